Source: an optimization exercise on an open RTL-to-GDS flow (aim: small area). Production flows keep margins and buffers that such runs may drop. Where RTL was checked, it was by simulation tests only, not by an equivalence proof against the original. The runs stand in the order in which they began. Some may have run side by side, so a run need not build on the results above it, and the first need not be the original design. The series may have gaps, and a smaller design here may also do less where the tests do not look. Only the layout flow was run in runs 5 and 7; the RTL was not checked for function there. No driver is modelled on the clock port, so clocking that relies on it looks cheaper here than on a real chip. No activity file was given, so power comes from the tool's default toggle rates.

--- run.sh ---
#!/bin/bash
# synth_recipe.tcl (not shown) runs the flow's synth.tcl, then flattens the netlist and writes it again
# the make line also repeats each setting of config.mk as NAME=value (left out here)
make -C /OpenROAD-flow-scripts/flow DESIGN_CONFIG=/design/flow/config.mk WORK_HOME=/design/flow/orfs CLKGATE_MAP_FILE= SYNTH_SCRIPT=/design/flow/synth_recipe.tcl finish
--- constraint.sdc ---
create_clock -name core_clock -period 5.0 [get_ports {clk}]
set_input_delay 1.0000 -clock core_clock [delete_from_list [all_inputs] [get_ports {clk}]]
set_output_delay 1.0000 -clock core_clock [all_outputs]
set_load 0.01 [all_outputs]
--- config.mk ---
export PLATFORM = sky130hd
export DESIGN_NAME = tsp_coord_loader
export DESIGN_NICKNAME = tsp_coord_loader
export VERILOG_FILES = /design/flow/design.v
export SDC_FILE = /design/flow/constraint.sdc
export NUM_CORES = 4
export LEC_CHECK = 0
export CAP_MARGIN = 20
export CORE_MARGIN = 2
export CORE_UTILIZATION = 40
export SLEW_MARGIN = 20
--- design.v ---
package tsp_pkg;
  localparam int         NCITY   = 64;
  localparam int         COORD_W = 8;
  localparam int         IDX_W   = $clog2(NCITY);
  localparam logic [7:0] HDR     = 8'hA5;
  localparam int         TIMEOUT = 2_000;
  typedef enum logic [2:0] {
    IDLE,
    COUNT,
    XB,
    YB,
    CSUM,
    DONE
  } ld_state_t;
endpackage
module tsp_coord_loader #(
  parameter int         NCITY   = tsp_pkg::NCITY,
  parameter int         COORD_W = tsp_pkg::COORD_W,
  parameter logic [7:0] HDR     = tsp_pkg::HDR,
  parameter int         TIMEOUT = tsp_pkg::TIMEOUT,
  localparam int        IDX_W   = $clog2(NCITY)
) (
  input  logic               clk,
  input  logic               rst,
  input  logic [7:0]         in_data,
  input  logic               in_valid,
  output logic               in_ready,
  output logic [NCITY*COORD_W-1:0] xs,   
  output logic [NCITY*COORD_W-1:0] ys,   
  output logic [IDX_W:0]     n_cities,
  output logic               coord_valid,
  output logic               solver_rst,
  output logic               err
);
  localparam int             TO_W    = $clog2(TIMEOUT + 1);
  localparam logic [TO_W-1:0] TO_LAST = TO_W'(TIMEOUT - 1);
  tsp_pkg::ld_state_t state;
  logic [IDX_W:0]   n_lat;      
  logic [IDX_W-1:0] idx;        
  logic [7:0]       sum;        
  logic [TO_W-1:0]  idle_cnt;   
  logic             accept;
  logic [COORD_W-1:0] xs_r [NCITY];   
  logic [COORD_W-1:0] ys_r [NCITY];
  for (genvar g = 0; g < NCITY; g++) begin : g_flat
    assign xs[g*COORD_W +: COORD_W] = xs_r[g];
    assign ys[g*COORD_W +: COORD_W] = ys_r[g];
  end
  assign accept = in_valid && in_ready;
  always_ff @(posedge clk or posedge rst) begin
    if (rst) begin
      state       <= tsp_pkg::IDLE;
      n_lat       <= '0;
      idx         <= '0;
      sum         <= '0;
      idle_cnt    <= '0;
      in_ready    <= 1'b0;
      coord_valid <= 1'b0;
      solver_rst  <= 1'b0;
      err         <= 1'b0;
      n_cities    <= '0;
      for (int i = 0; i < NCITY; i++) begin
        xs_r[i] <= '0;
        ys_r[i] <= '0;
      end
    end else begin
      err        <= 1'b0;
      solver_rst <= 1'b0;
      in_ready   <= 1'b1;
      if (state != tsp_pkg::IDLE && state != tsp_pkg::DONE) begin
        if (accept) begin
          idle_cnt <= '0;
        end else if (idle_cnt == TO_LAST) begin
          idle_cnt <= '0;
          err      <= 1'b1;
          state    <= tsp_pkg::IDLE;
        end else begin
          idle_cnt <= idle_cnt + 1'b1;
        end
      end else begin
        idle_cnt <= '0;
      end
      case (state)
        tsp_pkg::IDLE: begin
          if (accept && in_data == HDR) state <= tsp_pkg::COUNT;
        end
        tsp_pkg::COUNT: begin
          if (accept) begin
            if (in_data == 8'd0 || int'(in_data) > NCITY) begin
              err   <= 1'b1;
              state <= tsp_pkg::IDLE;
            end else begin
              n_lat       <= (IDX_W+1)'(in_data);
              idx         <= '0;
              sum         <= in_data;
              coord_valid <= 1'b0;
              for (int i = 0; i < NCITY; i++) begin
                xs_r[i] <= '0;
                ys_r[i] <= '0;
              end
              state <= tsp_pkg::XB;
            end
          end
        end
        tsp_pkg::XB: begin
          if (accept) begin
            xs_r[idx] <= COORD_W'(in_data);
            sum     <= sum + in_data;
            state   <= tsp_pkg::YB;
          end
        end
        tsp_pkg::YB: begin
          if (accept) begin
            ys_r[idx] <= COORD_W'(in_data);
            sum     <= sum + in_data;
            if ({1'b0, idx} == n_lat - 1'b1) begin
              state <= tsp_pkg::CSUM;
            end else begin
              idx   <= idx + 1'b1;
              state <= tsp_pkg::XB;
            end
          end
        end
        tsp_pkg::CSUM: begin
          if (accept) begin
            if (in_data == sum) begin
              n_cities <= n_lat;
              in_ready <= 1'b0;
              state    <= tsp_pkg::DONE;
            end else begin
              err   <= 1'b1;
              state <= tsp_pkg::IDLE;
            end
          end
        end
        tsp_pkg::DONE: begin
          coord_valid <= 1'b1;
          solver_rst  <= 1'b1;
          state       <= tsp_pkg::IDLE;
        end
        default: state <= tsp_pkg::IDLE;
      endcase
    end
  end
endmodule
==> results of run 1 <==
[critical path: stages]
cell	delay [ns]
clkdlybuf4s50_1	0.53
or3_4	0.45
o21a_1	0.24
o41ai_2	0.43
nand2_4	0.44
buf_4	0.37
nor2_1	0.46
a22o_1	0.23
[flip-flops by register name, indices dropped and copies added (netlist names)]
register and cells:
ys_r 512, idle_cnt 11, state 3, solver_rst 1, n_lat 7, sum 8
n_cities 7, xs_r 512, coord_valid 1, idx 6, in_ready 1, err 1
[where the power goes]
| group | switching, mW | internal, mW |
|---|---|---|
| Sequential | 0.705 | 9.68 |
| Combinational | 4.72 | 3.20 |
| Clock | 3.59 | 5.13 |
| Total | 9.01 | 18.0 |
[cells in the final DEF, fill, tap and decap left out, types with 4 or more instances in the layout]
cell type | netlist | final
bufinv_16 | 0 | 6
a21oi_4 | 60 | 60
clkbuf_8 | 0 | 41
clkinv_2 | 0 | 21
dfrtp_1 | 1070 | 1070
nand3_1 | 13 | 13
nor2_1 | 52 | 50
nor2_4 | 53 | 55
and2_2 | 0 | 6
xor2_1 | 11 | 11
nand2_1 | 107 | 106
mux2_4 | 56 | 56
clkbuf_1 | 125 | 22
nor2b_1 | 9 | 8
o21ai_1 | 3 | 4
and3_1 | 26 | 19
mux2_2 | 461 | 461
or3_1 | 5 | 5
inv_1 | 16 | 15
a22o_1 | 513 | 513
ha_1 | 13 | 13
clkbuf_16 | 0 | 115
a21o_1 | 56 | 56
a21oi_1 | 12 | 12
buf_12 | 5 | 19
buf_4 | 6 | 53
o21ai_0 | 20 | 19
nor3_1 | 14 | 13
and3_2 | 0 | 4
nand2b_1 | 4 | 4
clkdlybuf4s50_1 | 0 | 1045
xnor2_1 | 9 | 9
and2_1 | 15 | 8
a211oi_1 | 5 | 5
mux2_1 | 6 | 6
[logic make-up (layout without fill, tap and decap cells)]
kind of cell | Yosys count | count (layout)
flops | 1070 | 1070
xor+xnor | 20 | 20
fa+ha+maj | 14 | 14
mux | 526 | 526
buf+inv | 191 | 1345
compound gates | 693 | 693
simple gates | 317 | 317
[area by class of cell]
| type | count | area, µm² | area share |
|---|---|---|---|
| well taps | 1391 | 1740 | 0.0298 |
| clock inverters | 34 | 375 | 0.00642 |
| clock buffers | 178 | 3520 | 0.0603 |
| flip-flops and latches | 1070 | 26800 | 0.458 |
| inverters | 16 | 63.8 | 0.00109 |
| multi-input cells | 1570 | 14700 | 0.252 |
| repair buffers | 1117 | 11200 | 0.192 |
[metal layers]
layer	part of all wire	GRT usage
met4	0.040	0.105
met5	0	0
met3	0.079	0.0911
met2	0.48	0.486
met1	0.40	0.385
[final timing paths]
kind,start,endpoint,depth (start not counted)
max in group asynchronous,rst,xs_r[25][4],3
min,idle_cnt[0],idle_cnt[0],1
max reg2reg,idx[4],ys_r[25][6],4
max,in_data[1],xs_r[4][0],8
min reg2reg,idle_cnt[0],idle_cnt[0],1
min in group asynchronous,rst,xs_r[21][6],2
[synth_stat cells, drive strengths merged (2+ instances only)]
| library cell | instances | area [µm²] |
|---|---|---|
| and2 | 15 | 93.8 |
| o21ai | 23 | 115 |
| a211oi | 5 | 37.5 |
| nand3 | 13 | 65.1 |
| nand2 | 107 | 402 |
| a211o | 2 | 17.5 |
| nor2 | 105 | 792 |
| xor2 | 11 | 96.3 |
| a21oi | 73 | 1040 |
| o21bai | 3 | 22.5 |
| or3 | 6 | 42.5 |
| nor3 | 17 | 106 |
| or2 | 2 | 12.5 |
| inv | 16 | 60.1 |
| dfrtp | 1070 | 26800 |
| nand4 | 3 | 18.8 |
| clkbuf | 125 | 469 |
| a31oi | 2 | 12.5 |
| ha | 13 | 163 |
| and3 | 26 | 163 |
| nor4 | 2 | 12.5 |
| nand2b | 4 | 25.0 |
| mux2i | 3 | 30.0 |
| mux2 | 523 | 6100 |
| a22o | 513 | 4490 |
| buf | 50 | 350 |
| xnor2 | 9 | 78.8 |
| nor2b | 9 | 56.3 |
| a2111oi | 2 | 17.5 |
| nor3b | 3 | 22.5 |
| a21o | 56 | 420 |
[through the flow]
stage	hold slack, ns	total power [mW]	cell area [µm²]	setup WS [ns]	cells
after floorplan	0.433	14.4	42300	-10.76	2831
after global placement	0.449	18.4	54600	0.733	5164
after detailed placement	0.467	18.4	54600	0.676	5164
after CTS	0.474	27.2	58500	1.44	5376
after global routing	0.499	28.0	58500	1.26	5376
final	0.473	27.0	58500	1.41	5376
==> flow_summary.ini, run 1 <==
[routing]
vias_per_cell = 5.56
drcViolationCount = 0
ant_nets = 0
drt_iter0_drc = 1900
dr.pass1.iters = 5
vias = 29876
wirelength_um = 167000
wl_per_cell_um = 31.1

[pwr]
max-vdd-ir-drop_mv = 0.363
p_per_area_mw_per_mm2 = 462
power.leakage_nw = 26.5

[final_layout]
fin_util = 0.556
n_fill_cell = 8784
drive_gt1_frac = 0.231
antenna_cells = 0
area_delta_synth_final_pct = 38.1
final_nets = 3913

[timing]
tightest_slew_ns = 1.17
grt_setup_unrepaired = no
relSlewSlack = 0.220
fmax_mhz = 279
min_period_ns = 3.59
finalSetupViolations = 0
clock_skew_ns = 0.0210
drv_slew = 0
tns_ns = 0
post-route-period-util = 0.718
finalHoldViolCount = 0

[yosys]
synth-compound-area-share = 0.149
ys_async_sr_fraction = 1.00
synth_adder_area_share = 0.00432
synth_comb_area_leader = compound AO/OA/AOI/OAI gates
syn_inst = 2831
synth_mux_area_frac = 0.145
ys.flop_type = dfrtp_1
avgSynthCellArea_um2 = 14.9
synth_xor_area_frac = 0.00414
synth_area_mm2 = 0.0423
ys_seq_elements = 1070
ys_seq_area_frac = 0.633
yosys_warnings = 3
synth_simple_gate_area_share = 0.0439
synth_edf_count = 0
synthDistinctLibCells = 64
synthesis.nets = 2856

[clock_tree]
post-cts-setup-buffer-count = 0
cts_tree = done
clkSlewWorstSetupHoldPaths_ns = 0.06
htreeDepth = 3
cts_sinks = 1070
root_buffer = clkbuf_16
cts_repair_resize_count = 0
cts_made_buffers = 113
clockBufferDepth = 3
cts_hold_buffers = 0
clkLatencyLatePin_ns = 0.72

[run_status]
status = no timing/DRC/antenna violations

[worst_hold_path]
hp-class = flop to flop

[worst_setup_path]
cp-start-kind = input port
crit_path_end_kind = flop
arrival_ns = 4.23
worstSetupPathType = input port to flop
cp_max_fo = 30
critPathRequiredTime_ns = 5.64
rrSetupSlack_ns = 1.65

[die]
core_mm2 = 0.105
io_pins = 1046
die_area_mm2 = 0.108
die-height_um = 329
start_util = 0.403
rows = 119
chipWidth_um = 329

[placed_design]
globalplace.congestion = 0.865
portBuffers = 1045
hpwl_um = 121000

[grt]
grt_pass1_wl_um = 235000
gr-total-overflow = 0
grt_max_degree = 166
grt_pass1_vias = 29599
grt.total_usage = 0.301
antenna_found_initial = 0

[flow_run]
max_cap_violations = 0
==> run 2, diff against run 1 <==
--- a/design.v
+++ b/design.v
@@ -41,4 +41,5 @@
   logic [TO_W-1:0]  idle_cnt;   
   logic             accept;
+  logic             wr_x, wr_y;
   logic [COORD_W-1:0] xs_r [NCITY];   
   logic [COORD_W-1:0] ys_r [NCITY];
@@ -48,11 +49,39 @@
   end
   assign accept = in_valid && in_ready;
+  assign wr_x   = accept && state == tsp_pkg::XB;
+  assign wr_y   = accept && state == tsp_pkg::YB;
+  for (genvar g = 0; g < NCITY; g++) begin : g_arr
+    always_ff @(posedge clk) begin
+      if (wr_x && idx == IDX_W'(g)) xs_r[g] <= COORD_W'(in_data);
+      if (wr_y && idx == IDX_W'(g)) ys_r[g] <= COORD_W'(in_data);
+    end
+  end
+  always_ff @(posedge clk) begin
+    if (state != tsp_pkg::IDLE && state != tsp_pkg::DONE && !accept &&
+        idle_cnt != TO_LAST)
+      idle_cnt <= idle_cnt + 1'b1;
+    else
+      idle_cnt <= '0;
+    case (state)
+      tsp_pkg::COUNT: begin
+        n_lat <= (IDX_W+1)'(in_data);
+        idx   <= '0;
+        sum   <= in_data;
+      end
+      tsp_pkg::XB: begin
+        if (accept) sum <= sum + in_data;
+      end
+      tsp_pkg::YB: begin
+        if (accept) begin
+          sum <= sum + in_data;
+          idx <= idx + 1'b1;
+        end
+      end
+      default: ;
+    endcase
+  end
   always_ff @(posedge clk or posedge rst) begin
     if (rst) begin
       state       <= tsp_pkg::IDLE;
-      n_lat       <= '0;
-      idx         <= '0;
-      sum         <= '0;
-      idle_cnt    <= '0;
       in_ready    <= 1'b0;
       coord_valid <= 1'b0;
@@ -60,24 +89,12 @@
       err         <= 1'b0;
       n_cities    <= '0;
-      for (int i = 0; i < NCITY; i++) begin
-        xs_r[i] <= '0;
-        ys_r[i] <= '0;
-      end
     end else begin
       err        <= 1'b0;
       solver_rst <= 1'b0;
       in_ready   <= 1'b1;
-      if (state != tsp_pkg::IDLE && state != tsp_pkg::DONE) begin
-        if (accept) begin
-          idle_cnt <= '0;
-        end else if (idle_cnt == TO_LAST) begin
-          idle_cnt <= '0;
-          err      <= 1'b1;
-          state    <= tsp_pkg::IDLE;
-        end else begin
-          idle_cnt <= idle_cnt + 1'b1;
-        end
-      end else begin
-        idle_cnt <= '0;
+      if (state != tsp_pkg::IDLE && state != tsp_pkg::DONE && !accept &&
+          idle_cnt == TO_LAST) begin
+        err   <= 1'b1;
+        state <= tsp_pkg::IDLE;
       end
       case (state)
@@ -91,33 +108,16 @@
               state <= tsp_pkg::IDLE;
             end else begin
-              n_lat       <= (IDX_W+1)'(in_data);
-              idx         <= '0;
-              sum         <= in_data;
               coord_valid <= 1'b0;
-              for (int i = 0; i < NCITY; i++) begin
-                xs_r[i] <= '0;
-                ys_r[i] <= '0;
-              end
-              state <= tsp_pkg::XB;
+              state       <= tsp_pkg::XB;
             end
           end
         end
         tsp_pkg::XB: begin
-          if (accept) begin
-            xs_r[idx] <= COORD_W'(in_data);
-            sum     <= sum + in_data;
-            state   <= tsp_pkg::YB;
-          end
+          if (accept) state <= tsp_pkg::YB;
         end
         tsp_pkg::YB: begin
           if (accept) begin
-            ys_r[idx] <= COORD_W'(in_data);
-            sum     <= sum + in_data;
-            if ({1'b0, idx} == n_lat - 1'b1) begin
-              state <= tsp_pkg::CSUM;
-            end else begin
-              idx   <= idx + 1'b1;
-              state <= tsp_pkg::XB;
-            end
+            if ({1'b0, idx} == n_lat - 1'b1) state <= tsp_pkg::CSUM;
+            else                             state <= tsp_pkg::XB;
           end
         end
==> flow_summary.ini, run 2 <==
[routing]
wl_per_cell_um = 32.6
drt_iter0_drc = 1513
drcViolationCount = 0
dr.pass1.iters = 5
vias_per_cell = 5.05
wirelength_um = 126000
ant_nets = 0
vias = 19451

[pwr]
p_per_area_mw_per_mm2 = 369
max-vdd-ir-drop_mv = 0.301
power.leakage_nw = 16.3

[worst_setup_path]
r2r.worst_path.cells = 5
rrSetupSlack_ns = 1.63
r2r_start = state[2]
arrival_ns = 3.74
r2r-end = xs_r[63][4]
crit_path_start = in_valid
crit_path_cell_trace = clkdlybuf4s50_1 > nand2_1 > nor3_2 > nand3_1 > buf_4 > nor2_1
worstSetupPathType = input port to flop
crit_path_end_kind = flop
slowest_delay_ns = 0.63
critPathRequiredTime_ns = 5.30
cp_slowest_cell = nor2_1
cp_max_fo = 10
cp-start-kind = input port

[yosys]
synth_top_area_frac = 0.921
yosys_warnings = 3
syn_inst = 1456
synthDistinctLibCells = 55
ys_seq_elements = 1070
synth_edf_count = 1045
ys.flop_type = edfxtp_1
ys_async_sr_fraction = 0.0131
yosysMostFrequentCell = edfxtp_1
synth_top_cell_by_area = edfxtp_1
avgSynthCellArea_um2 = 23.4
synthesis.nets = 1481
synthTopCellsByArea = edfxtp_1 92%, nor2_1 1.7%, dfrtp_1 1.0%
ys_seq_area_frac = 0.937
synth_common_cells = 1045 x edfxtp_1, 158 x nor2_1, 37 x nand2_1
synth_area_mm2 = 0.0341

[placed_design]
hpwl_um = 86900
place_ws_ns = 0.876
globalplace.congestion = 0.895
dpl-instance-area_mm2 = 0.0461
placed_cells = 3654
portBuffers = 1045

[final_layout]
fin_cells = 3853
layout_common_cells = 1045 x edfxtp_1, 1037 x clkdlybuf4s50_1, 156 x nor2_1
final_nets = 2643
layout_commonest_cell = edfxtp_1
area_delta_synth_final_pct = 46.0
final_cell_area_mm2 = 0.0498
drive_gt1_frac = 0.0823
seqCellArea_mm2 = 0.0320
top_regs = xs_r (512), ys_r (512), idle_cnt (11)
n_fill_cell = 6252
antenna_cells = 0
multi_input_area_mm2 = 0.00200

[die]
rows = 107
io_pins = 1046
die-height_um = 296
start_util = 0.402
core_mm2 = 0.0847
die_area_mm2 = 0.0876
chipWidth_um = 296

[clock_tree]
cts_tree = done
clkSlewWorstSetupHoldPaths_ns = 0.06
cts_made_buffers = 106
post-cts-setup-buffer-count = 0
clockBufferDepth = 3
root_buffer = clkbuf_16
cts_sinks = 1070
htreeDepth = 3
clkLatencyLatePin_ns = 0.67
cts_hold_buffers = 0
cts_repair_resize_count = 0

[timing]
tns_ns = 0
clock_skew_ns = 0.0320
relSlewSlack = 0.299
drv_slew = 0
finalSetupViolations = 0
grt_setup_unrepaired = no
finalHoldViolCount = 0
post-route-period-util = 0.689
worst_slack_ns = 1.55
tightest_slew_ns = 1.05
fmax_mhz = 290
min_period_ns = 3.45

[grt]
grt_max_degree = 102
gr-total-overflow = 0
grt.total_usage = 0.278
antenna_found_initial = 2
grt_pass1_vias = 18866
grt_pass1_wl_um = 165000

[worst_hold_path]
hp-class = flop to flop
hp-start = idle_cnt[0]
hold_end = idle_cnt[0]
hold_depth = 1

[run_status]
status = no timing/DRC/antenna violations

[flow_run]
max_cap_violations = 0
==> run 2: cell count changes after synthesis, sizes merged, moves of 68 or more <==
| cell | change |
|---|---|
| dfrtp | -1056 |
| mux2 | -515 |
| nand2 | -69 |
| a21oi | -68 |
| a22o | -512 |
| clkbuf | -112 |
| edfxtp | +1045 |
==> run 2: cell type report <==
| cell class | count | share of cell area |
|---|---|---|
| flip-flops and latches | 1070 | 0.642 |
| repair buffers | 1074 | 0.215 |
| clock buffers | 129 | 0.0559 |
| multi-input cells | 352 | 0.0401 |
| well taps | 1144 | 0.0288 |
| clock inverters | 70 | 0.0171 |
| inverters | 14 | 0.00106 |
==> run 2: layer usage <==
metal,share of wire,wire length [µm],GRT usage
met1,0.36,45600,0.334
met2,0.51,64100,0.478
met3,0.099,12400,0.0908
met4,0.028,3520,0.0799
met5,0,0,0
==> run 2: worst max-delay path: cells and delay by family <==
kind,cells,cell delay (ns)
simple gates,4,1.80
buf+inv,2,0.94
==> run 2: kinds of logic (layout without fill, tap and decap cells) <==
| family | count (synthesis) | in the layout | share of synthesized area |
|---|---|---|---|
| adder cells (fa/ha/maj) | 14 | 14 | 0.00536 |
| buffers and inverters | 34 | 1287 | 0.00430 |
| XOR/XNOR | 27 | 27 | 0.00694 |
| AND/OR/NAND/NOR | 263 | 263 | 0.0347 |
| flip-flops | 1070 | 1070 | 0.937 |
| multiplexers | 8 | 8 | 0.00264 |
| AO/OA/AOI/OAI | 40 | 40 | 0.00855 |
==> run 2: worst max path at each step <==
stage | end | slack, ns | cells past startpoint
after floorplan | xs_r[15][0] | 2.25 | 4
after global placement | xs_r[63][2] | 0.90 | 6
after detailed placement | xs_r[63][6] | 0.88 | 6
after CTS | xs_r[63][4] | 1.56 | 5
after global routing | xs_r[48][4] | 1.35 | 5
final | xs_r[63][4] | 1.55 | 6
==> run 2: power breakdown <==
part	leakage, nW	internal [mW]	switching, mW
Combinational	4.92	0.0363	0.233
Sequential	9.66	9.84	0.00402
Clock	1.77	4.81	3.41
Total	16.3	14.7	3.65
==> run 2: stage by stage <==
stage	hold slack, ns	util	power (mW)
floorplan	0.413	-	10.1
global placement	0.421	0.544	10.3
detailed placement	0.440	0.544	10.3
CTS	0.453	0.587	18.4
global route	0.467	0.587	18.8
finish	0.448	0.587	18.3
==> run 3, diff against run 2 <==
--- a/config.mk
+++ b/config.mk
@@ -8,4 +8,4 @@
 export CAP_MARGIN = 20
 export CORE_MARGIN = 2
-export CORE_UTILIZATION = 40
+export CORE_UTILIZATION = 65
 export SLEW_MARGIN = 20
==> flow_summary.ini, run 3 <==
[yosys]
synth_top_area_frac = 0.921
synth_adder_area_share = 0.00536
synth_mux_area_frac = 0.00264
synthDistinctLibCells = 55
synthesis.nets = 1481
avgSynthCellArea_um2 = 23.4
synth_area_mm2 = 0.0341
synth-compound-area-share = 0.00855
yosysMostFrequentCell = edfxtp_1
synth_simple_gate_area_share = 0.0347
synth_top_cell_by_area = edfxtp_1
synth_common_cells = 1045 x edfxtp_1, 158 x nor2_1, 37 x nand2_1
synthTopCellsByArea = edfxtp_1 92%, nor2_1 1.7%, dfrtp_1 1.0%
synth_xor_area_frac = 0.00694
yosys_warnings = 3
synth_comb_area_leader = simple AND/OR/NAND/NOR gates
synth_edf_count = 1045
ys.flop_type = edfxtp_1
ys_async_sr_fraction = 0.0131
ys_seq_area_frac = 0.937
ys_seq_elements = 1070
syn_inst = 1456

[run_status]
status = did not finish
stop_stage = I/O pin placement (3_2_place_iop)
firstError = [ERROR PPL-0024] Number of IO pins (1046) exceeds maximum number of available positions (836). Increase the die perimeter from 931.92um to 1422.56um.

[die]
die-height_um = 233
chipWidth_um = 233
rows = 83
start_util = 0.660
run 3: cells by family after synthesis:
family | count (synthesis)
flip-flops | 1070
AND/OR/NAND/NOR | 263
AO/OA/AOI/OAI | 40
buffers and inverters | 34
XOR/XNOR | 27
adder cells (fa/ha/maj) | 14
multiplexers | 8
==> run 4, diff against run 3 <==
==> flow/run.sh (new file) <==
#!/bin/bash
# Standard ORFS layout, with the port buffers that global placement inserts
# made from the smallest plain buffer instead of the library default.
set -euo pipefail
export BUFFER_PORTS_ARGS="-buffer_cell sky130_fd_sc_hd__buf_1"
bash standard.sh > standard.log 2>&1
==> standard.sh (new file) <==
#!/bin/bash
# synth_recipe.tcl (not shown) runs the flow's synth.tcl, then flattens the netlist and writes it again
# the make line also repeats each setting of config.mk as NAME=value (left out here)
make -C /OpenROAD-flow-scripts/flow DESIGN_CONFIG=/design/flow/config.mk WORK_HOME=/design/flow/orfs CLKGATE_MAP_FILE= SYNTH_SCRIPT=/design/flow/synth_recipe.tcl "${@:-finish}"
--- a/config.mk
+++ b/config.mk
@@ -8,4 +8,4 @@
 export CAP_MARGIN = 20
 export CORE_MARGIN = 2
-export CORE_UTILIZATION = 65
+export CORE_UTILIZATION = 40
 export SLEW_MARGIN = 20
removed: run.sh
==> flow_summary.ini, run 4 <==
[pwr]
p_per_area_mw_per_mm2 = 416
power.leakage_nw = 13.4
max-vdd-ir-drop_mv = 0.305
totalPowerFinal_mw = 17.9

[clock_tree]
clkLatencyLatePin_ns = 0.66
clkSlewWorstSetupHoldPaths_ns = 0.07
cts_sinks = 1070
root_buffer = clkbuf_16
cts_hold_buffers = 0
clockBufferDepth = 3
cts_tree = done
cts_repair_resize_count = 0
htreeDepth = 3
post-cts-setup-buffer-count = 0
cts_made_buffers = 103

[yosys]
synth_common_cells = 1045 x edfxtp_1, 158 x nor2_1, 37 x nand2_1
synth_edf_count = 1045
synthDistinctLibCells = 55
ys.flop_type = edfxtp_1
synth_adder_area_share = 0.00536
yosysMostFrequentCell = edfxtp_1
yosys_warnings = 3
synth_top_area_frac = 0.921
synth_xor_area_frac = 0.00694
ys_async_sr_fraction = 0.0131
synth_simple_gate_area_share = 0.0347
synth_top_cell_by_area = edfxtp_1
synthTopCellsByArea = edfxtp_1 92%, nor2_1 1.7%, dfrtp_1 1.0%
synth_comb_area_leader = simple AND/OR/NAND/NOR gates
avgSynthCellArea_um2 = 23.4
ys_seq_area_frac = 0.937
synth_mux_area_frac = 0.00264
syn_inst = 1456
ys_seq_elements = 1070
synthesis.nets = 1481
synth-compound-area-share = 0.00855
synth_area_mm2 = 0.0341

[flow_run]
max_cap_violations = 0

[grt]
grt_pass1_wl_um = 154000
gr-total-overflow = 0
antenna_found_initial = 4
grt.total_usage = 0.255
grt_max_degree = 122
grt_pass1_vias = 18943

[final_layout]
layout_commonest_cell = edfxtp_1
top_regs = xs_r (512), ys_r (512), idle_cnt (11)
final_nets = 2632
layout_common_cells = 1045 x edfxtp_1, 1037 x buf_1, 155 x nor2_1
drive_gt1_frac = 0.0789
area_delta_synth_final_pct = 26.2
fin_cells = 3833

[timing]
drv_slew = 0
clock_skew_ns = 0.0313
post-route-period-util = 0.710
relSlewSlack = 0.348
fmax_mhz = 282
finalHoldViolCount = 0
min_period_ns = 3.55
grt_setup_unrepaired = no
tns_ns = 0
finalSetupViolations = 0
tightest_slew_ns = 0.967

[routing]
wirelength_um = 117000
dr.pass1.iters = 7
ant_nets = 0
drcViolationCount = 0
drt_iter0_drc = 1734
vias = 19572
wl_per_cell_um = 30.5
vias_per_cell = 5.11

[worst_setup_path]
arrival_ns = 3.82
cp_slowest_cell = nor2_1
crit_path_start = state[2]
cp-start-kind = flop
cp_max_fo = 20
critPathRequiredTime_ns = 5.27
slowest_delay_ns = 0.62
crit_path_end_kind = flop
crit_path_cell_trace = nand2b_1 > nor3_2 > nand3_2 > buf_4 > nor2_1
r2r_start = state[2]
worstSetupPathType = flop to flop

[worst_hold_path]
hp-class = input port to asynchronous set/reset pin

[die]
die-height_um = 296
io_pins = 1046
core_mm2 = 0.0847
start_util = 0.402
chipWidth_um = 296
rows = 107
die_area_mm2 = 0.0876

[placed_design]
hpwl_um = 78400
globalplace.congestion = 0.878
portBuffers = 1045
placed_cells = 3646

[run_status]
status = no timing/DRC/antenna violations
## run 4: cell counts after synthesis
No cell type changed its count.
## run 4: logic make-up (layout without fill, tap and decap cells)
| family | after synthesis | in the layout |
|---|---|---|
| buffers and inverters | 34 | 1266 |
| AND/OR/NAND/NOR | 263 | 263 |
| flip-flops | 1070 | 1070 |
| XOR/XNOR | 27 | 27 |
| other | 0 | 1 |
| AO/OA/AOI/OAI | 40 | 40 |
| multiplexers | 8 | 8 |
| adder cells (fa/ha/maj) | 14 | 14 |
## run 4: report_power, final
| part | switching (mW) | internal [mW] | total, mW |
|---|---|---|---|
| Sequential | 0.00417 | 9.84 | 9.84 |
| Clock | 3.40 | 4.39 | 7.79 |
| Combinational | 0.231 | 0.0351 | 0.267 |
| Total | 3.64 | 14.3 | 17.9 |
## run 4: area by class of cell
type | count | area [µm²]
antenna | 1 | 2.50
tap | 1144 | 1430
fill | 7020 | 41700
clock buffer | 117 | 2670
inverter | 14 | 52.6
timing repair buffer | 1066 | 4160
sequential | 1070 | 32000
multi-input combinational | 352 | 2020
clock inverter | 69 | 723
## run 4: path summary, 6_finish.rpt
| kind | to | slack, ns | depth (start not counted) |
|---|---|---|---|
| min reg2reg | idle_cnt[0] | 0.45 | 1 |
| min | n_cities[0] | 0.36 | 2 |
| max reg2reg | xs_r[63][7] | 1.45 | 5 |
| max in group asynchronous | coord_valid | 4.26 | 2 |
| min in group core_clock | idle_cnt[0] | 0.45 | 1 |
| max | xs_r[63][7] | 1.45 | 5 |
## run 4: worst max-delay path: cells and delay by family, from the launching register on
family	cells	cell delay, ns
buffers and inverters	1	0.41
flip-flops	1	0.52
AND/OR/NAND/NOR	4	2.21
## run 4: per-layer routing
metal	wire length [µm]	track usage	up-vias
met3	11400	0.0797	221
met4	4440	0.0988	0
met2	58100	0.427	1163
li1	-	-	7978
met5	0	0	-
met1	42900	0.310	10210
## run 4: metrics by stage
step                setup slack, ns   util  hold slack, ns  area [µm²]
finish                         1.45  0.508           0.363       43000
CTS                            1.37  0.507           0.331       43000
detailed placement             1.06  0.467           0.437       39600
floorplan                      2.25      -           0.413       34100
global route                   1.19  0.507           0.375       43000
global placement               1.12  0.467           0.424       39600
==> run 5, diff against run 4 <==
--- a/design.v
+++ b/design.v
@@ -33,6 +33,13 @@
   output logic               err
 );
-  localparam int             TO_W    = $clog2(TIMEOUT + 1);
-  localparam logic [TO_W-1:0] TO_LAST = TO_W'(TIMEOUT - 1);
+  localparam int             TO_W    = 11;
+  function automatic logic [TO_W-1:0] lfsr_next(input logic [TO_W-1:0] q);
+    lfsr_next = {q[TO_W-2:0], ~(q[10] ^ q[8])};
+  endfunction
+  function automatic logic [TO_W-1:0] lfsr_after(input int steps);
+    lfsr_after = '0;
+    for (int i = 0; i < steps; i++) lfsr_after = lfsr_next(lfsr_after);
+  endfunction
+  localparam logic [TO_W-1:0] TO_LAST = lfsr_after(TIMEOUT - 1);
   tsp_pkg::ld_state_t state;
   logic [IDX_W:0]   n_lat;      
@@ -60,5 +67,5 @@
     if (state != tsp_pkg::IDLE && state != tsp_pkg::DONE && !accept &&
         idle_cnt != TO_LAST)
-      idle_cnt <= idle_cnt + 1'b1;
+      idle_cnt <= lfsr_next(idle_cnt);
     else
       idle_cnt <= '0;
--- a/config.mk
+++ b/config.mk
@@ -9,3 +9,5 @@
 export CORE_MARGIN = 2
 export CORE_UTILIZATION = 40
+export CTS_BUF_LIST = sky130_fd_sc_hd__clkbuf_4
+export CTS_CLUSTER_SIZE = 20
 export SLEW_MARGIN = 20
==> flow_summary.ini, run 5 <==
[grt]
antenna_found_initial = 7
grt_max_degree = 97
grt.total_usage = 0.263
grt_pass1_wl_um = 157000
grt_pass1_vias = 20459
gr-total-overflow = 0

[worst_setup_path]
arrival_ns = 3.97
crit_path_end_kind = flop
cp_max_fo = 10
cp-start-kind = flop
critPathRequiredTime_ns = 5.71
worstSetupPathType = flop to flop

[clock_tree]
clkLatencyLatePin_ns = 1.15
post-cts-setup-buffer-count = 0
clockBufferDepth = 4
root_buffer = clkbuf_4
cts_tree = done
cts_sinks = 1070
cts_hold_buffers = 1
htreeDepth = 5
cts_made_buffers = 284
cts_repair_resize_count = 0
clkSlewWorstSetupHoldPaths_ns = 0.07

[die]
io_pins = 1046
rows = 106
chipWidth_um = 295
start_util = 0.405
die_area_mm2 = 0.0872
die-height_um = 295
core_mm2 = 0.0838

[final_layout]
final_nets = 2794
final_cell_area_mm2 = 0.0428
drive_gt1_frac = 0.156
area_delta_synth_final_pct = 26.0
layout_commonest_cell = edfxtp_1
layout_common_cells = 1045 x edfxtp_1, 1037 x buf_1, 395 x clkbuf_4
top_regs = xs_r (512), ys_r (512), idle_cnt (11)

[yosys]
synthDistinctLibCells = 56
synthesis.nets = 1455
syn_inst = 1431
synth_edf_count = 1045
yosys_warnings = 3
synth_area_mm2 = 0.0339
synth_top_area_frac = 0.925
ys_async_sr_fraction = 0.0131
yosysMostFrequentCell = edfxtp_1
synth_top_cell_by_area = edfxtp_1
synth_common_cells = 1045 x edfxtp_1, 145 x nor2_1, 37 x nand2_1
synthTopCellsByArea = edfxtp_1 92%, nor2_1 1.6%, dfrtp_1 1.0%
ys_seq_elements = 1070
ys_seq_area_frac = 0.941
ys.flop_type = edfxtp_1
avgSynthCellArea_um2 = 23.7

[routing]
wirelength_um = 118000
drcViolationCount = 0
vias = 20475
drt_iter0_drc = 1596
ant_nets = 0
vias_per_cell = 5.03
wl_per_cell_um = 29.0
dr.pass1.iters = 5

[timing]
clock_skew_ns = 0.0538
drv_slew = 0
fmax_mhz = 306
min_period_ns = 3.27
finalSetupViolations = 0
post-route-period-util = 0.653
relSlewSlack = 0.330
tns_ns = 0
grt_setup_unrepaired = no
hold_slack_ns = 0.360
finalHoldViolCount = 0
tightest_slew_ns = 1.01

[pwr]
power.leakage_nw = 13.7
max-vdd-ir-drop_mv = 0.273
p_per_area_mw_per_mm2 = 404

[run_status]
status = no timing/DRC/antenna violations

[placed_design]
portBuffers = 1045
hpwl_um = 79800
dpl-instance-area_mm2 = 0.0395
globalplace.congestion = 0.903

[worst_hold_path]
hp-class = input port to flop

[flow_run]
max_cap_violations = 0
-- run 5: changes by cell type after synthesis, moves of 3 or more --
cell / change
mux2_2: -8
nor2_1: -13
o21ai_1: +3
mux2_1: +7
nand3_1: -3
xnor2_1: -8
nor3b_1: -4
buf_2: +6
and3_1: -6
and2_1: +11
clkbuf_1: -5
-- run 5: routing by layer --
| metal | share of wire | vias up | GRT usage |
|---|---|---|---|
| met5 | 0 | - | 0 |
| li1 | - | 8433 | - |
| met1 | 0.37 | 10483 | 0.314 |
| met4 | 0.034 | 0 | 0.106 |
| met3 | 0.10 | 210 | 0.0984 |
| met2 | 0.50 | 1349 | 0.431 |
-- run 5: layout make-up --
| type | count | area, µm² |
|---|---|---|
| Fill cell | 7037 | 41000 |
| Antenna cell | 4 | 10.0 |
| Tap cell | 1134 | 1420 |
| Inverter | 13 | 48.8 |
| Sequential cell | 1070 | 32000 |
| Timing Repair Buffer | 1072 | 4170 |
| Clock buffer | 387 | 2910 |
| Multi-Input combinational cell | 329 | 1900 |
| Clock inverter | 63 | 373 |
-- run 5: path summary, 6_finish.rpt --
check                             from           to  slack, ns  cells after the start
hold / removal              in_data[3]   xs_r[1][3]       0.36                      1
max in group asynchronous          rst     state[2]       4.13                      3
setup / recovery              state[1]  ys_r[59][6]       1.73                      6
hold reg to reg            idle_cnt[3]  idle_cnt[4]       0.45                      1
setup reg to reg              state[1]  ys_r[59][6]       1.73                      6
min in group asynchronous          rst   solver_rst       0.45                      3
-- run 5: metrics by stage --
stage	total power, mW	util	std cells	setup WS (ns)
finish	17.3	0.510	4072	1.73
floorplan	10.1	-	1431	2.08
detailed placement	10.3	0.471	3617	1.18
global route	17.9	0.510	4072	1.56
global placement	10.3	0.471	3617	0.940
CTS	17.5	0.510	4068	1.77
-- run 5: cell families after synthesis --
kind of cell | after synthesis | share of synthesized area
compound gates | 39 | 0.00822
buf+inv | 32 | 0.00387
xor+xnor | 20 | 0.00516
fa+ha+maj | 13 | 0.00501
flops | 1070 | 0.941
mux | 8 | 0.00262
simple gates | 249 | 0.0338
-- run 5: critical path: stages, from the launching register on --
cell and delay, ns:
dfrtp_1 0.50, and2b_1 0.29, nand2_1 0.19, nor2_2 0.33, nand3_2 0.40, buf_4 0.39, nor2_1 0.72
-- run 5: report_power, final --
part / internal, mW / switching, mW / total, mW
clock: 3.80 / 3.40 / 7.20
sequential: 9.84 / 0.00418 / 9.84
combinational: 0.0317 / 0.225 / 0.257
total: 13.7 / 3.62 / 17.3
==> run 6, diff against run 5 <==
--- a/design.v
+++ b/design.v
@@ -6,10 +6,12 @@
   localparam int         TIMEOUT = 2_000;
   typedef enum logic [2:0] {
-    IDLE,
-    COUNT,
-    XB,
-    YB,
-    CSUM,
-    DONE
+    IDLE  = 3'b000,
+    PUB   = 3'b001,
+    DONE  = 3'b010,
+    RST   = 3'b011,
+    COUNT = 3'b100,
+    XB    = 3'b101,
+    YB    = 3'b110,
+    CSUM  = 3'b111
   } ld_state_t;
 endpackage
@@ -45,6 +47,9 @@
   logic [IDX_W:0]   n_lat;      
   logic [IDX_W-1:0] idx;        
+  logic [IDX_W:0]   idx_inc;    
   logic [7:0]       sum;        
   logic [TO_W-1:0]  idle_cnt;   
+  logic             rx;         
+  logic             timeout;
   logic             accept;
   logic             wr_x, wr_y;
@@ -55,7 +60,12 @@
     assign ys[g*COORD_W +: COORD_W] = ys_r[g];
   end
-  assign accept = in_valid && in_ready;
-  assign wr_x   = accept && state == tsp_pkg::XB;
-  assign wr_y   = accept && state == tsp_pkg::YB;
+  assign in_ready   = state[2] || !state[1];          
+  assign solver_rst = state == tsp_pkg::PUB;
+  assign accept  = in_valid && in_ready;
+  assign rx      = state[2];
+  assign timeout = rx && !accept && idle_cnt == TO_LAST;
+  assign wr_x    = accept && state == tsp_pkg::XB;
+  assign wr_y    = accept && state == tsp_pkg::YB;
+  assign idx_inc = {1'b0, idx} + 1'b1;
   for (genvar g = 0; g < NCITY; g++) begin : g_arr
     always_ff @(posedge clk) begin
@@ -65,6 +75,5 @@
   end
   always_ff @(posedge clk) begin
-    if (state != tsp_pkg::IDLE && state != tsp_pkg::DONE && !accept &&
-        idle_cnt != TO_LAST)
+    if (rx && !accept && idle_cnt != TO_LAST)
       idle_cnt <= lfsr_next(idle_cnt);
     else
@@ -82,5 +91,5 @@
         if (accept) begin
           sum <= sum + in_data;
-          idx <= idx + 1'b1;
+          idx <= idx_inc[IDX_W-1:0];
         end
       end
@@ -90,23 +99,11 @@
   always_ff @(posedge clk or posedge rst) begin
     if (rst) begin
-      state       <= tsp_pkg::IDLE;
-      in_ready    <= 1'b0;
+      state       <= tsp_pkg::RST;
       coord_valid <= 1'b0;
-      solver_rst  <= 1'b0;
       err         <= 1'b0;
       n_cities    <= '0;
     end else begin
-      err        <= 1'b0;
-      solver_rst <= 1'b0;
-      in_ready   <= 1'b1;
-      if (state != tsp_pkg::IDLE && state != tsp_pkg::DONE && !accept &&
-          idle_cnt == TO_LAST) begin
-        err   <= 1'b1;
-        state <= tsp_pkg::IDLE;
-      end
+      err <= timeout;
       case (state)
-        tsp_pkg::IDLE: begin
-          if (accept && in_data == HDR) state <= tsp_pkg::COUNT;
-        end
         tsp_pkg::COUNT: begin
           if (accept) begin
@@ -118,13 +115,18 @@
               state       <= tsp_pkg::XB;
             end
+          end else if (timeout) begin
+            state <= tsp_pkg::IDLE;
           end
         end
         tsp_pkg::XB: begin
-          if (accept) state <= tsp_pkg::YB;
+          if (accept)       state <= tsp_pkg::YB;
+          else if (timeout) state <= tsp_pkg::IDLE;
         end
         tsp_pkg::YB: begin
           if (accept) begin
-            if ({1'b0, idx} == n_lat - 1'b1) state <= tsp_pkg::CSUM;
-            else                             state <= tsp_pkg::XB;
+            if (idx_inc == n_lat) state <= tsp_pkg::CSUM;
+            else                  state <= tsp_pkg::XB;
+          end else if (timeout) begin
+            state <= tsp_pkg::IDLE;
           end
         end
@@ -133,5 +135,4 @@
             if (in_data == sum) begin
               n_cities <= n_lat;
-              in_ready <= 1'b0;
               state    <= tsp_pkg::DONE;
             end else begin
@@ -139,12 +140,16 @@
               state <= tsp_pkg::IDLE;
             end
+          end else if (timeout) begin
+            state <= tsp_pkg::IDLE;
           end
         end
         tsp_pkg::DONE: begin
           coord_valid <= 1'b1;
-          solver_rst  <= 1'b1;
-          state       <= tsp_pkg::IDLE;
+          state       <= tsp_pkg::PUB;
         end
-        default: state <= tsp_pkg::IDLE;
+        default: begin
+          if (accept && in_data == HDR) state <= tsp_pkg::COUNT;
+          else                          state <= tsp_pkg::IDLE;
+        end
       endcase
     end
==> flow/run.sh (replaced) <==
#!/bin/bash
# Standard ORFS layout with two changes: the port buffers that global
# placement inserts are the smallest plain buffer, and CTS builds its tree
# with the clustering below and without dummy balancing loads.
set -euo pipefail
export BUFFER_PORTS_ARGS="-buffer_cell sky130_fd_sc_hd__buf_1"
export CTS_ARGS="-sink_clustering_enable -repair_clock_nets -dont_use_dummy_load -buf_list sky130_fd_sc_hd__clkbuf_8 -sink_clustering_size 18 -sink_clustering_max_diameter 50"
bash standard.sh > standard.log 2>&1
--- a/config.mk
+++ b/config.mk
@@ -7,7 +7,6 @@
 export LEC_CHECK = 0
 export CAP_MARGIN = 20
+export CORE_ASPECT_RATIO = 0.25
 export CORE_MARGIN = 2
-export CORE_UTILIZATION = 40
-export CTS_BUF_LIST = sky130_fd_sc_hd__clkbuf_4
-export CTS_CLUSTER_SIZE = 20
+export CORE_UTILIZATION = 65
 export SLEW_MARGIN = 20
==> flow_summary.ini, run 6 <==
[clock_tree]
htreeDepth = 3
cts_repair_resize_count = 0
cts_made_buffers = 69
cts_tree = done
root_buffer = clkbuf_8
cts_sinks = 1068
clkLatencyLatePin_ns = 0.70
clkSlewWorstSetupHoldPaths_ns = 0.12
clockBufferDepth = 3
post-cts-setup-buffer-count = 0
cts_hold_buffers = 0

[final_layout]
drive_gt1_frac = 0.0474
top_regs = xs_r (512), ys_r (512), idle_cnt (11)
seqCellArea_mm2 = 0.0319
fin_util = 0.781
layout_common_cells = 1045 x edfxtp_1, 1037 x buf_1, 141 x nor2_1
final_nets = 2555
layout_commonest_cell = edfxtp_1
final_cell_area_mm2 = 0.0397
n_fill_cell = 2861
multi_input_area_mm2 = 0.00173
area_delta_synth_final_pct = 17.5

[timing]
fmax_mhz = 300
post-route-period-util = 0.666
drv_slew = 0
grt_setup_unrepaired = no
relSlewSlack = 0.349
clock_skew_ns = 0.0539
tns_ns = 0
finalSetupViolations = 0
hold_slack_ns = 0.271
min_period_ns = 3.33
finalHoldViolCount = 0
tightest_slew_ns = 0.969

[pwr]
p_int_mw = 11.1
p_comb_frac = 0.016
power.leakage_nw = 12.1
power_switching_share = 0.197
clock_power_share = 0.274
max-vdd-ir-drop_mv = 0.207
p_per_area_mw_per_mm2 = 348
netSwitchingPower_mw = 2.72
power_frac_seq = 0.710

[yosys]
synth_xor_area_frac = 0.00415
synth_top_cell_by_area = edfxtp_1
synth_common_cells = 1045 x edfxtp_1, 141 x nor2_1, 37 x nand2_1
synth-compound-area-share = 0.00675
ys.flop_type = edfxtp_1
synth_comb_area_leader = simple AND/OR/NAND/NOR gates
synth_top_area_frac = 0.930
synthesis.nets = 1435
synthTopCellsByArea = edfxtp_1 93%, nor2_1 1.6%, dfrtp_1 0.74%
avgSynthCellArea_um2 = 23.9
synth_mux_area_frac = 0.00300
syn_inst = 1412
synth_edf_count = 1045
ys_async_sr_fraction = 0.0112
synthDistinctLibCells = 54
yosys_warnings = 3
ys_seq_area_frac = 0.945
synth_simple_gate_area_share = 0.0322
synth_area_mm2 = 0.0338
synth_adder_area_share = 0.00497
ys_seq_elements = 1068
yosysMostFrequentCell = edfxtp_1

[worst_setup_path]
crit_path_cell_trace = nand2_2 > nor3_2 > nand3_1 > buf_4 > nor2_1
crit_path_end_kind = flop
path_buf_inv = 1
slowest_delay_ns = 0.75
worstSetupPathType = flop to flop
cpLargestDelayFamily = simple AND/OR/NAND/NOR gates
cp_max_fo = 17
arrival_ns = 3.65
critPathRequiredTime_ns = 5.32
cp_slowest_cell = dfstp_2
cp-start-kind = flop

[placed_design]
globalplace.congestion = 0.903
dpl-instance-area_mm2 = 0.0387
hpwl_um = 63000
portBuffers = 1045

[routing]
vias = 18815
ant_nets = 0
vias_per_cell = 5.84
drt_iter0_drc = 2407
dr.pass1.iters = 5
wl_per_cell_um = 29.6
wirelength_um = 95300
drcViolationCount = 0

[worst_hold_path]
hp-class = input port to asynchronous set/reset pin

[die]
start_util = 0.665
die-height_um = 118
rows = 41
io_pins = 1046
core_mm2 = 0.0508
die_area_mm2 = 0.0542
chipWidth_um = 460

[grt]
grt.total_usage = 0.348
grt_pass1_vias = 17459
grt_max_degree = 132
antenna_found_initial = 3
grt_pass1_wl_um = 131000
gr-total-overflow = 0

[flow_run]
max_cap_violations = 0

[run_status]
status = no timing/DRC/antenna violations
## run 6: changes by cell type after synthesis, moves of 4 or more
cell,previous run,this run
a211oi_1,4,0
buf_2,9,2
clkbuf_1,8,15
dfrtp_1,14,10
mux2_1,7,0
mux2_2,0,9
nor2_1,145,141
nor3b_1,0,4
xor2_1,13,8
## run 6: kinds of logic (layout without fill, tap and decap cells)
family | after synthesis | after routing
compound gates | 32 | 32
xor+xnor | 16 | 16
fa+ha+maj | 13 | 13
buf+inv | 33 | 1151
flops | 1068 | 1068
mux | 9 | 9
other cells | 0 | 2
simple gates | 241 | 241
## run 6: power by group through the flow
stage                     clock network (mW)  logic [mW]  registers [mW]
after floorplan                            0      0.0266            10.0
after global placement                     0       0.225            10.0
after detailed placement                   0       0.225            10.0
after CTS                               3.79       0.225            9.81
after global routing                    4.13       0.239            9.81
final                                   3.78       0.225            9.81
## run 6: path summary, 6_finish.rpt
kind / from / to / slack (ns) / cells past startpoint
max reg2reg: state[1] / ys_r[61][4] / 1.67 / 5
max: state[1] / ys_r[61][4] / 1.67 / 5
min in group core_clock: idle_cnt[3] / idle_cnt[4] / 0.46 / 1
min: rst / state[2] / 0.27 / 2
min reg2reg: idle_cnt[3] / idle_cnt[4] / 0.46 / 1
max in group asynchronous: rst / state[1] / 4.37 / 2
## run 6: final cells by class
| type | instances | area share |
|---|---|---|
| timing repair buffer | 1067 | 0.105 |
| clock buffer | 69 | 0.0239 |
| inverter | 15 | 0.00142 |
| sequential | 1068 | 0.804 |
| tap | 688 | 0.0217 |
| multi-input combinational | 311 | 0.0437 |
| antenna | 2 | 0.000126 |
## run 6: worst register-to-register path, delay by kind of cell (launching register included)
| kind | cells | cell delay, ns |
|---|---|---|
| simple gates | 4 | 1.73 |
| flops | 1 | 0.75 |
| buf+inv | 1 | 0.47 |
## run 6: metal layers
metal	vias up	wire length, µm	track usage	share of wire
met4	2	2020	0.0785	0.021
met3	138	9550	0.0881	0.10
met5	-	12	0	0.00013
met1	9837	35900	0.488	0.38
met2	1195	47800	0.564	0.50
li1	7643	-	-	-
## run 6: stage by stage
| stage | setup slack (ns) | power, mW | std cells |
|---|---|---|---|
| final | 1.67 | 13.8 | 3220 |
| after global routing | 1.58 | 14.2 | 3219 |
| after CTS | 1.80 | 13.8 | 3218 |
| after detailed placement | 1.30 | 10.2 | 3149 |
| after global placement | 1.38 | 10.2 | 3148 |
| after floorplan | 2.40 | 10.0 | 1412 |
==> run 7, diff against run 6 <==
--- a/design.v
+++ b/design.v
@@ -6,8 +6,8 @@
   localparam int         TIMEOUT = 2_000;
   typedef enum logic [2:0] {
-    IDLE  = 3'b000,
-    PUB   = 3'b001,
-    DONE  = 3'b010,
-    RST   = 3'b011,
+    RST   = 3'b000,
+    DONE  = 3'b001,
+    IDLE  = 3'b010,
+    PUB   = 3'b011,
     COUNT = 3'b100,
     XB    = 3'b101,
@@ -60,5 +60,5 @@
     assign ys[g*COORD_W +: COORD_W] = ys_r[g];
   end
-  assign in_ready   = state[2] || !state[1];          
+  assign in_ready   = state[2] || state[1];           
   assign solver_rst = state == tsp_pkg::PUB;
   assign accept  = in_valid && in_ready;
@@ -67,5 +67,5 @@
   assign wr_x    = accept && state == tsp_pkg::XB;
   assign wr_y    = accept && state == tsp_pkg::YB;
-  assign idx_inc = {1'b0, idx} + 1'b1;
+  assign idx_inc = {1'b0, idx} + (IDX_W+1)'(wr_y);
   for (genvar g = 0; g < NCITY; g++) begin : g_arr
     always_ff @(posedge clk) begin
@@ -79,21 +79,8 @@
     else
       idle_cnt <= '0;
-    case (state)
-      tsp_pkg::COUNT: begin
-        n_lat <= (IDX_W+1)'(in_data);
-        idx   <= '0;
-        sum   <= in_data;
-      end
-      tsp_pkg::XB: begin
-        if (accept) sum <= sum + in_data;
-      end
-      tsp_pkg::YB: begin
-        if (accept) begin
-          sum <= sum + in_data;
-          idx <= idx_inc[IDX_W-1:0];
-        end
-      end
-      default: ;
-    endcase
+    if (state == tsp_pkg::COUNT) n_lat <= (IDX_W+1)'(in_data);
+    sum <= (state == tsp_pkg::COUNT ? 8'd0 : sum) +
+           (state == tsp_pkg::COUNT || wr_x || wr_y ? in_data : 8'd0);
+    idx <= state == tsp_pkg::COUNT ? '0 : idx_inc[IDX_W-1:0];
   end
   always_ff @(posedge clk or posedge rst) begin
--- a/config.mk
+++ b/config.mk
@@ -9,4 +9,4 @@
 export CORE_ASPECT_RATIO = 0.25
 export CORE_MARGIN = 2
-export CORE_UTILIZATION = 65
+export CORE_UTILIZATION = 85
 export SLEW_MARGIN = 20
==> flow_summary.ini, run 7 <==
[yosys]
syn_inst = 1412
yosys_warnings = 3
synth_top_area_frac = 0.921
synth_top_cell_by_area = edfxtp_1
yosysMostFrequentCell = edfxtp_1
synthDistinctLibCells = 41
synth_area_mm2 = 0.0336
ys.flop_type = edfxtp_1
synth_common_cells = 1031 x edfxtp_1, 147 x nor2_1, 30 x nand2_1
synth_edf_count = 1031
synthTopCellsByArea = edfxtp_1 92%, nor2_1 1.6%, dfxtp_1 1.5%
ys_async_sr_fraction = 0.0112
synthesis.nets = 1434
ys_seq_elements = 1068
ys_seq_area_frac = 0.945
avgSynthCellArea_um2 = 23.8

[die]
start_util = 0.865
die-height_um = 103
chipWidth_um = 402
rows = 36

[run_status]
status = did not finish
firstError = [ERROR PPL-0024] Number of IO pins (1046) exceeds maximum number of available positions (1014). Increase the die perimeter from 1010.34um to 1422.56um.
stop_stage = I/O pin placement (3_2_place_iop)
-- run 7: cell count changes after synthesis, sizes merged, moves of 6 or more --
cell | previous run | this run
edfxtp | 1045 | 1031
nand2 | 38 | 30
xor2 | 8 | 14
o21ai | 11 | 5
dfxtp | 11 | 25
nor2 | 141 | 147
and2 | 11 | 23
-- run 7: logic make-up after synthesis --
logic type                 Yosys count  share of synthesized area
AOI/OAI and AO/OA                   24                    0.00465
xor gates and xnor gates            26                    0.00759
adders and majority gates           12                    0.00462
buffers and inverters               32                    0.00383
DFF                               1068                      0.945
muxes                                7                    0.00235
and+or+nand+nor                    243                     0.0322
==> run 8, diff against run 7 <==
--- a/design.v
+++ b/design.v
@@ -68,8 +68,18 @@
   assign wr_y    = accept && state == tsp_pkg::YB;
   assign idx_inc = {1'b0, idx} + (IDX_W+1)'(wr_y);
+  logic             clr;
+  logic [NCITY-1:0] city_sel;
+  logic [7:0]       dx, dy;
+  assign clr = accept && state == tsp_pkg::COUNT && in_data != 8'd0 &&
+               int'(in_data) <= NCITY;
+  assign dx  = wr_x ? in_data : 8'd0;
+  assign dy  = wr_y ? in_data : 8'd0;
+  for (genvar g = 0; g < NCITY; g++) begin : g_sel
+    assign city_sel[g] = idx == IDX_W'(g);
+  end
   for (genvar g = 0; g < NCITY; g++) begin : g_arr
     always_ff @(posedge clk) begin
-      if (wr_x && idx == IDX_W'(g)) xs_r[g] <= COORD_W'(in_data);
-      if (wr_y && idx == IDX_W'(g)) ys_r[g] <= COORD_W'(in_data);
+      xs_r[g] <= (xs_r[g] & {COORD_W{!clr}}) | (dx & {COORD_W{city_sel[g]}});
+      ys_r[g] <= (ys_r[g] & {COORD_W{!clr}}) | (dy & {COORD_W{city_sel[g]}});
     end
   end
==> flow/run.sh (replaced) <==
#!/bin/bash
# Standard ORFS layout with these changes: the port buffers that global
# placement inserts are the smallest plain buffer; CTS builds its tree from
# clkbuf_8 (root clkbuf_16) in clusters of up to 20 sinks without dummy
# balancing loads; after CTS, leaf buffers whose sinks would see a slow
# clock edge are upsized (flow/post_cts.tcl).
set -euo pipefail
export BUFFER_PORTS_ARGS="-buffer_cell sky130_fd_sc_hd__buf_1"
export CTS_ARGS="-sink_clustering_enable -repair_clock_nets -dont_use_dummy_load -buf_list sky130_fd_sc_hd__clkbuf_8 -root_buf sky130_fd_sc_hd__clkbuf_16 -sink_clustering_size 20 -sink_clustering_max_diameter 30"
export POST_CTS_TCL="$PWD/flow/post_cts.tcl"
bash standard.sh > standard.log 2>&1
==> flow/post_cts.tcl (new file) <==
# Upsize each leaf clock buffer whose sinks would see a slow clock edge
# (placement-estimated slew above 95 ps) to clkbuf_16, then legalize.
estimate_parasitics -placement
set upsized 0
foreach inst [get_cells clkbuf_leaf_*] {
  set out [get_pins -of_objects $inst -filter "direction==output"]
  set worst 0
  foreach p [get_pins -of_objects [get_nets -of_objects $out] -filter "direction==input"] {
    foreach e {rise fall} {
      set s [get_property $p slew_max_$e]
      if {$s > $worst} { set worst $s }
    }
  }
  if {$worst > 0.095} {
    puts "post_cts: [get_full_name $inst] worst sink slew $worst, upsized"
    replace_cell $inst sky130_fd_sc_hd__clkbuf_16
    incr upsized
  }
}
puts "post_cts: upsized $upsized leaf clock buffers"
if {$upsized > 0} {
  detailed_placement
  check_placement -verbose
  estimate_parasitics -placement
}
--- a/config.mk
+++ b/config.mk
@@ -9,4 +9,4 @@
 export CORE_ASPECT_RATIO = 0.25
 export CORE_MARGIN = 2
-export CORE_UTILIZATION = 85
+export CORE_UTILIZATION = 72
 export SLEW_MARGIN = 20
==> flow_summary.ini, run 8 <==
[run_status]
status = no timing/DRC/antenna violations

[die]
io_pins = 1046
chipWidth_um = 435
die-height_um = 112
rows = 39
core_mm2 = 0.0457
start_util = 0.732
die_area_mm2 = 0.0486

[final_layout]
top_regs = xs_r (512), ys_r (512), idle_cnt (11)
layout_commonest_cell = nand2_1
final_nets = 4551
drive_gt1_frac = 0.0247
fin_cells = 5164
area_delta_synth_final_pct = 15.5
layout_common_cells = 1103 x nand2_1, 1049 x dfxtp_1, 1045 x buf_1
fin_util = 0.846

[placed_design]
globalplace.congestion = 1.03
hpwl_um = 76100
portBuffers = 1045
placed_cells = 5103

[yosys]
syn_inst = 3697
ys.flop_type = dfxtp_1
synthesis.nets = 3718
synth_top_area_frac = 0.628
yosysMostFrequentCell = nand2_1
synth_top_cell_by_area = dfxtp_1
ys_async_sr_fraction = 0.0112
synthTopCellsByArea = dfxtp_1 63%, o21ai_0 14%, nand2_1 13%
avgSynthCellArea_um2 = 9.04
yosys_warnings = 3
synthDistinctLibCells = 46
ys_seq_elements = 1068
ys_seq_area_frac = 0.643
synth_edf_count = 7
synth_common_cells = 1119 x nand2_1, 1049 x dfxtp_1, 930 x o21ai_0
synth_area_mm2 = 0.0334

[timing]
grt_setup_unrepaired = no
drv_slew = 0
post-route-period-util = 0.667
tns_ns = 0
relSlewSlack = 0.130
hold_slack_ns = 0.354
min_period_ns = 3.33
finalHoldViolCount = 0
finalSetupViolations = 0
clock_skew_ns = 0.0149
fmax_mhz = 300
tightest_slew_ns = 1.30

[worst_setup_path]
arrival_ns = 3.88
worstSetupPathType = flop to flop
slowest_delay_ns = 1.00
path_buf_inv = 0
cpLargestDelayFamily = simple AND/OR/NAND/NOR gates
cp_slowest_cell = nor3_1
crit_path_cell_trace = nand2b_1 > nor3_1 > nand2_1 > o21ai_0
cp_max_fo = 17
critPathRequiredTime_ns = 5.54
cp-start-kind = flop
crit_path_end_kind = flop

[routing]
drcViolationCount = 0
vias = 31432
vias_per_cell = 6.09
wl_per_cell_um = 22.7
dr.pass1.iters = 6
drt_iter0_drc = 4582
wirelength_um = 117000
ant_nets = 0

[pwr]
netSwitchingPower_mw = 3.50
clock_power_share = 0.326
power_switching_share = 0.239
p_comb_frac = 0.062
max-vdd-ir-drop_mv = 0.272
p_int_mw = 11.1
p_per_area_mw_per_mm2 = 378
power_frac_seq = 0.612
power.leakage_nw = 14.4

[clock_tree]
cts_sinks = 1068
cts_tree = done
clkLatencyLatePin_ns = 0.64
clkSlewWorstSetupHoldPaths_ns = 0.09

[grt]
antenna_found_initial = 1
grt_pass1_vias = 28514
gr-total-overflow = 0
grt_pass1_wl_um = 172000
grt.total_usage = 0.462
grt_max_degree = 173

[worst_hold_path]
hp-class = input port to asynchronous set/reset pin

[flow_run]
max_cap_violations = 0
## run 8: cell count changes after synthesis, moves of 6 or more
cell	previous run	this run
nor3_1	6	12
nand2b_1	0	10
buf_2	7	104
edfxtp_1	1031	7
o21ai_1	0	102
and2_1	23	29
clkbuf_1	12	177
buf_6	0	11
o21ai_0	5	930
dfxtp_1	25	1049
nand2_1	30	1119
nor2_1	147	28
nand3_1	12	5
## run 8: cell families after synthesis
family                     count (synthesis)  share of synthesized area
AOI/OAI and AO/OA                       1053                      0.159
DFF                                     1068                      0.643
xor gates and xnor gates                  23                    0.00603
and+or+nand+nor                         1228                      0.144
adders and majority gates                 10                    0.00397
muxes                                      7                    0.00236
buffers and inverters                    308                     0.0413
## run 8: final cells by class
type,instances,area (µm²)
inverters,12,45.0
diodes,1,2.50
fillers,2941,7050
flip-flops and latches,1068,21500
well taps,635,795
clock buffers,59,1470
repair buffers,1068,4140
multi-input cells,2321,10700
## run 8: metal layers
layer / track usage / vias to the layer above / routed length, µm
met2: 0.721 / 2146 / 52700
met4: 0.261 / 0 / 7640
li1: - / 13685 / -
met1: 0.575 / 15020 / 42500
met3: 0.149 / 581 / 14600
met5: 0 / - / 0
## run 8: power groups by stage
stage	Sequential (mW)	Clock [mW]	Combinational (mW)
5_1_grt	8.97	5.06	0.968
6_report	8.94	4.76	0.909
3_3_place_gp	9.12	0	0.840
2_1_floorplan	9.21	0	0.381
3_5_place_dp	9.13	0	0.865
## run 8: final timing paths
check,from,endpoint,slack [ns],cells past startpoint
setup / recovery,idx[3],ys_r[56][7],1.67,4
hold / removal,rst,n_cities[0],0.35,2
setup reg to reg,idx[3],ys_r[56][7],1.67,4
hold reg to reg,ys_r[56][1],ys_r[56][1],0.45,2
max in group asynchronous,rst,state[0],4.29,2
min in group core_clock,ys_r[56][1],ys_r[56][1],0.45,2
## run 8: through the flow
step	area (µm²)	total power, mW	worst slack [ns]
2_1_floorplan	33400	9.59	1.78
3_3_place_gp	37100	9.96	1.50
3_5_place_dp	37100	9.99	1.43
5_1_grt	38600	15.0	1.85
6_report	38600	14.6	1.67
==> run 9, diff against run 8 <==
==> flow/run.sh (replaced) <==
#!/bin/bash
# Standard ORFS layout with two changes: the port buffers that global
# placement inserts are the smallest plain buffer, and CTS builds its tree
# from clkbuf_8 (root clkbuf_16) in clusters of up to 16 sinks without dummy
# balancing loads.
set -euo pipefail
export BUFFER_PORTS_ARGS="-buffer_cell sky130_fd_sc_hd__buf_1"
export CTS_ARGS="-sink_clustering_enable -repair_clock_nets -dont_use_dummy_load -buf_list sky130_fd_sc_hd__clkbuf_8 -root_buf sky130_fd_sc_hd__clkbuf_16 -sink_clustering_size 16 -sink_clustering_max_diameter 25"
bash standard.sh > standard.log 2>&1
removed: flow/post_cts.tcl
==> flow_summary.ini, run 9 <==
[run_status]
status = no timing/DRC/antenna violations

[worst_setup_path]
arrival_ns = 3.66
cp-start-kind = flop
crit_cells = 4
r2r_start = idx[1]
crit_path_cell_trace = nand2b_1 > nor3_1 > nand2_1 > o21ai_0
path_buf_inv = 0
crit_path_start = idx[1]
cpLargestDelayFamily = simple AND/OR/NAND/NOR gates
cp_slowest_cell = nor3_1
crit_end = xs_r[18][7]
critPathRequiredTime_ns = 5.50
worstSetupPathType = flop to flop
cp_max_fo = 16
crit_path_end_kind = flop
r2r-end = xs_r[18][7]
rrSetupSlack_ns = 1.84
slowest_delay_ns = 1.03
r2r.worst_path.cells = 4

[die]
io_pins = 1046
start_util = 0.732
rows = 39
die-height_um = 112
die_area_mm2 = 0.0486
chipWidth_um = 435
core_mm2 = 0.0457

[pwr]
p_per_area_mw_per_mm2 = 363
totalPowerFinal_mw = 13.9
max-vdd-ir-drop_mv = 0.238
power.leakage_nw = 14.2

[yosys]
synth_common_cells = 1119 x nand2_1, 1049 x dfxtp_1, 930 x o21ai_0
ys_seq_elements = 1068
syn_inst = 3697
synth_edf_count = 7
ys_seq_area_frac = 0.643
synth_top_cell_by_area = dfxtp_1
avgSynthCellArea_um2 = 9.04
synthesis.nets = 3718
yosys_warnings = 3
synth_top_area_frac = 0.628
ys.flop_type = dfxtp_1
synthTopCellsByArea = dfxtp_1 63%, o21ai_0 14%, nand2_1 13%
synthDistinctLibCells = 46
synth_area_mm2 = 0.0334
ys_async_sr_fraction = 0.0112
yosysMostFrequentCell = nand2_1

[grt]
grt_pass1_vias = 28369
gr-total-overflow = 0
grt_pass1_wl_um = 171000
grt.total_usage = 0.458
antenna_found_initial = 1
grt_max_degree = 173

[placed_design]
hpwl_um = 76100
place_ws_ns = 1.43
dpl-instance-area_mm2 = 0.0371
globalplace.congestion = 1.03
portBuffers = 1045

[routing]
drcViolationCount = 0
vias = 31175
dr.pass1.iters = 8
wl_per_cell_um = 22.4
drt_iter0_drc = 4150
vias_per_cell = 6.01
wirelength_um = 116000
ant_nets = 0

[final_layout]
layout_commonest_cell = nand2_1
drive_gt1_frac = 0.0286
top_regs = xs_r (512), ys_r (512), idle_cnt (11)
n_fill_cell = 3075
fin_util = 0.837
final_cell_area_mm2 = 0.0382
final_nets = 4570
area_delta_synth_final_pct = 14.4
layout_common_cells = 1103 x nand2_1, 1049 x dfxtp_1, 1045 x buf_1

[clock_tree]
clkLatencyLatePin_ns = 0.63
root_buffer = clkbuf_16
cts_made_buffers = 77
cts_hold_buffers = 0
cts_repair_resize_count = 0
clockBufferDepth = 3
htreeDepth = 3
post-cts-setup-buffer-count = 0
cts_sinks = 1068
cts_tree = done
clkSlewWorstSetupHoldPaths_ns = 0.10

[timing]
fmax_mhz = 316
relSlewSlack = 0.115
finalHoldViolCount = 0
post-route-period-util = 0.633
tightest_slew_ns = 1.32
finalSetupViolations = 0
drv_slew = 0
clock_skew_ns = 0.0538
grt_setup_unrepaired = no
tns_ns = 0
min_period_ns = 3.16
worst_slack_ns = 1.84

[worst_hold_path]
hp-class = input port to asynchronous set/reset pin

[flow_run]
max_cap_violations = 0
[run 9: cell type report]
cell class | instances | area, µm² | share of cell area
Timing Repair Buffer | 1069 | 4150 | 0.108
Tap cell | 635 | 795 | 0.0208
Inverter | 12 | 45.0 | 0.00118
Sequential cell | 1068 | 21500 | 0.563
Multi-Input combinational cell | 2321 | 10700 | 0.279
Clock buffer | 77 | 1070 | 0.0280
Antenna cell | 3 | 7.51 | 0.000196
[run 9: logic make-up (layout without fill, tap and decap cells)]
family	after synthesis	after routing	synth area share
simple gates	1228	1228	0.144
mux	7	7	0.00236
fa+ha+maj	10	10	0.00397
other cells	0	3	0
compound gates	1053	1053	0.159
flops	1068	1068	0.643
xor+xnor	23	23	0.00603
buf+inv	308	1158	0.0413
[run 9: worst min-delay path by stage]
stage | from | endpoint | slack, ns
after floorplan | idle_cnt[2] | idle_cnt[3] | 0.42
after global placement | idle_cnt[5] | idle_cnt[6] | 0.43
after detailed placement | xs_r[13][4] | xs_r[13][4] | 0.44
after CTS | rst | coord_valid | 0.37
after global routing | rst | n_cities[0] | 0.39
final | rst | n_cities[0] | 0.38
[run 9: report_power, final]
part / internal [mW] / leakage [nW] / switching [mW]
registers: 8.78 / 8.82 / 0.167
logic: 0.269 / 4.84 / 0.637
clock network: 1.41 / 0.559 / 2.62
total: 10.5 / 14.2 / 3.43
[run 9: layer usage]
metal	share of wire	routed length [µm]	global-route usage
met5	0	0	0
met4	0.058	6690	0.243
met1	0.37	43300	0.574
met3	0.12	14000	0.149
met2	0.45	52000	0.714
[run 9: worst register-to-register path, stage by stage (launching register included)]
cell and delay (ns):
dfxtp_1 0.57, nand2b_1 0.20, nor3_1 1.03, nand2_1 0.89, o21ai_0 0.39
[run 9: stage by stage]
stage,std cells,hold slack (ns)
global placement,5103,0.431
floorplan,3697,0.420
CTS,5180,0.374
finish,5185,0.376
detailed placement,5103,0.439
global route,5183,0.394
==> run 10, diff against run 9 <==
==> flow/run.sh (replaced) <==
#!/bin/bash
# Standard ORFS layout with these changes: the port buffers that global
# placement inserts are the smallest plain buffer; CTS builds its tree from
# clkbuf_8 in clusters of up to 18 sinks without dummy
# balancing loads; after CTS, leaf buffers whose sinks would see a slow
# clock edge are upsized (flow/post_cts.tcl).
set -euo pipefail
export BUFFER_PORTS_ARGS="-buffer_cell sky130_fd_sc_hd__buf_1"
export CTS_ARGS="-sink_clustering_enable -repair_clock_nets -dont_use_dummy_load -buf_list sky130_fd_sc_hd__clkbuf_8 -sink_clustering_size 18 -sink_clustering_max_diameter 50"
export POST_CTS_TCL="$PWD/flow/post_cts.tcl"
bash standard.sh > standard.log 2>&1
==> flow/post_cts.tcl (new file) <==
# Upsize each leaf clock buffer whose sinks would see a slow clock edge
# (placement-estimated slew above 106 ps) to clkbuf_16, then legalize.
estimate_parasitics -placement
set upsized 0
foreach inst [get_cells clkbuf_leaf_*] {
  set out [get_pins -of_objects $inst -filter "direction==output"]
  set worst 0
  foreach p [get_pins -of_objects [get_nets -of_objects $out] -filter "direction==input"] {
    foreach e {rise fall} {
      set s [get_property $p slew_max_$e]
      if {$s > $worst} { set worst $s }
    }
  }
  if {$worst > 0.106} {
    puts "post_cts: [get_full_name $inst] worst sink slew $worst, upsized"
    replace_cell $inst sky130_fd_sc_hd__clkbuf_16
    incr upsized
  }
}
puts "post_cts: upsized $upsized leaf clock buffers"
if {$upsized > 0} {
  detailed_placement
  check_placement -verbose
  estimate_parasitics -placement
}
==> flow_summary.ini, run 10 <==
[flow_run]
max_cap_violations = 0

[final_layout]
n_fill_cell = 3065
layout_commonest_cell = nand2_1
final_nets = 4561
drive_gt1_frac = 0.0269
multi_input_area_mm2 = 0.0107
area_delta_synth_final_pct = 14.5
final_cell_area_mm2 = 0.0383
fin_cells = 5173
fin_util = 0.838
top_regs = xs_r (512), ys_r (512), idle_cnt (11)
seqCellArea_mm2 = 0.0215
antenna_cells = 0
layout_common_cells = 1103 x nand2_1, 1049 x dfxtp_1, 1045 x buf_1

[yosys]
ys_async_sr_fraction = 0.0112
avgSynthCellArea_um2 = 9.04
synth_top_area_frac = 0.628
synth_area_mm2 = 0.0334
yosysMostFrequentCell = nand2_1
synth_top_cell_by_area = dfxtp_1
synthDistinctLibCells = 46
ys_seq_area_frac = 0.643
yosys_warnings = 3
synth_edf_count = 7
synthTopCellsByArea = dfxtp_1 63%, o21ai_0 14%, nand2_1 13%
ys.flop_type = dfxtp_1
synth_common_cells = 1119 x nand2_1, 1049 x dfxtp_1, 930 x o21ai_0
syn_inst = 3697
synthesis.nets = 3718
ys_seq_elements = 1068

[die]
chipWidth_um = 435
core_mm2 = 0.0457
io_pins = 1046
start_util = 0.732
rows = 39
die-height_um = 112
die_area_mm2 = 0.0486

[clock_tree]
cts_tree = done
clkSlewWorstSetupHoldPaths_ns = 0.11
clkLatencyLatePin_ns = 0.69
cts_sinks = 1068

[routing]
dr.pass1.iters = 8
drcViolationCount = 0
vias_per_cell = 6.07
ant_nets = 0
wl_per_cell_um = 22.6
vias = 31413
wirelength_um = 117000
drt_iter0_drc = 4436

[placed_design]
portBuffers = 1045
place_ws_ns = 1.43
globalplace.congestion = 1.03
placed_cells = 5103
dpl-instance-area_mm2 = 0.0371
hpwl_um = 76100

[timing]
min_period_ns = 3.35
fmax_mhz = 298
clock_skew_ns = 0.0582
finalHoldViolCount = 0
post-route-period-util = 0.670
relSlewSlack = 0.125
tightest_slew_ns = 1.30
worst_slack_ns = 1.65
grt_setup_unrepaired = no
finalSetupViolations = 0
tns_ns = 0
drv_slew = 0

[worst_setup_path]
cp_slowest_cell = nor3_1
critPathRequiredTime_ns = 5.55
worstSetupPathType = flop to flop
crit_path_end_kind = flop
cpLargestDelayFamily = simple AND/OR/NAND/NOR gates
crit_path_cell_trace = nand2b_1 > nor3_1 > nand2_1 > o21ai_0
arrival_ns = 3.90
path_buf_inv = 0
slowest_delay_ns = 1.01
cp_max_fo = 17
cp-start-kind = flop

[pwr]
p_per_area_mw_per_mm2 = 366
max-vdd-ir-drop_mv = 0.227
power.leakage_nw = 14.2

[grt]
grt_pass1_wl_um = 171000
antenna_found_initial = 1
grt_pass1_vias = 28192
grt_max_degree = 173
grt.total_usage = 0.460
gr-total-overflow = 0

[run_status]
status = no timing/DRC/antenna violations

[worst_hold_path]
hp-class = input port to asynchronous set/reset pin
[run 10: changes by cell type in the layout (fill, tap and decap cells not counted), sizes merged]
cell	delta
clkbuf	-8
diode	-3
buf	-1
[run 10: report_power, final]
group          switching (mW)  leakage (nW)  internal, mW  total (mW)
combinational           0.638          4.84         0.267       0.905
sequential              0.168          8.82          8.78        8.95
clock                    2.64         0.578          1.53        4.16
total                    3.44          14.2          10.6        14.0
[run 10: cell families (layout without fill, tap and decap cells)]
group | Yosys count | in the layout | share of synthesized area
XOR/XNOR | 23 | 23 | 0.00603
multiplexers | 7 | 7 | 0.00236
flip-flops | 1068 | 1068 | 0.643
AND/OR/NAND/NOR | 1228 | 1228 | 0.144
adder cells (fa/ha/maj) | 10 | 10 | 0.00397
AO/OA/AOI/OAI | 1053 | 1053 | 0.159
buffers and inverters | 308 | 1149 | 0.0413
[run 10: final cells by class]
class,count,area share
multi-input cells,2321,0.279
flip-flops and latches,1068,0.562
well taps,635,0.0207
repair buffers,1068,0.108
inverters,12,0.00118
clock buffers,69,0.0295
[run 10: path summary, 6_finish.rpt]
| kind | from | end | slack, ns | cells after the start |
|---|---|---|---|---|
| min in group core_clock | ys_r[18][3] | ys_r[18][3] | 0.45 | 2 |
| min reg2reg | ys_r[18][3] | ys_r[18][3] | 0.45 | 2 |
| min | rst | n_cities[6] | 0.29 | 2 |
| max reg2reg | idx[3] | ys_r[24][2] | 1.65 | 4 |
| max in group asynchronous | rst | coord_valid | 4.34 | 2 |
| max | idx[3] | ys_r[24][2] | 1.65 | 4 |
[run 10: metrics by stage]
step	power [mW]	hold slack [ns]
finish	14.0	0.292
detailed placement	9.99	0.439
floorplan	9.59	0.420
global placement	9.96	0.431
global route	14.4	0.310
[run 10: layer usage]
metal | GRT usage | part of all wire | vias to the layer above
met5 | 0 | 0 | -
met4 | 0.247 | 0.060 | 0
met3 | 0.147 | 0.12 | 525
met2 | 0.717 | 0.45 | 2126
met1 | 0.576 | 0.37 | 15055
li1 | - | - | 13707
==> run 11, diff against run 10 <==
==> flow/run.sh (replaced) <==
#!/bin/bash
# Standard ORFS layout with two changes: the port buffers that global
# placement inserts are the smallest plain buffer, and CTS builds its tree
# from clkbuf_8 (root clkbuf_16) in clusters of up to 16 sinks without dummy
# balancing loads.
set -euo pipefail
export BUFFER_PORTS_ARGS="-buffer_cell sky130_fd_sc_hd__buf_1"
export CTS_ARGS="-sink_clustering_enable -repair_clock_nets -dont_use_dummy_load -buf_list sky130_fd_sc_hd__clkbuf_8 -root_buf sky130_fd_sc_hd__clkbuf_16 -sink_clustering_size 16 -sink_clustering_max_diameter 25"
bash standard.sh > standard.log 2>&1
--- a/config.mk
+++ b/config.mk
@@ -6,7 +6,7 @@
 export NUM_CORES = 4
 export LEC_CHECK = 0
-export CAP_MARGIN = 20
+export CAP_MARGIN = 10
 export CORE_ASPECT_RATIO = 0.25
 export CORE_MARGIN = 2
-export CORE_UTILIZATION = 72
-export SLEW_MARGIN = 20
+export CORE_UTILIZATION = 76
+export SLEW_MARGIN = 10
removed: flow/post_cts.tcl
==> flow_summary.ini, run 11 <==
[run_status]
status = complete, but fails checks
violations = antenna rules

[timing]
post-route-period-util = 0.668
drv_slew = 0
min_period_ns = 3.34
relSlewSlack = 0.0638
finalSetupViolations = 0
fmax_mhz = 299
tightest_slew_ns = 1.39
tns_ns = 0
clock_skew_ns = 0.0450
finalHoldViolCount = 0
grt_setup_unrepaired = no

[worst_setup_path]
cp_slowest_cell = nor3_1
cp-start-kind = flop
worstSetupPathType = flop to flop
arrival_ns = 3.86
r2r_start = idx[3]
rrSetupSlack_ns = 1.66
cp_max_fo = 17
crit_path_cell_trace = nand2b_1 > nor3_1 > nand2_1 > o21ai_1
slowest_delay_ns = 1.03
path_buf_inv = 0
r2r.worst_path.cells = 4
r2r-end = ys_r[56][5]
crit_path_end_kind = flop
cpLargestDelayFamily = simple AND/OR/NAND/NOR gates
critPathRequiredTime_ns = 5.52

[die]
rows = 38
die_area_mm2 = 0.0461
start_util = 0.772
io_pins = 1046
die-height_um = 109
core_mm2 = 0.0433
chipWidth_um = 423

[yosys]
ys_seq_area_frac = 0.643
syn_inst = 3697
synth_top_area_frac = 0.628
synth_top_cell_by_area = dfxtp_1
synthDistinctLibCells = 46
yosysMostFrequentCell = nand2_1
ys.flop_type = dfxtp_1
yosys_warnings = 3
ys_async_sr_fraction = 0.0112
synthesis.nets = 3718
avgSynthCellArea_um2 = 9.04
synth_area_mm2 = 0.0334
synth_edf_count = 7
synthTopCellsByArea = dfxtp_1 63%, o21ai_0 14%, nand2_1 13%
synth_common_cells = 1119 x nand2_1, 1049 x dfxtp_1, 930 x o21ai_0
ys_seq_elements = 1068

[clock_tree]
clkSlewWorstSetupHoldPaths_ns = 0.11
cts_sinks = 1068
clkLatencyLatePin_ns = 0.62
cts_hold_buffers = 0
cts_made_buffers = 77
htreeDepth = 3
cts_tree = done
clockBufferDepth = 3
root_buffer = clkbuf_16
cts_repair_resize_count = 0
post-cts-setup-buffer-count = 0

[final_layout]
fin_util = 0.882
layout_commonest_cell = nand2_1
final_nets = 4564
final_cell_area_mm2 = 0.0382
area_delta_synth_final_pct = 14.3
top_regs = xs_r (512), ys_r (512), idle_cnt (11)
drive_gt1_frac = 0.0273
n_fill_cell = 2326
layout_common_cells = 1103 x nand2_1, 1049 x dfxtp_1, 1045 x buf_1

[routing]
dr.pass1.iters = 6
ant_nets = 1
drt_iter0_drc = 4617
vias_per_cell = 6.13
wl_per_cell_um = 22.5
vias = 31559
drcViolationCount = 0
wirelength_um = 116000

[worst_hold_path]
hp-class = input port to asynchronous set/reset pin

[placed_design]
hpwl_um = 75300
portBuffers = 1045
dpl-instance-area_mm2 = 0.0371
globalplace.congestion = 1.00

[grt]
grt_pass1_vias = 27728
gr-total-overflow = 0
grt_pass1_wl_um = 165000
antenna_found_initial = 2
grt.total_usage = 0.473
grt_max_degree = 277

[pwr]
p_per_area_mw_per_mm2 = 364
max-vdd-ir-drop_mv = 0.266
power.leakage_nw = 14.2

[flow_run]
max_cap_violations = 0
## run 11: worst reg2reg max path: cells and delay by family, from the launching register on
kind,cells,cell delay [ns]
flops,1,0.76
simple gates,3,2.14
compound gates,1,0.39
## run 11: layout make-up
cell class                 instances  area, µm²  area share
antenna                            7       17.5    0.000458
clock buffer                      77       1070      0.0280
inverter                          12       45.0     0.00118
multi-input combinational       2321      10700       0.279
sequential                      1068      21500       0.563
tap                              600        751      0.0196
timing repair buffer            1063       4160       0.109
## run 11: through the flow
stage	hold WS (ns)	setup WS (ns)	cells	total power, mW
floorplan	0.420	1.78	3697	9.59
global placement	0.431	1.53	5064	9.97
detailed placement	0.440	1.44	5064	10.0
CTS	0.393	1.85	5141	13.8
global route	0.413	1.67	5141	14.3
finish	0.396	1.66	5148	13.9
## run 11: kinds of logic after synthesis
logic type / count (synthesis) / synth area share
simple gates: 1228 / 0.144
flops: 1068 / 0.643
compound gates: 1053 / 0.159
buf+inv: 308 / 0.0413
xor+xnor: 23 / 0.00603
fa+ha+maj: 10 / 0.00397
mux: 7 / 0.00236
## run 11: per-layer routing
metal / track usage / vias up / wire length [µm]
li1: - / 13698 / -
met1: 0.591 / 14812 / 41500
met2: 0.720 / 2399 / 50700
met3: 0.156 / 650 / 15200
met4: 0.298 / 0 / 8380
met5: 0 / - / 0
## run 11: where the power goes
| group | total (mW) | internal (mW) | switching (mW) |
|---|---|---|---|
| logic | 0.928 | 0.266 | 0.662 |
| registers | 8.95 | 8.78 | 0.168 |
| clock network | 4.05 | 1.41 | 2.64 |
| total | 13.9 | 10.5 | 3.47 |
## run 11: worst max-delay path by stage
| stage | depth (start not counted) | from | slack [ns] | to |
|---|---|---|---|---|
| 3_3_place_gp | 13 | in_valid | 1.53 | sum[6] |
| 5_1_grt | 4 | idx[3] | 1.67 | ys_r[56][7] |
| 6_report | 4 | idx[3] | 1.66 | ys_r[56][5] |
| 3_5_place_dp | 7 | in_data[1] | 1.44 | ys_r[15][4] |
| 4_1_cts | 4 | idx[3] | 1.85 | xs_r[44][4] |
| 2_1_floorplan | 13 | in_valid | 1.78 | sum[6] |
==> run 12, diff against run 11 <==
--- a/design.v
+++ b/design.v
@@ -90,6 +90,5 @@
       idle_cnt <= '0;
     if (state == tsp_pkg::COUNT) n_lat <= (IDX_W+1)'(in_data);
-    sum <= (state == tsp_pkg::COUNT ? 8'd0 : sum) +
-           (state == tsp_pkg::COUNT || wr_x || wr_y ? in_data : 8'd0);
+    sum <= (state == tsp_pkg::COUNT ? 8'd0 : sum) + (accept ? in_data : 8'd0);
     idx <= state == tsp_pkg::COUNT ? '0 : idx_inc[IDX_W-1:0];
   end
--- a/config.mk
+++ b/config.mk
@@ -6,7 +6,7 @@
 export NUM_CORES = 4
 export LEC_CHECK = 0
-export CAP_MARGIN = 10
+export CAP_MARGIN = 20
 export CORE_ASPECT_RATIO = 0.25
 export CORE_MARGIN = 2
-export CORE_UTILIZATION = 76
-export SLEW_MARGIN = 10
+export CORE_UTILIZATION = 72
+export SLEW_MARGIN = 20
==> flow_summary.ini, run 12 <==
[routing]
wl_per_cell_um = 27.5
drcViolationCount = 0
wirelength_um = 114000
dr.pass1.iters = 6
ant_nets = 0
vias = 27648
drt_iter0_drc = 3386
vias_per_cell = 6.67

[clock_tree]
htreeDepth = 3
cts_tree = done
clkLatencyLatePin_ns = 0.65
cts_sinks = 1068
cts_made_buffers = 78
cts_repair_resize_count = 0
root_buffer = clkbuf_16
post-cts-setup-buffer-count = 0
clockBufferDepth = 3
cts_hold_buffers = 0
clkSlewWorstSetupHoldPaths_ns = 0.10

[yosys]
synthDistinctLibCells = 46
synth_common_cells = 1049 x dfxtp_1, 1025 x o2bb2ai_1, 179 x clkbuf_1
ys_seq_area_frac = 0.645
ys.flop_type = dfxtp_1
synthesis.nets = 2669
ys_seq_elements = 1068
avgSynthCellArea_um2 = 12.6
synth_top_cell_by_area = dfxtp_1
synth_top_area_frac = 0.630
syn_inst = 2648
synth_edf_count = 7
ys_async_sr_fraction = 0.0112
yosys_warnings = 3
synthTopCellsByArea = dfxtp_1 63%, o2bb2ai_1 27%, clkbuf_1 2.0%
synth_area_mm2 = 0.0333
yosysMostFrequentCell = dfxtp_1

[timing]
clock_skew_ns = 0.0716
fmax_mhz = 288
drv_slew = 0
finalSetupViolations = 0
min_period_ns = 3.47
hold_slack_ns = 0.355
post-route-period-util = 0.694
tightest_slew_ns = 1.15
finalHoldViolCount = 0
grt_setup_unrepaired = no
relSlewSlack = 0.232
tns_ns = 0

[final_layout]
layout_common_cells = 1049 x dfxtp_1, 1045 x buf_1, 1025 x o2bb2ai_1
n_fill_cell = 2714
fin_util = 0.839
drive_gt1_frac = 0.0393
final_nets = 3531
area_delta_synth_final_pct = 14.7
final_cell_area_mm2 = 0.0383
layout_commonest_cell = dfxtp_1
top_regs = xs_r (512), ys_r (512), idle_cnt (11)

[die]
core_mm2 = 0.0456
chipWidth_um = 434
die_area_mm2 = 0.0485
rows = 39
die-height_um = 112
start_util = 0.731
io_pins = 1046

[worst_setup_path]
r2r.worst_path.cells = 10
crit_cells = 11
cpLargestDelayFamily = simple AND/OR/NAND/NOR gates
slowest_delay_ns = 0.49
arrival_ns = 4.01
crit_path_start = in_valid
critPathRequiredTime_ns = 5.54
cp-start-kind = input port
worstSetupPathType = input port to flop
rrSetupSlack_ns = 1.57
r2r_start = state[2]
crit_path_end_kind = flop
cpMostUsedCell = ha_1
crit_path_cell_trace = buf_1 > inv_1 > nor3_2 > ha_1 > ha_1 > xor2_1 > nor4_1 > o21ai_0 > nor3_1 > nand3_1 > a211oi_1
r2r-end = state[1]
cp_slowest_cell = nor4_1
cp_max_fo = 10
crit_end = state[1]
path_buf_inv = 2

[placed_design]
portBuffers = 1045
globalplace.congestion = 1.05
hpwl_um = 73500
dpl-instance-area_mm2 = 0.0371

[pwr]
max-vdd-ir-drop_mv = 0.240
p_comb_frac = 0.094
totalPowerFinal_mw = 14.5
netSwitchingPower_mw = 3.78
p_per_area_mw_per_mm2 = 380
power_frac_seq = 0.625
power_switching_share = 0.260
power.leakage_nw = 12.8
clock_power_share = 0.282
p_int_mw = 10.8

[grt]
grt_pass1_wl_um = 166000
gr-total-overflow = 0
grt_max_degree = 212
antenna_found_initial = 0
grt.total_usage = 0.450
grt_pass1_vias = 25673

[run_status]
status = no timing/DRC/antenna violations

[flow_run]
max_cap_violations = 0

[worst_hold_path]
hp-class = input port to asynchronous set/reset pin
-- run 12: changes by cell type in the layout (fill, tap and decap cells not counted), moves of 5 or more --
| cell | before | now |
|---|---|---|
| diode_2 | 7 | 1 |
| o21ai_1 | 102 | 0 |
| nand2b_1 | 10 | 5 |
| o21ai_0 | 930 | 6 |
| and2_1 | 29 | 12 |
| nand2_1 | 1103 | 82 |
| a21oi_1 | 9 | 3 |
| buf_4 | 10 | 23 |
| nor2b_1 | 4 | 11 |
| o2bb2ai_1 | 0 | 1025 |
-- run 12: worst min path at each step --
stage | end | depth (start not counted) | slack, ns
floorplan | idle_cnt[1] | 1 | 0.43
CTS | state[0] | 2 | 0.36
finish | n_cities[0] | 2 | 0.36
global placement | idle_cnt[5] | 1 | 0.44
detailed placement | ys_r[36][5] | 1 | 0.44
global route | state[0] | 2 | 0.41
-- run 12: logic make-up (layout without fill, tap and decap cells) --
kind of cell               after synthesis  in the layout  share of synthesized area
AOI/OAI and AO/OA                     1048           1048                      0.274
xor gates and xnor gates                25             25                    0.00657
and+or+nand+nor                        186            186                     0.0256
buffers and inverters                  304           1164                     0.0425
muxes                                    7              7                    0.00236
adders and majority gates               10             10                    0.00398
other                                    0              1                          0
DFF                                   1068           1068                      0.645
-- run 12: per-stage QoR --
step,cells,setup WS (ns)
after floorplan,2648,1.97
after global placement,4063,1.27
after detailed placement,4063,1.21
after CTS,4141,1.85
after global routing,4143,1.38
final,4144,1.53
-- run 12: worst register-to-register path, cell delays in order, from the launching register on --
cell      delay [ns]
dfrtp_1         0.58
nand2_1         0.24
nor3_2          0.37
ha_1            0.25
ha_1            0.32
xor2_1          0.19
nor4_1          0.49
o21ai_0         0.19
nor3_1          0.21
nand3_1         0.24
a211oi_1        0.29
-- run 12: area by class of cell --
class / instances / area, µm² / area share
diodes: 1 / 2.50 / 0.0000654
clock buffers: 78 / 1080 / 0.0284
multi-input cells: 1276 / 10600 / 0.276
repair buffers: 1075 / 4250 / 0.111
inverters: 11 / 41.3 / 0.00108
flip-flops and latches: 1068 / 21500 / 0.562
well taps: 635 / 795 / 0.0208
-- run 12: metal layers --
metal | up-vias | wire, µm | global-route usage
met1 | 13725 | 44200 | 0.582
met5 | - | 0 | 0
met4 | 0 | 5480 | 0.203
met3 | 426 | 12800 | 0.153
met2 | 1766 | 51600 | 0.688
li1 | 11731 | - | -
-- run 12: power groups by stage --
stage	sequential (mW)	combinational (mW)	clock [mW]
final	9.08	1.36	4.09
after global routing	9.11	1.40	4.37
after CTS	9.07	1.29	4.02
after detailed placement	9.26	1.28	0
after global placement	9.24	1.24	0
after floorplan	9.35	0.625	0
==> run 13, diff against run 12 <==
==> flow/run.sh (replaced) <==
#!/bin/bash
# Standard ORFS layout with two changes: the port buffers that global
# placement inserts are the smallest plain buffer, and CTS builds its tree
# from clkbuf_8 (root clkbuf_16) in clusters of up to 17 sinks without dummy
# balancing loads.
set -euo pipefail
export BUFFER_PORTS_ARGS="-buffer_cell sky130_fd_sc_hd__buf_1"
export CTS_ARGS="-sink_clustering_enable -repair_clock_nets -dont_use_dummy_load -buf_list sky130_fd_sc_hd__clkbuf_8 -root_buf sky130_fd_sc_hd__clkbuf_16 -sink_clustering_size 17 -sink_clustering_max_diameter 25"
bash standard.sh > standard.log 2>&1
==> flow_summary.ini, run 13 <==
[run_status]
status = no timing/DRC/antenna violations

[routing]
vias_per_cell = 6.73
dr.pass1.iters = 6
ant_nets = 0
drt_iter0_drc = 3378
wl_per_cell_um = 27.6
wirelength_um = 114000
drcViolationCount = 0
vias = 27853

[worst_setup_path]
critPathRequiredTime_ns = 5.45
cp-start-kind = input port
r2r-end = state[1]
rrSetupSlack_ns = 1.63
r2r_start = state[2]
crit_path_start = in_data[1]
r2r.worst_path.cells = 10
arrival_ns = 3.93
cp_max_fo = 211
crit_path_end_kind = flop
worstSetupPathType = input port to flop

[final_layout]
area_delta_synth_final_pct = 14.6
layout_commonest_cell = dfxtp_1
final_nets = 3529
antenna_cells = 0
fin_util = 0.838
top_regs = xs_r (512), ys_r (512), idle_cnt (11)
final_cell_area_mm2 = 0.0382
drive_gt1_frac = 0.0388
layout_common_cells = 1049 x dfxtp_1, 1045 x buf_1, 1025 x o2bb2ai_1

[timing]
clock_skew_ns = 0.0477
finalSetupViolations = 0
relSlewSlack = 0.179
drv_slew = 0
hold_slack_ns = 0.353
tns_ns = 0
post-route-period-util = 0.696
grt_setup_unrepaired = no
fmax_mhz = 287
min_period_ns = 3.48
tightest_slew_ns = 1.23
finalHoldViolCount = 0

[pwr]
power.leakage_nw = 12.8
p_per_area_mw_per_mm2 = 378
max-vdd-ir-drop_mv = 0.242
totalPowerFinal_mw = 14.4

[yosys]
synth_top_cell_by_area = dfxtp_1
syn_inst = 2648
synth_area_mm2 = 0.0333
yosys_warnings = 3
synthDistinctLibCells = 46
synth_common_cells = 1049 x dfxtp_1, 1025 x o2bb2ai_1, 179 x clkbuf_1
ys_seq_area_frac = 0.645
ys_seq_elements = 1068
avgSynthCellArea_um2 = 12.6
synthTopCellsByArea = dfxtp_1 63%, o2bb2ai_1 27%, clkbuf_1 2.0%
synth_edf_count = 7
synth_top_area_frac = 0.630
ys.flop_type = dfxtp_1
synthesis.nets = 2669
ys_async_sr_fraction = 0.0112
yosysMostFrequentCell = dfxtp_1

[clock_tree]
cts_sinks = 1068
cts_repair_resize_count = 0
clkLatencyLatePin_ns = 0.63
htreeDepth = 3
cts_made_buffers = 75
clockBufferDepth = 3
cts_hold_buffers = 0
post-cts-setup-buffer-count = 0
root_buffer = clkbuf_16
clkSlewWorstSetupHoldPaths_ns = 0.10
cts_tree = done

[worst_hold_path]
hp-class = input port to asynchronous set/reset pin

[grt]
grt_pass1_vias = 25518
gr-total-overflow = 0
grt.total_usage = 0.449
antenna_found_initial = 1
grt_max_degree = 212
grt_pass1_wl_um = 165000

[die]
die-height_um = 112
io_pins = 1046
core_mm2 = 0.0456
die_area_mm2 = 0.0485
rows = 39
start_util = 0.731
chipWidth_um = 434

[placed_design]
globalplace.congestion = 1.05
dpl-instance-area_mm2 = 0.0371
hpwl_um = 73500
portBuffers = 1045

[flow_run]
max_cap_violations = 0
## run 13: routing by layer
metal,up-vias,track usage,part of all wire
li1,11721,-,-
met1,13732,0.581,0.38
met2,1917,0.683,0.45
met3,481,0.158,0.12
met4,2,0.205,0.053
met5,-,0,0.00011
## run 13: cell type report
class                      instances  area, µm²
sequential                      1068      21500
multi-input combinational       1276      10600
fill                            2722       7410
timing repair buffer            1076       4270
clock buffer                      75       1040
tap                              635        795
inverter                          11       41.3
## run 13: how the worst max path moves through the flow
| stage | slack (ns) | cells past startpoint | end |
|---|---|---|---|
| 4_1_cts | 1.85 | 10 | state[1] |
| 6_report | 1.52 | 8 | ys_r[22][2] |
| 2_1_floorplan | 1.97 | 10 | xs_r[54][0] |
| 5_1_grt | 1.46 | 10 | state[1] |
| 3_3_place_gp | 1.27 | 9 | ys_r[28][0] |
| 3_5_place_dp | 1.21 | 11 | state[1] |
## run 13: kinds of logic after synthesis
kind of cell               synth area share
DFF                                   0.645
AOI/OAI and AO/OA                     0.274
muxes                               0.00236
adders and majority gates           0.00398
buffers and inverters                0.0425
xor gates and xnor gates            0.00657
and+or+nand+nor                      0.0256
## run 13: critical path, stage by stage
cell and delay (ns):
buf_1 0.24, or3_1 0.48, nor4_2 0.19, xor2_1 0.11, nor2_1 0.19, or4b_4 0.67
buf_12 0.26, o2bb2ai_1 0.37
## run 13: through the flow
stage	cells	worst slack [ns]
after detailed placement	4063	1.21
after floorplan	2648	1.97
after CTS	4138	1.85
after global placement	4063	1.27
final	4141	1.52
after global routing	4141	1.46
## run 13: power by group
part | switching, mW | internal, mW
Combinational | 0.875 | 0.474
Sequential | 0.232 | 8.85
Clock | 2.63 | 1.38
==> run 14, diff against run 13 <==
==> flow/run.sh (replaced) <==
#!/bin/bash
# Standard ORFS layout with two changes: the port buffers that global
# placement inserts are the smallest plain buffer, and CTS builds its tree
# from clkbuf_8 (root clkbuf_16) in clusters of up to 18 sinks without dummy
# balancing loads.
set -euo pipefail
export BUFFER_PORTS_ARGS="-buffer_cell sky130_fd_sc_hd__buf_1"
export CTS_ARGS="-sink_clustering_enable -repair_clock_nets -dont_use_dummy_load -buf_list sky130_fd_sc_hd__clkbuf_8 -root_buf sky130_fd_sc_hd__clkbuf_16 -sink_clustering_size 18 -sink_clustering_max_diameter 25"
bash standard.sh > standard.log 2>&1
==> flow_summary.ini, run 14 <==
[timing]
tightest_slew_ns = 1.23
drv_slew = 0
min_period_ns = 3.47
fmax_mhz = 289
tns_ns = 0
post-route-period-util = 0.693
finalSetupViolations = 0
worst_slack_ns = 1.53
grt_setup_unrepaired = no
finalHoldViolCount = 0
clock_skew_ns = 0.0517
relSlewSlack = 0.180

[routing]
vias = 27947
wl_per_cell_um = 27.6
vias_per_cell = 6.76
drcViolationCount = 0
ant_nets = 0
drt_iter0_drc = 3331
dr.pass1.iters = 6
wirelength_um = 114000

[yosys]
ys.flop_type = dfxtp_1
synthTopCellsByArea = dfxtp_1 63%, o2bb2ai_1 27%, clkbuf_1 2.0%
ys_async_sr_fraction = 0.0112
synthDistinctLibCells = 46
ys_seq_area_frac = 0.645
ys_seq_elements = 1068
yosysMostFrequentCell = dfxtp_1
synth_common_cells = 1049 x dfxtp_1, 1025 x o2bb2ai_1, 179 x clkbuf_1
synthesis.nets = 2669
avgSynthCellArea_um2 = 12.6
yosys_warnings = 3
synth_top_cell_by_area = dfxtp_1
synth_edf_count = 7
synth_top_area_frac = 0.630
synth_area_mm2 = 0.0333
syn_inst = 2648

[placed_design]
dpl-instance-area_mm2 = 0.0371
place_ws_ns = 1.21
portBuffers = 1045
hpwl_um = 73500
globalplace.congestion = 1.05

[final_layout]
layout_commonest_cell = dfxtp_1
layout_common_cells = 1049 x dfxtp_1, 1045 x buf_1, 1025 x o2bb2ai_1
final_nets = 3524
final_cell_area_mm2 = 0.0382
drive_gt1_frac = 0.0374
area_delta_synth_final_pct = 14.4
fin_util = 0.836
top_regs = xs_r (512), ys_r (512), idle_cnt (11)
antenna_cells = 0
n_fill_cell = 2725

[worst_setup_path]
crit_path_end_kind = flop
critPathRequiredTime_ns = 5.57
worstSetupPathType = flop to flop
cp-start-kind = flop
arrival_ns = 4.04
cp_max_fo = 13

[clock_tree]
clkLatencyLatePin_ns = 0.65
cts_tree = done
clockBufferDepth = 3
root_buffer = clkbuf_16
post-cts-setup-buffer-count = 0
cts_hold_buffers = 0
clkSlewWorstSetupHoldPaths_ns = 0.12
cts_made_buffers = 71
cts_repair_resize_count = 0
cts_sinks = 1068
htreeDepth = 3

[die]
chipWidth_um = 434
rows = 39
die-height_um = 112
start_util = 0.731
die_area_mm2 = 0.0485
core_mm2 = 0.0456
io_pins = 1046

[pwr]
max-vdd-ir-drop_mv = 0.221
totalPowerFinal_mw = 14.4
power.leakage_nw = 12.8
p_per_area_mw_per_mm2 = 376

[run_status]
status = no timing/DRC/antenna violations

[flow_run]
max_cap_violations = 0

[grt]
grt_pass1_vias = 25695
antenna_found_initial = 0
grt.total_usage = 0.450
gr-total-overflow = 0
grt_max_degree = 212
grt_pass1_wl_um = 166000

[worst_hold_path]
hp-class = input port to asynchronous set/reset pin
## run 14: cell counts after synthesis
No cell type changed its count.
## run 14: area by class of cell
class | instances | area, µm² | area share
flip-flops and latches | 1068 | 21500 | 0.564
multi-input cells | 1276 | 10600 | 0.277
repair buffers | 1075 | 4250 | 0.111
clock buffers | 71 | 988 | 0.0259
well taps | 635 | 795 | 0.0208
inverters | 11 | 41.3 | 0.00108
## run 14: kinds of logic (layout without fill, tap and decap cells)
logic type / Yosys count / after routing / synth area share
compound gates: 1048 / 1048 / 0.274
xor+xnor: 25 / 25 / 0.00657
fa+ha+maj: 10 / 10 / 0.00398
buf+inv: 304 / 1157 / 0.0425
flops: 1068 / 1068 / 0.645
mux: 7 / 7 / 0.00236
simple gates: 186 / 186 / 0.0256
## run 14: worst max-delay path: stages (launching register included)
cell and delay, ns:
dfrtp_1 0.59, nand2_1 0.24, nor3_2 0.37, ha_1 0.26, ha_1 0.31, xor2_1 0.17, nor4_1 0.50, o21ai_0 0.20
nor3_1 0.21, nand3_1 0.24, a211oi_1 0.29
## run 14: power by group
part,total [mW],internal (mW),switching (mW)
sequential,9.09,8.85,0.234
clock,3.92,1.31,2.62
combinational,1.35,0.473,0.875
total,14.4,10.6,3.72
## run 14: worst paths after layout
check / cells past startpoint / from / to / slack (ns)
max: 10 / state[2] / state[1] / 1.53
min: 2 / rst / n_cities[0] / 0.33
max reg2reg: 10 / state[2] / state[1] / 1.53
min reg2reg: 1 / idle_cnt[4] / idle_cnt[5] / 0.45
max in group asynchronous: 2 / rst / n_cities[6] / 4.32
min in group core_clock: 1 / idle_cnt[4] / idle_cnt[5] / 0.45
## run 14: per-layer routing
metal	up-vias	GRT usage	share of wire	wire, µm
li1	11724	-	-	-
met1	13883	0.580	0.38	43800
met2	1897	0.691	0.45	51700
met3	441	0.152	0.11	13000
met4	2	0.204	0.049	5560
met5	-	0.0145	0.00084	96
## run 14: metrics by stage
| step | instances | hold slack, ns |
|---|---|---|
| 6_report | 4136 | 0.329 |
| 5_1_grt | 4136 | 0.375 |
| 4_1_cts | 4134 | 0.323 |
| 3_5_place_dp | 4063 | 0.444 |
| 3_3_place_gp | 4063 | 0.436 |
| 2_1_floorplan | 2648 | 0.429 |

==> static timing again, ports no longer ideal <==
Ports are ideal in the flow. The routed layouts listed here were re-timed in OpenROAD. Step 1 (the two cells are an assumption about what drives the block):
set clk [get_ports {clk}]
set_driving_cell -lib_cell sky130_fd_sc_hd__clkbuf_16 $clk
set_driving_cell -lib_cell sky130_fd_sc_hd__buf_2 [delete_from_list [all_inputs] $clk]
Step 2 adds t to the input delays and takes it off the output delays; t is the mean of the earliest and latest rising clock arrival at the registers after step 1. Input paths then give back, and output paths get back, about the clock's delay inside the block. Slacks: no drivers / after step 1 / after step 2; pairs: no drivers / after step 1.
| run | t, ns | setup slack, ns | hold slack, ns | worst setup path at the end |
|---|---|---|---|---|
| run 1 | 0.781 | 1.412 / 1.468 / 0.687 | 0.473 / 0.473 / 0.473 | input to register |
| run 2 | 0.731 | 1.553 / 1.534 / 0.803 | 0.448 / 0.448 / 0.448 | input to register |
| run 4 | 0.722 | 1.451 / 1.451 / 1.078 | 0.363 / 0.329 / 0.445 | input to register |
| run 5 | 1.177 | 1.734 / 1.734 / 1.118 | 0.360 / 0.320 / 0.454 | input to register |
| run 6 | 0.740 | 1.669 / 1.669 / 1.132 | 0.271 / 0.244 / 0.463 | input to register |
| run 8 | 0.715 | 1.666 / 1.666 / 1.289 | 0.354 / 0.313 / 0.450 | input to register |
| run 9 | 0.672 | 1.836 / 1.836 / 1.298 | 0.376 / 0.348 / 0.452 | input to register |
| run 10 | 0.735 | 1.649 / 1.649 / 1.293 | 0.292 / 0.265 / 0.450 | input to register |
| run 11 | 0.672 | 1.659 / 1.659 / 1.242 | 0.396 / 0.358 / 0.453 | input to register |
| run 12 | 0.688 | 1.532 / 1.526 / 0.838 | 0.355 / 0.325 / 0.465 | input to register |
| run 13 | 0.679 | 1.520 / 1.537 / 0.858 | 0.353 / 0.321 / 0.467 | input to register |
| run 14 | 0.697 | 1.534 / 1.534 / 0.841 | 0.329 / 0.296 / 0.453 | input to register |
The setup slack of run 2, which loses most, moves by -0.019 ns with the drivers and by -0.750 ns with both steps.
